This is an optimization exercise on Yosys and OpenROAD, whose aim is small area, not a production implementation.
Function was checked by simulation only, so behaviour that the tests miss may differ from the original.
Runs are listed by start time; runs that overlapped did not see each other's results, and the first one shown may already differ from the original design.
Some runs may be left out. An edit can pass the tests and still lose a function that they never use.
No driver is modelled on the clock port, so clocking that relies on it looks cheaper here than on a real chip.
Power figures rest on the tool's default switching activity, not on a simulated workload.

File: design.v
package occf_sink_pkg;
  typedef enum logic [1:0] {S_IDLE, S_IN_FRAME, S_TRUNC} t_occf_state;
  function automatic integer c_OCCF_SEL_WIDTH(input integer dw);
    c_OCCF_SEL_WIDTH = dw / 8;
  endfunction
  function automatic integer f_count_width(input integer n);
    f_count_width = $clog2(n + 1);
  endfunction
  function automatic integer f_ptr_width(input integer depth);
    f_ptr_width = depth > 1 ? $clog2(depth) : 1;
  endfunction
endpackage
module occf_sync_fifo
#(
  parameter int g_WIDTH = 8,
  parameter int g_DEPTH = 8,
  parameter int g_WITH_FIFO_INFERRED = 1
) (
  input  logic                                clk_i,
  input  logic                                rst_i,
  input  logic                                push_i,
  input  logic                                pop_i,
  input  logic [g_WIDTH-1:0]                  wdata_i,
  output logic [g_WIDTH-1:0]                  rdata_o,
  output logic                                empty_o,
  output logic                                full_o,
  output logic [occf_sink_pkg::f_count_width(g_DEPTH)-1:0]   level_o
);
  localparam int PW = occf_sink_pkg::f_ptr_width(g_DEPTH);
  localparam int VW = occf_sink_pkg::f_count_width(g_DEPTH);
  logic [PW-1:0] wr_ptr, rd_ptr;
  logic do_push, do_pop;
  assign empty_o = level_o == '0;
  assign full_o = level_o == VW'(g_DEPTH);
  assign do_pop = pop_i & ~empty_o;
  assign do_push = push_i & (~full_o | do_pop);
  always_ff @(posedge clk_i)
    if (rst_i) begin
      wr_ptr <= '0;
      rd_ptr <= '0;
      level_o <= '0;
    end else begin
      wr_ptr <= wr_ptr + PW'(do_push);
      rd_ptr <= rd_ptr + PW'(do_pop);
      level_o <= level_o + VW'(do_push) - VW'(do_pop);
    end
  generate
    if (g_WITH_FIFO_INFERRED != 0) begin : g_ram
      logic [g_WIDTH-1:0] mem [g_DEPTH];
      always_ff @(posedge clk_i)
        if (do_push) mem[wr_ptr] <= wdata_i;
      assign rdata_o = mem[rd_ptr];
    end else begin : g_regs
      logic [g_WIDTH-1:0] regs [g_DEPTH];
      always_ff @(posedge clk_i)
        if (rst_i) for (int k = 0; k < g_DEPTH; k++) regs[k] <= '0;
        else for (int k = 0; k < g_DEPTH; k++) if (do_push && wr_ptr == PW'(k)) regs[k] <= wdata_i;
      assign rdata_o = regs[rd_ptr];
    end
  endgenerate
endmodule
module wb_occf_sink_gen
#(
  parameter int g_DATA_WIDTH = 128,
  parameter int g_ADDR_WIDTH = 4,
  parameter int g_FIFO_DEPTH = 8,
  parameter int g_STALL_MARGIN = 2,
  parameter int g_MAX_FRAME_WORDS = 1024,
  parameter int g_WITH_FIFO_INFERRED = 1
) (
  input  logic                                          clk_i,
  input  logic                                          rst_i,
  input  logic [g_DATA_WIDTH-1:0]                       snk_dat_i,
  input  logic [g_ADDR_WIDTH-1:0]                       snk_adr_i,
  input  logic [g_DATA_WIDTH/8-1:0]                     snk_sel_i,
  input  logic                                          snk_cyc_i,
  input  logic                                          snk_stb_i,
  input  logic                                          snk_we_i,
  output logic                                          snk_stall_o,
  output logic                                          snk_ack_o,
  output logic                                          snk_err_o,
  output logic                                          snk_rty_o,
  output logic [g_ADDR_WIDTH-1:0]                       addr_o,
  output logic [g_DATA_WIDTH-1:0]                       data_o,
  output logic [g_DATA_WIDTH/8-1:0]                     bytesel_o,
  output logic                                          dvalid_o,
  output logic                                          sof_o,
  output logic                                          eof_o,
  output logic                                          frame_err_o,
  output logic [occf_sink_pkg::f_count_width(g_MAX_FRAME_WORDS)-1:0]   frame_len_o,
  output logic [occf_sink_pkg::f_count_width(g_FIFO_DEPTH)-1:0]        fifo_level_o,
  input  logic                                          dreq_i
);
  localparam int SW = occf_sink_pkg::c_OCCF_SEL_WIDTH(g_DATA_WIDTH);
  localparam int LW = occf_sink_pkg::f_count_width(g_MAX_FRAME_WORDS);
  localparam int VW = occf_sink_pkg::f_count_width(g_FIFO_DEPTH);
  localparam logic [VW-1:0] STALL_LVL = VW'(g_FIFO_DEPTH - g_STALL_MARGIN);
  localparam logic [LW-1:0] LAST_CNT = LW'(g_MAX_FRAME_WORDS - 1);
  typedef struct packed {
    logic                    err;
    logic [LW-1:0]           len;
    logic                    eof;
    logic                    sof;
    logic [SW-1:0]           sel;
    logic [g_ADDR_WIDTH-1:0] adr;
    logic [g_DATA_WIDTH-1:0] dat;
  } t_occf_word;
  localparam int FW = 3 + LW + SW + g_ADDR_WIDTH + g_DATA_WIDTH;
  occf_sink_pkg::t_occf_state state_q, state_n;
  t_occf_word hold_q, fifo_wr, fifo_rd;
  logic hold_v_q, stall_q;
  logic [LW-1:0] cnt_q;
  logic accept, err_ev, push, push_last, pop, fifo_empty, fifo_full;
  logic [VW-1:0] level;
  assign snk_stall_o = stall_q | rst_i;
  assign snk_rty_o = 1'b0;
  assign fifo_level_o = level;
  always_ff @(posedge clk_i) state_q <= rst_i ? occf_sink_pkg::S_IDLE : state_n;
  always_comb state_n = !snk_cyc_i ? occf_sink_pkg::S_IDLE
                      : (accept && cnt_q == LAST_CNT) ? occf_sink_pkg::S_TRUNC
                      : (accept && state_q == occf_sink_pkg::S_IDLE) ? occf_sink_pkg::S_IN_FRAME : state_q;
  always_comb begin
    accept = snk_cyc_i & snk_stb_i & snk_we_i & ~snk_stall_o & (state_q != occf_sink_pkg::S_TRUNC);
    err_ev = snk_cyc_i & snk_stb_i & ~snk_stall_o & (~snk_we_i | state_q == occf_sink_pkg::S_TRUNC);
    push_last = hold_v_q & (state_q == occf_sink_pkg::S_TRUNC | ~snk_cyc_i);
    push = (accept & hold_v_q) | push_last;
    fifo_wr = hold_q;
    fifo_wr.eof = push_last;
    fifo_wr.err = push_last & (state_q == occf_sink_pkg::S_TRUNC);
  end
  always_ff @(posedge clk_i)
    if (rst_i) begin
      hold_v_q <= 1'b0;
      hold_q <= '0;
      cnt_q <= '0;
      stall_q <= 1'b1;
      snk_ack_o <= 1'b0;
      snk_err_o <= 1'b0;
    end else begin
      stall_q <= level >= STALL_LVL || fifo_full;
      snk_ack_o <= accept;
      snk_err_o <= err_ev;
      cnt_q <= !snk_cyc_i ? '0 : accept ? cnt_q + LW'(1) : cnt_q;
      hold_v_q <= accept | (hold_v_q & ~push);
      if (accept) begin
        hold_q.err <= 1'b0;
        hold_q.len <= cnt_q + LW'(1);
        hold_q.eof <= 1'b0;
        hold_q.sof <= state_q == occf_sink_pkg::S_IDLE;
        hold_q.sel <= snk_sel_i;
        hold_q.adr <= snk_adr_i;
        hold_q.dat <= snk_dat_i;
      end
    end
  occf_sync_fifo #(
    .g_WIDTH(FW),
    .g_DEPTH(g_FIFO_DEPTH),
    .g_WITH_FIFO_INFERRED(g_WITH_FIFO_INFERRED)
  ) u_fifo (
    .clk_i(clk_i),
    .rst_i(rst_i),
    .push_i(push),
    .pop_i(pop),
    .wdata_i(fifo_wr),
    .rdata_o(fifo_rd),
    .empty_o(fifo_empty),
    .full_o(fifo_full),
    .level_o(level)
  );
  assign pop = dreq_i & ~fifo_empty;
  always_ff @(posedge clk_i)
    if (rst_i) begin
      dvalid_o <= 1'b0;
      sof_o <= 1'b0;
      eof_o <= 1'b0;
      frame_err_o <= 1'b0;
      frame_len_o <= '0;
      data_o <= '0;
      addr_o <= '0;
      bytesel_o <= '0;
    end else begin
      dvalid_o <= pop;
      sof_o <= pop & fifo_rd.sof;
      eof_o <= pop & fifo_rd.eof;
      frame_err_o <= pop & fifo_rd.err;
      frame_len_o <= (pop & fifo_rd.eof) ? fifo_rd.len : '0;
      if (pop) begin
        data_o <= fifo_rd.dat;
        addr_o <= fifo_rd.adr;
        bytesel_o <= fifo_rd.sel;
      end
    end
endmodule
File: run.sh
#!/bin/bash
# synth_recipe.tcl (not shown) runs the flow's synth.tcl, then flattens the netlist and writes it again
# the make line also repeats each setting of config.mk as NAME=value (left out here)
make -C /OpenROAD-flow-scripts/flow DESIGN_CONFIG=/design/flow/config.mk WORK_HOME=/design/flow/orfs CLKGATE_MAP_FILE= SYNTH_SCRIPT=/design/flow/synth_recipe.tcl finish
File: config.mk
export PLATFORM = sky130hd
export DESIGN_NAME = wb_occf_sink_gen
export DESIGN_NICKNAME = wb_occf_sink_gen
export VERILOG_FILES = /design/flow/design.v
export SDC_FILE = /design/flow/constraint.sdc
export NUM_CORES = 4
export LEC_CHECK = 0
export CAP_MARGIN = 20
export CORE_MARGIN = 2
export CORE_UTILIZATION = 40
export SLEW_MARGIN = 20
File: constraint.sdc
create_clock -name core_clock -period 5.0 [get_ports {clk_i}]
set_input_delay 1.0000 -clock core_clock [delete_from_list [all_inputs] [get_ports {clk_i}]]
set_output_delay 1.0000 -clock core_clock [all_outputs]
set_load 0.01 [all_outputs]
==> results of run 1 <==
## placed cells by master (no fill, tap or decap), drive strengths merged, types with 149 or more instances in the layout
cell type	synthesis	layout
dfxtp	350	350
nor3	153	153
clkbuf	117	249
clkdlybuf4s50	0	322
nand2	306	306
mux4	175	175
a211oi	159	159
a21oi	163	163
edfxtp	1296	1296
mux2i	309	309
nor2	186	186
o22ai	149	149
## worst min-delay path, cell delays in order, from the launching register on
cell	delay, ps
dfxtp_1	300
nor2_1	90
nor3_1	40
## where the power goes
part	internal (W)	leakage, nW	total (W)	switching [W]
combinational	0.00307	5.12	0.00665	0.00357
clock	0.00754	2.81	0.0129	0.00534
sequential	0.0152	13.7	0.0156	0.000449
total	0.0258	21.6	0.0351	0.00936
## metrics by stage
stage	power, W	setup slack (ps)
final	0.0351	1640
after global routing	0.0366	1480
after CTS	0.0356	1590
after detailed placement	0.0227	763
after global placement	0.0226	796
after floorplan	0.0202	-1600
## sequential cells by signal (all words and copies together) (netlist names), 4 cells and up
register / count
addr_o: 4
bytesel_o: 16
cnt_q: 11
data_o: 128
frame_len_o: 11
hold_q: 160
u_fifo.g_ram.mem: 1296
u_fifo.level_o: 4
## cells by family after synthesis
logic type / synth area share
XOR/XNOR: 0.00216
buffers and inverters: 0.0227
other: 0.0000617
AO/OA/AOI/OAI: 0.0502
multiplexers: 0.119
flip-flops: 0.756
AND/OR/NAND/NOR: 0.0471
adder cells (fa/ha/maj): 0.00280
## synthesized netlist by cell type, types with 51 or more instances
cell type and instances:
clkbuf_1 117, nand2_1 306, mux2i_1 309, edfxtp_1 1296
nor2_1 186, buf_2 51, o22ai_1 149, nor3_1 153
a211oi_1 159, a21oi_1 163, dfxtp_1 350, mux4_2 130
## area by class of cell
cell class	instances	share of cell area
clock buffers	249	0.0673
clock inverters	74	0.0131
repair buffers	392	0.0585
well taps	2030	0.0352
multi-input cells	1686	0.188
flip-flops and latches	1646	0.637
inverters	15	0.000920
## worst min-delay path by stage
| stage | endpoint | slack, ps | cells after the start |
|---|---|---|---|
| 4_1_cts | u_fifo.level_o[1] | 460 | 2 |
| 3_3_place_gp | data_o[64] | 480 | 2 |
| 2_1_floorplan | state_q[1] | 450 | 2 |
| 3_5_place_dp | data_o[56] | 480 | 2 |
| 6_report | bytesel_o[3] | 490 | 2 |
| 5_1_grt | data_o[57] | 500 | 2 |
## routing by layer
layer / global-route usage / routed length, um / part of all wire / up-vias
li1: - / - / - / 14600
met1: 0.246 / 62800 / 0.44 / 16600
met2: 0.312 / 72000 / 0.50 / 755
met3: 0.0319 / 6520 / 0.045 / 186
met4: 0.0489 / 2950 / 0.020 / 0
met5: 0 / 0 / 0 / -
==> impl_metrics.yaml, run 1 <==
clocking:
  clk_pin_slew_ps: 60
  clockRootBuffer: "clkbuf_16"
  cts_tree: "done"
  htree_levels: 4
  clock_path_buffers: 3
  cts_made_buffers: 172
  cts_resized: 0
  clock_latency_ps: 810
  hold_buffers: 0
  post-cts-setup-buffer-count: 0
  cts_sinks: 1646
sta:
  hold_ws_ps: 487
  finalCritPeriodShare: 0.672
  drv_slew: 0
  fmax_mhz: 297
  relSlewSlack: 0.157
  fin_skew_ps: 27.6
  tightest_slew_ps: 1260
  period_minus_slack_ps: 3360
  finalSetupTns_ps: 0
  finalSetupViolCount: 0
  rsz0062_at_grt: "no"
  hold_violations: 0
logic_synthesis:
  ys.flop_type: "edfxtp_1"
  ys_seq_area_frac: 0.756
  synthTopCellsByArea: "edfxtp_1, dfxtp_1, mux2i_1"
  synth_top_area_frac: 0.641
  syn_inst: 3582
  syn-num-nets: 3749
  synth_edf_count: 1296
  syn_area_per_cell_um2: 17.0
  synth.cell_area_mm2: 0.0607
  synth_top_cell_by_area: "edfxtp_1"
  ys_warn_count: 2
  synthArstFlopShare: 0
  yosysUniqueCellTypes: 44
  ys_seq_elements: 1646
power_and_ir_drop:
  power_density_mw_per_mm2: 487
  p_leak_nw: 21.6
  peakVddDrop_mv: 0.329
cells_and_area:
  ff_latch_area_mm2: 0.0459
  diodes: 0
  stdcell_count: 6092
  fin_util: 0.476
  nets: 4080
  drive_above_1_share: 0.119
  fillers: 12900
  multi_input_area_mm2: 0.0135
  final_cell_area_mm2: 0.0721
  area_growth_pct: 18.7
min_path:
  hp-start: "bytesel_o[3]"
  worstHoldPathType: "register to register"
worst_setup_path:
  path_depth: 8
  cp_slowest_stage_delay_ps: 570
  crit_start: "snk_cyc_i"
  r2r-end: "u_fifo.g_ram.mem[0][153]"
  path_cells: "clkdlybuf4s50_1 -> and4bb_2 -> nand3_4 -> inv_6 -> o211ai_1 -> nor3_4 -> buf_12 -> buf_4"
  timing.rr.start: "u_fifo.level_o[2]"
  cp-start-kind: "primary input"
  path_class: "primary input to register"
  critPathMaxFanout: 56
  cp.arrival_ps: 3840
  cp_slowest_cell: "clkdlybuf4s50_1"
  crit_required_ps: 5480
  rr_worst_depth: 8
  endpoint: "u_fifo.g_ram.mem[0][153]"
  rrSetupSlack_ps: 1660
  crit_buf_inv: 4
  critical_path.top_delay_family: "buffers and inverters"
  endpoint_kind: "register"
routing:
  drt_drc_violations_left: 0
  first_iter_violations: 2063
  drt_pre_antenna_iters: 5
  wire_per_inst_um: 23.7
  routed_via_density: 5.29
  totalWireLength_um: 144000
  antenna_left: 0
  num_vias: 32200
place:
  gp_congestion: 0.724
  portBuffers: 323
  dp_hpwl_um: 76100
  placedCellCount: 5769
  placed_cell_area_mm2: 0.0663
grt:
  gr-usage-all-layers: 0.185
  grt_overflow_total: 0
  grt_pass1_wl_um: 214000
  grt_pass1_vias: 32800
  grt_antenna_before_repair: 2
  grt_max_degree: 190
die:
  row_count: 143
  start_util: 0.401
  io_pins: 325
  die_h_um: 394
  die_w_um: 394
  dieArea_mm2: 0.155
  core_mm2: 0.151
job:
  maxCapViolCount: 0
outcome:
  run_status: "complete, no violations"
==> run 2: changes to the inputs <==
==> design.v (replaced) <==
package occf_sink_pkg;
  typedef enum logic [1:0] {S_IDLE, S_IN_FRAME, S_TRUNC} t_occf_state;
  function automatic integer c_OCCF_SEL_WIDTH(input integer dw);
    c_OCCF_SEL_WIDTH = dw / 8;
  endfunction
  function automatic integer f_count_width(input integer n);
    f_count_width = $clog2(n + 1);
  endfunction
  function automatic integer f_ptr_width(input integer depth);
    f_ptr_width = depth > 1 ? $clog2(depth) : 1;
  endfunction
endpackage
module occf_sync_fifo
#(
  parameter int g_WIDTH = 8,
  parameter int g_DEPTH = 8,
  parameter int g_WITH_FIFO_INFERRED = 1
) (
  input  logic                   clk_i,
  input  logic [g_DEPTH-1:0]     we_i,
  input  logic [g_WIDTH-1:0]     wdata_i,
  input  logic [g_DEPTH-1:0]     rsel_i,
  output logic [g_WIDTH-1:0]     rdata_o
);
  logic [g_WIDTH-1:0] regs [g_DEPTH];
  always_ff @(posedge clk_i)
    for (int k = 0; k < g_DEPTH; k++) if (we_i[k]) regs[k] <= wdata_i;
  always_comb begin
    rdata_o = '0;
    for (int k = 0; k < g_DEPTH; k++) rdata_o = rdata_o | (regs[k] & {g_WIDTH{rsel_i[k]}});
  end
endmodule
module wb_occf_sink_gen
#(
  parameter int g_DATA_WIDTH = 128,
  parameter int g_ADDR_WIDTH = 4,
  parameter int g_FIFO_DEPTH = 8,
  parameter int g_STALL_MARGIN = 2,
  parameter int g_MAX_FRAME_WORDS = 1024,
  parameter int g_WITH_FIFO_INFERRED = 1
) (
  input  logic                                          clk_i,
  input  logic                                          rst_i,
  input  logic [g_DATA_WIDTH-1:0]                       snk_dat_i,
  input  logic [g_ADDR_WIDTH-1:0]                       snk_adr_i,
  input  logic [g_DATA_WIDTH/8-1:0]                     snk_sel_i,
  input  logic                                          snk_cyc_i,
  input  logic                                          snk_stb_i,
  input  logic                                          snk_we_i,
  output logic                                          snk_stall_o,
  output logic                                          snk_ack_o,
  output logic                                          snk_err_o,
  output logic                                          snk_rty_o,
  output logic [g_ADDR_WIDTH-1:0]                       addr_o,
  output logic [g_DATA_WIDTH-1:0]                       data_o,
  output logic [g_DATA_WIDTH/8-1:0]                     bytesel_o,
  output logic                                          dvalid_o,
  output logic                                          sof_o,
  output logic                                          eof_o,
  output logic                                          frame_err_o,
  output logic [occf_sink_pkg::f_count_width(g_MAX_FRAME_WORDS)-1:0]   frame_len_o,
  output logic [occf_sink_pkg::f_count_width(g_FIFO_DEPTH)-1:0]        fifo_level_o,
  input  logic                                          dreq_i
);
  localparam int SW = occf_sink_pkg::c_OCCF_SEL_WIDTH(g_DATA_WIDTH);
  localparam int LW = occf_sink_pkg::f_count_width(g_MAX_FRAME_WORDS);
  localparam int CW = $clog2(g_MAX_FRAME_WORDS);
  localparam int VW = occf_sink_pkg::f_count_width(g_FIFO_DEPTH);
  localparam int PW = occf_sink_pkg::f_ptr_width(g_FIFO_DEPTH);
  localparam int DW = SW + g_ADDR_WIDTH + g_DATA_WIDTH;
  localparam logic [VW-1:0] STALL_LVL = VW'(g_FIFO_DEPTH - g_STALL_MARGIN);
  localparam logic [CW-1:0] LAST_CNT = CW'(g_MAX_FRAME_WORDS - 1);
  logic trunc_q, hold_v_q, stall_q;
  logic [CW-1:0] cnt_q;
  logic [PW-1:0] tail_q;
  logic [g_FIFO_DEPTH-1:0] rd_oh_q;
  logic [VW-1:0] level_q;
  logic accept, err_ev, push, push_last, pop;
  logic [g_FIFO_DEPTH-1:0] eof_q, we, rsel;
  logic [DW-1:0] rd_word, out_q;
  assign snk_stall_o = stall_q | rst_i;
  assign snk_rty_o = 1'b0;
  assign fifo_level_o = level_q;
  assign accept = snk_cyc_i & snk_stb_i & snk_we_i & ~snk_stall_o & ~trunc_q;
  assign err_ev = snk_cyc_i & snk_stb_i & ~snk_stall_o & (~snk_we_i | trunc_q);
  assign push_last = hold_v_q & (trunc_q | ~snk_cyc_i);
  assign push = (accept & hold_v_q) | push_last;
  assign pop = dreq_i & (level_q != '0);
  always_ff @(posedge clk_i)
    if (rst_i) begin
      trunc_q <= 1'b0;
      hold_v_q <= 1'b0;
      cnt_q <= '0;
      stall_q <= 1'b1;
      snk_ack_o <= 1'b0;
      snk_err_o <= 1'b0;
      tail_q <= '0;
      rd_oh_q <= g_FIFO_DEPTH'(1);
      level_q <= '0;
    end else begin
      trunc_q <= snk_cyc_i & (trunc_q | (accept & cnt_q == LAST_CNT));
      hold_v_q <= accept | (hold_v_q & ~push);
      cnt_q <= !snk_cyc_i ? '0 : accept ? cnt_q + CW'(1) : cnt_q;
      stall_q <= level_q >= STALL_LVL;
      snk_ack_o <= accept;
      snk_err_o <= err_ev;
      tail_q <= tail_q + PW'(accept);
      if (pop) rd_oh_q <= {rd_oh_q[g_FIFO_DEPTH-2:0], rd_oh_q[g_FIFO_DEPTH-1]};
      level_q <= level_q + VW'(push) - VW'(pop);
    end
  logic [PW-1:0] held_slot;
  assign held_slot = tail_q - PW'(1);
  always_comb
    for (int k = 0; k < g_FIFO_DEPTH; k++) begin
      we[k] = accept & (tail_q == PW'(k));
      rsel[k] = ~rst_i & pop & rd_oh_q[k];
    end
  always_ff @(posedge clk_i)
    for (int k = 0; k < g_FIFO_DEPTH; k++)
      if (we[k]) eof_q[k] <= 1'b0;
      else if (push_last && held_slot == PW'(k)) eof_q[k] <= 1'b1;
  occf_sync_fifo #(
    .g_WIDTH(DW),
    .g_DEPTH(g_FIFO_DEPTH),
    .g_WITH_FIFO_INFERRED(g_WITH_FIFO_INFERRED)
  ) u_fifo (
    .clk_i(clk_i),
    .we_i(we),
    .wdata_i({snk_sel_i, snk_adr_i, snk_dat_i}),
    .rsel_i(rsel),
    .rdata_o(rd_word)
  );
  logic keep, rd_eof, first_q;
  logic [LW-1:0] ocnt_q;
  assign keep = ~rst_i & ~pop;
  assign rd_eof = |(eof_q & rsel);
  always_ff @(posedge clk_i) out_q <= rd_word | (out_q & {DW{keep}});
  assign {bytesel_o, addr_o, data_o} = out_q;
  always_ff @(posedge clk_i)
    if (rst_i) begin
      dvalid_o <= 1'b0;
      sof_o <= 1'b0;
      eof_o <= 1'b0;
      first_q <= 1'b1;
      ocnt_q <= '0;
    end else begin
      dvalid_o <= pop;
      sof_o <= pop & first_q;
      eof_o <= pop & rd_eof;
      if (pop) begin
        first_q <= rd_eof;
        ocnt_q <= first_q ? LW'(1) : ocnt_q + LW'(1);
      end
    end
  assign frame_len_o = eof_o ? ocnt_q : '0;
  assign frame_err_o = eof_o & ocnt_q[LW-1];
endmodule
==> run 2 against run 1 <==
Compared with the run above:
- still clean
- critical path depth is 4 lower
- worst hold slack worse by 23 ps
- power down 23%
- first-iteration DRC count rose by 54%
- clock power fell by 19%
- via count decreased by 14%
- area after synthesis down 21%
- final area fell by 19%
- non-clock buffer count is 5 lower
- fmax fell by 4.6%
- combinational power decreased by 52%
- clock skew down 6.1 ps
- largest power group unchanged
==> impl_metrics.yaml, run 2 <==
sta:
  relSlewSlack: 0.252
  drv_slew: 0
  rsz0062_at_grt: "no"
  fmax_mhz: 284
  period_minus_slack_ps: 3520
  tightest_slew_ps: 1120
  hold_ws_ps: 463
  finalSetupViolCount: 0
  hold_violations: 0
  finalCritPeriodShare: 0.705
  fin_skew_ps: 21.5
  finalSetupTns_ps: 0
  timing.final.ws_setup_ps: 1480
power_and_ir_drop:
  seqPwrFrac: 0.493
  p_clk_frac: 0.388
  p_leak_nw: 18.6
  p_comb_frac: 0.118
  peakVddDrop_mv: 0.327
  switching_share: 0.245
  p_int_w: 0.0205
  power_switching_w: 0.00663
  power_density_mw_per_mm2: 465
cells_and_area:
  largest_reg_flops: 1184
  area_growth_pct: 21.5
  layout_commonest_cell: "edfxtp_1"
  fin_util: 0.488
  regMostFlops: "u_fifo.regs"
  nets: 3211
  drive_above_1_share: 0.0959
  mostFrequentLayoutCells: "edfxtp_1, clkdlybuf4s50_1, a22oi_1, dfxtp_1, nand2_1"
  top_regs: "u_fifo.regs (1184), out_q (148), ocnt_q (11)"
die:
  start_util: 0.402
  die_h_um: 350
  io_pins: 325
  die_w_um: 350
  row_count: 127
  core_mm2: 0.119
  dieArea_mm2: 0.123
routing:
  wire_per_inst_um: 27.7
  drt_pre_antenna_iters: 7
  totalWireLength_um: 133000
  antenna_left: 0
  drt_drc_violations_left: 0
  routed_via_density: 5.77
  num_vias: 27600
  first_iter_violations: 3170
logic_synthesis:
  yosysUniqueCellTypes: 52
  synth_top_area_frac: 0.740
  synthTopCellsByArea: "edfxtp_1, dfxtp_1, a22oi_1"
  ys_warn_count: 3
  syn_inst: 2688
  yosysMostFrequentCell: "edfxtp_1"
  ys.flop_type: "edfxtp_1"
  syn_area_per_cell_um2: 17.9
  synth_commonest_cells: "edfxtp_1, a22oi_1, dfxtp_1"
  ys_seq_area_frac: 0.824
  ys_seq_elements: 1385
  synth_top_cell_by_area: "edfxtp_1"
  synth.cell_area_mm2: 0.0480
  synth_edf_count: 1184
  synthArstFlopShare: 0
  syn-num-nets: 2853
clocking:
  hold_buffers: 0
  post-cts-setup-buffer-count: 0
  clock_path_buffers: 3
  htree_levels: 4
  cts_sinks: 1385
  cts_made_buffers: 145
  clock_latency_ps: 750
  clockRootBuffer: "clkbuf_16"
  clk_pin_slew_ps: 60
  cts_tree: "done"
  cts_resized: 0
worst_setup_path:
  crit_required_ps: 4000
  cp-start-kind: "primary input"
  cp.arrival_ps: 2520
  endpoint_kind: "output port"
  path_class: "primary input to output port"
  rrSetupSlack_ps: 2070
  critPathMaxFanout: 28
place:
  gp_congestion: 0.781
  portBuffers: 323
  dp_hpwl_um: 69300
  preCtsSetupSlack_ps: 867
job:
  maxCapViolCount: 0
grt:
  gr-usage-all-layers: 0.212
  grt_pass1_vias: 28100
  grt_pass1_wl_um: 190000
  grt_antenna_before_repair: 20
  grt_max_degree: 113
  grt_overflow_total: 0
outcome:
  run_status: "complete, no violations"
min_path:
  worstHoldPathType: "register to register"
[run 2: cell count changes in the layout (fill, tap and decap cells not counted), sizes merged, moves of 138 or more]
| cell | delta |
|---|---|
| a221oi | +138 |
| nor2 | -138 |
| a222oi | +139 |
| o22ai | -149 |
| dfxtp | -149 |
| mux4 | -175 |
| o21ai | +142 |
| a21oi | -152 |
| a22oi | +319 |
| a211oi | -159 |
| nor3 | -139 |
| mux2i | -307 |
[run 2: layer usage]
layer,GRT usage,up-vias,part of all wire
met5,0,-,0.0015
met3,0.0511,222,0.081
met2,0.367,1106,0.50
met4,0.0634,30,0.023
li1,-,11900,-
met1,0.264,14300,0.39
[run 2: final cells by class]
cell class                      count  area, um2
Fill cell                        9914      61200
Sequential cell                  1385      39600
Multi-Input combinational cell   1112       7820
Clock buffer                      207       4120
Timing Repair Buffer              387       4110
Tap cell                         1612       2020
Clock inverter                     63        584
Inverter                           15       56.3
Antenna cell                        6       15.0
[run 2: stage by stage]
stage / cell area [um2] / total power [W] / instances
floorplan: 48100 / 0.0150 / 2688
global placement: 53600 / 0.0168 / 4511
detailed placement: 53600 / 0.0168 / 4511
CTS: 58300 / 0.0273 / 4781
global route: 58300 / 0.0280 / 4784
finish: 58300 / 0.0271 / 4787
[run 2: power groups by stage]
stage               combinational [W]  clock [W]  sequential [W]
finish                        0.00320     0.0105          0.0134
global route                  0.00347     0.0112          0.0134
CTS                           0.00325     0.0107          0.0134
detailed placement            0.00323          0          0.0136
global placement              0.00318          0          0.0136
floorplan                     0.00145          0          0.0135
[run 2: logic make-up (layout without fill, tap and decap cells)]
logic type      count (synthesis)  count (layout)  synth area share
flops                        1385            1385             0.824
compound gates                775             775             0.124
simple gates                  308             308            0.0294
buf+inv                       191             672            0.0161
xor+xnor                       15              15           0.00274
fa+ha+maj                      11              11           0.00302
mux                             2               2          0.000417
other cells                     1               7         0.0000781
[run 2: path summary, 6_finish.rpt]
kind                             from     endpoint  depth (start not counted)
setup / recovery                rst_i  snk_stall_o                          4
hold / removal    u_fifo.regs[3][125]   out_q[125]                          2
setup reg to reg           level_q[3]    out_q[29]                          7
hold reg to reg   u_fifo.regs[3][125]   out_q[125]                          2
[run 2: worst max-delay path, cell delays in order]
cell             delay, ps
clkdlybuf4s50_1        490
buf_4                  330
or2_2                  180
clkdlybuf4s50_1        520
==> run 3: changes to the inputs <==
==> flow/run.sh (new file) <==
#!/bin/bash
# Standard ORFS layout (standard synthesis unchanged) with smaller port buffers and a clock
# tree of small buffers without dummy loads. ORFS writes each step's log under orfs/logs.
set -o pipefail
bash standard.sh \
  "BUFFER_PORTS_ARGS=-buffer_cell sky130_fd_sc_hd__buf_1" \
  "CTS_ARGS=-sink_clustering_enable -repair_clock_nets -dont_use_dummy_load -buf_list {sky130_fd_sc_hd__clkbuf_4 sky130_fd_sc_hd__clkbuf_8}" \
  finish > standard.log 2>&1
==> standard.sh (new file) <==
#!/bin/bash
# synth_recipe.tcl (not shown) runs the flow's synth.tcl, then flattens the netlist and writes it again
# the make line also repeats each setting of config.mk as NAME=value (left out here)
make -C /OpenROAD-flow-scripts/flow DESIGN_CONFIG=/design/flow/config.mk WORK_HOME=/design/flow/orfs CLKGATE_MAP_FILE= SYNTH_SCRIPT=/design/flow/synth_recipe.tcl "${@:-finish}"
removed: run.sh
==> run 3 against run 2 <==
Compared with the run above:
- still clean
- critical path depth increased by 8
- sequential power barely moved
- wire length shrank 4.8%
- synthesized cell count did not move
- power is 13% lower
- setup slack better by 170 ps
- clock skew grew 58 ps
- critical path type is now register to register
- largest cell class unchanged
==> impl_metrics.yaml, run 3 <==
outcome:
  run_status: "complete, no violations"
die:
  core_mm2: 0.119
  dieArea_mm2: 0.123
  row_count: 127
  start_util: 0.402
  die_w_um: 350
  die_h_um: 350
  io_pins: 325
logic_synthesis:
  synth.cell_area_mm2: 0.0480
  synth_top_cell_by_area: "edfxtp_1"
  yosysUniqueCellTypes: 52
  ys_warn_count: 3
  synthTopCellsByArea: "edfxtp_1, dfxtp_1, a22oi_1"
  synth_commonest_cells: "edfxtp_1, a22oi_1, dfxtp_1"
  synthArstFlopShare: 0
  ys.flop_type: "edfxtp_1"
  syn_area_per_cell_um2: 17.9
  syn_inst: 2688
  ys_seq_area_frac: 0.824
  syn-num-nets: 2853
  synth_edf_count: 1184
  synth_top_area_frac: 0.740
  yosysMostFrequentCell: "edfxtp_1"
  ys_seq_elements: 1385
cells_and_area:
  area_growth_pct: 13.2
  drive_above_1_share: 0.0951
  layout_commonest_cell: "edfxtp_1"
  top_regs: "u_fifo.regs (1184), out_q (148), ocnt_q (11)"
  regMostFlops: "u_fifo.regs"
  fin_util: 0.455
  largest_reg_flops: 1184
  stdcell_count: 4720
  mostFrequentLayoutCells: "edfxtp_1, buf_1, a22oi_1, clkbuf_8, dfxtp_1"
  nets: 3269
grt:
  grt_overflow_total: 0
  grt_antenna_before_repair: 15
  grt_pass1_vias: 27400
  grt_max_degree: 146
  grt_pass1_wl_um: 182000
  gr-usage-all-layers: 0.202
sta:
  drv_slew: 0
  period_minus_slack_ps: 3360
  finalSetupViolCount: 0
  tightest_slew_ps: 1010
  finalCritPeriodShare: 0.671
  hold_violations: 0
  rsz0062_at_grt: "no"
  fin_skew_ps: 79.1
  fmax_mhz: 298
  hold_ws_ps: 424
  relSlewSlack: 0.326
worst_setup_path:
  critPathMaxFanout: 16
  cp.arrival_ps: 4080
  crit_required_ps: 5720
  path_class: "register to register"
  endpoint_kind: "register"
  cp-start-kind: "register"
routing:
  num_vias: 27300
  drt_drc_violations_left: 0
  antenna_left: 0
  totalWireLength_um: 126000
  routed_via_density: 5.78
  first_iter_violations: 3113
  drt_pre_antenna_iters: 10
  wire_per_inst_um: 26.7
clocking:
  cts_resized: 0
  clock_latency_ps: 920
  cts_made_buffers: 214
  clockRootBuffer: "clkbuf_8"
  clock_path_buffers: 3
  post-cts-setup-buffer-count: 0
  cts_tree: "done"
  clk_pin_slew_ps: 50
  hold_buffers: 0
  htree_levels: 4
  cts_sinks: 1385
job:
  maxCapViolCount: 0
power_and_ir_drop:
  power_w: 0.0235
  p_leak_nw: 16.9
  peakVddDrop_mv: 0.261
  power_density_mw_per_mm2: 433
place:
  placedCellCount: 4500
  portBuffers: 323
  dp_hpwl_um: 65100
  gp_congestion: 0.730
min_path:
  worstHoldPathType: "register to register"
## run 3: cell counts after synthesis
No cell type changed its count.
## run 3: cells by family after synthesis
kind of cell,synth area share
DFF,0.824
AOI/OAI and AO/OA,0.124
and+or+nand+nor,0.0294
buffers and inverters,0.0161
xor gates and xnor gates,0.00274
adders and majority gates,0.00302
muxes,0.000417
other,0.0000781
## run 3: final cells by class
cell class	count	area [um2]
repair buffers	376	1870
flip-flops and latches	1385	39600
well taps	1612	2020
diodes	6	15.0
clock buffers	214	2950
inverters	15	56.3
multi-input cells	1112	7830
fillers	10400	65200
## run 3: worst paths after layout
path / from / end / slack (ps) / depth (start not counted)
setup reg to reg: level_q[2] / level_q[2] / 1640 / 12
setup / recovery: level_q[2] / level_q[2] / 1640 / 12
hold reg to reg: u_fifo.regs[0][53] / out_q[53] / 420 / 2
hold / removal: u_fifo.regs[0][53] / out_q[53] / 420 / 2
## run 3: routing by layer
metal / track usage / vias to the layer above / part of all wire
met2: 0.336 / 1117 / 0.49
met5: 0 / - / 0.00098
met1: 0.261 / 14100 / 0.41
li1: - / 11900 / -
met4: 0.0588 / 20 / 0.019
met3: 0.0521 / 188 / 0.082
## run 3: worst max-delay path, stage by stage, from the launching register on
cell	delay [ps]
dfxtp_1	330
inv_1	80
ha_1	160
or3b_1	550
nand2_1	460
inv_1	370
ha_1	380
inv_1	60
ha_1	150
inv_1	60
fa_1	400
xor2_1	160
nor2_1	50
## run 3: stage by stage
| stage | TNS (ps) | area [um2] | setup slack [ps] |
|---|---|---|---|
| after detailed placement | 0 | 51400 | 1380 |
| after CTS | 0 | 54300 | 1640 |
| final | 0 | 54300 | 1640 |
| after floorplan | -772500 | 48100 | -1890 |
| after global routing | 0 | 54300 | 1420 |
| after global placement | 0 | 51400 | 1160 |
## run 3: power by group
part / internal [W] / switching (W)
Clock: 0.00374 / 0.00378
Combinational: 0.000882 / 0.00178
Sequential: 0.0129 / 0.000392
==> run 4: changes to the inputs <==
==> flow/run.sh (replaced) <==
#!/bin/bash
# The standard ORFS layout with three changes:
#  - synthesis maps logic with an area-oriented ABC script (registers are untouched),
#  - ports get the smallest buffer, sky130_fd_sc_hd__buf_1,
#  - the clock tree uses larger sink clusters of small buffers and no dummy loads.
# ORFS writes each step's full log under orfs/logs; make's output goes to standard.log.
set -o pipefail
bash standard.sh \
  "SYNTH_SCRIPT=$PWD/flow/synth.tcl" \
  "FLOW_ABC_SCRIPT=$PWD/flow/abc_area.script" \
  "BUFFER_PORTS_ARGS=-buffer_cell sky130_fd_sc_hd__buf_1" \
  "CTS_ARGS=-sink_clustering_enable -repair_clock_nets -dont_use_dummy_load -sink_clustering_size 25 -sink_clustering_max_diameter 80 -buf_list {sky130_fd_sc_hd__clkbuf_8 sky130_fd_sc_hd__clkbuf_16}" \
  finish > standard.log 2>&1
==> flow/abc_area.script (new file) <==
&get -n
&st
&syn2
&dch
&nf -a -R 1000
&put
topo
==> flow/synth.tcl (new file) <==
# The standard flow's synthesis script (synth_recipe.tcl) unchanged, except that ABC maps the logic with the
# area-oriented script flow/abc_area.script instead of ORFS's speed script.
proc synth {args} { yosys synth -nofsm -noshare {*}$args }
proc abc {args} {
  set i [lsearch -exact $args -script]
  if {$i >= 0} { lset args [expr {$i + 1}] $::env(FLOW_ABC_SCRIPT) }
  yosys abc {*}$args
}
source $::env(SCRIPTS_DIR)/synth.tcl
# left out here: clear keep_hierarchy, flatten, clean up, hide names made inside functions, write 1_2_yosys.v
--- a/config.mk
+++ b/config.mk
@@ -9,3 +9,3 @@
 export CORE_MARGIN = 2
-export CORE_UTILIZATION = 40
+export CORE_UTILIZATION = 60
 export SLEW_MARGIN = 20
==> run 4 against run 3 <==
Compared with the run above:
- still clean on timing, DRC and antenna
- non-clock buffer count is the same
- sequential power is essentially flat
- via count shrank 8.1%
- area after synthesis shrank 3.9%
- register-to-register slack lost 70 ps
- critical path depth shrank 2
- clock skew shrank 31 ps
- power shrank 13%
- sequential share of layout area grew 4.7 points
- clock power shrank 29%
- critical path type unchanged
- critical endpoint is now out_q[79]
- largest cell class unchanged
==> impl_metrics.yaml, run 4 <==
outcome:
  run_status: "complete, no violations"
power_and_ir_drop:
  power_density_mw_per_mm2: 402
  p_leak_nw: 15.9
  peakVddDrop_mv: 0.369
  power_w: 0.0205
clocking:
  clockRootBuffer: "clkbuf_16"
  cts_sinks: 1385
  hold_buffers: 0
  post-cts-setup-buffer-count: 0
  clock_latency_ps: 670
  htree_levels: 2
  cts_made_buffers: 61
  clk_pin_slew_ps: 100
  cts_resized: 0
  cts_tree: "done"
  clock_path_buffers: 3
sta:
  finalCritPeriodShare: 0.685
  period_minus_slack_ps: 3430
  timing.final.ws_setup_ps: 1570
  fmax_mhz: 292
  tightest_slew_ps: 1020
  rsz0062_at_grt: "no"
  hold_violations: 0
  finalSetupViolCount: 0
  relSlewSlack: 0.312
  drv_slew: 0
  fin_skew_ps: 48.2
logic_synthesis:
  synth_top_cell_by_area: "edfxtp_1"
  synth-simple-area-share: 0.0324
  synth_xor_area_frac: 0.00247
  syn_inst: 2219
  ys.flop_type: "edfxtp_1"
  yosysUniqueCellTypes: 32
  syn_area_per_cell_um2: 20.8
  synth_comb_area_leader: "compound AO/OA/AOI/OAI gates"
  syn-num-nets: 2384
  synth_top_area_frac: 0.770
  synth_edf_count: 1184
  synthArstFlopShare: 0
  synth_compound_area_frac: 0.103
  yosysMostFrequentCell: "edfxtp_1"
  ys_seq_elements: 1385
  synth.cell_area_mm2: 0.0462
  synth_fa_ha_area_frac: 0.00314
  synthTopCellsByArea: "edfxtp_1, a222oi_1, dfxtp_1"
  ys_warn_count: 3
  synth_commonest_cells: "edfxtp_1, a222oi_1, dfxtp_1"
  ys_seq_area_frac: 0.857
  synth.mux.area_fraction: 0
grt:
  gr-usage-all-layers: 0.275
  grt_overflow_total: 0
  grt_max_degree: 108
  grt_pass1_vias: 24900
  grt_antenna_before_repair: 18
  grt_pass1_wl_um: 160000
cells_and_area:
  nets: 2821
  regMostFlops: "u_fifo.regs"
  layout_commonest_cell: "edfxtp_1"
  fillers: 5101
  largest_reg_flops: 1184
  ff_latch_area_mm2: 0.0396
  multi_input_area_mm2: 0.00665
  area_growth_pct: 10.5
  drive_above_1_share: 0.0501
  top_regs: "u_fifo.regs (1184), out_q (148), ocnt_q (11)"
  mostFrequentLayoutCells: "edfxtp_1, a222oi_1, buf_1, dfxtp_1, nand3_1"
die:
  dieArea_mm2: 0.0792
  row_count: 101
  die_h_um: 281
  die_w_um: 281
  core_mm2: 0.0761
  start_util: 0.607
  io_pins: 325
routing:
  drt_drc_violations_left: 0
  drt_pre_antenna_iters: 9
  routed_via_density: 6.79
  wire_per_inst_um: 29.8
  first_iter_violations: 3964
  totalWireLength_um: 110000
  antenna_left: 0
  num_vias: 25100
worst_setup_path:
  endpoint_kind: "register"
  cp.arrival_ps: 4010
  crit_required_ps: 5580
  cp-start-kind: "register"
  critPathMaxFanout: 55
  path_class: "register to register"
place:
  preCtsSetupSlack_ps: 1240
  gp_congestion: 0.783
  portBuffers: 323
  dp_hpwl_um: 55900
job:
  maxCapViolCount: 0
min_path:
  worstHoldPathType: "register to register"
[run 4: changes by cell type after synthesis, sizes merged, moves of 116 or more]
cell,before,now
a222oi,139,444
a221oi,138,0
o21ai,148,4
a22oi,319,0
clkbuf,136,0
nand2,169,53
[run 4: worst paths after layout]
path / end / startpoint / slack, ps / cells after the start
max: out_q[79] / level_q[2] / 1570 / 10
min: rd_oh_q[4] / rd_oh_q[4] / 460 / 1
max reg2reg: out_q[79] / level_q[2] / 1570 / 10
min reg2reg: rd_oh_q[4] / rd_oh_q[4] / 460 / 1
[run 4: per-layer routing]
metal / GRT usage / share of wire / vias up / wire [um]
met5: 0 / 0.0011 / - / 118
met4: 0.0638 / 0.019 / 20 / 2100
met3: 0.0507 / 0.094 / 135 / 10300
met2: 0.451 / 0.49 / 1188 / 53600
met1: 0.389 / 0.40 / 13000 / 43700
li1: - / - / 10800 / -
[run 4: final cells by class]
cell class / instances / share of cell area
Tap cell: 1030 / 0.0253
Clock buffer: 61 / 0.0299
Timing Repair Buffer: 376 / 0.0377
Multi-Input combinational cell: 817 / 0.130
Antenna cell: 8 / 0.000392
Sequential cell: 1385 / 0.775
Inverter: 15 / 0.00110
[run 4: per-stage QoR]
stage          std cells  instance area [um2]  hold slack (ps)  utilization  TNS [ps]
2_1_floorplan       2219                46300              418            -   -467380
3_3_place_gp        3623                49500              434        0.651         0
3_5_place_dp        3623                49500              442        0.651         0
4_1_cts             3684                51000              463        0.671         0
5_1_grt             3689                51000              481        0.671         0
6_report            3692                51000              461        0.671         0
[run 4: where the power goes]
| group | internal [W] | switching, W |
|---|---|---|
| clock network | 0.00217 | 0.00317 |
| logic | 0.000681 | 0.00126 |
| registers | 0.0129 | 0.000316 |
| total | 0.0158 | 0.00475 |
[run 4: logic make-up (layout without fill, tap and decap cells)]
group / after synthesis / in the layout
AO/OA/AOI/OAI: 490 / 490
other: 1 / 9
flip-flops: 1385 / 1385
AND/OR/NAND/NOR: 302 / 302
adder cells (fa/ha/maj): 11 / 11
XOR/XNOR: 13 / 13
buffers and inverters: 17 / 452
[run 4: worst max-delay path, stage by stage (launching register included)]
cell      delay [ps]
dfxtp_1          390
clkinv_1         110
ha_1             220
nand2_1           60
nand2_1          170
nor2_1           590
and2_4           900
buf_4            480
a222oi_1         180
and2_0           190
nand2_1           60
==> run 5: changes to the inputs <==
--- a/flow/run.sh
+++ b/flow/run.sh
@@ -11,3 +11,3 @@
   "BUFFER_PORTS_ARGS=-buffer_cell sky130_fd_sc_hd__buf_1" \
-  "CTS_ARGS=-sink_clustering_enable -repair_clock_nets -dont_use_dummy_load -sink_clustering_size 25 -sink_clustering_max_diameter 80 -buf_list {sky130_fd_sc_hd__clkbuf_8 sky130_fd_sc_hd__clkbuf_16}" \
+  "CTS_ARGS=-sink_clustering_enable -repair_clock_nets -dont_use_dummy_load -sink_clustering_size 30 -sink_clustering_max_diameter 90 -buf_list {sky130_fd_sc_hd__clkbuf_8 sky130_fd_sc_hd__clkbuf_16}" \
   finish > standard.log 2>&1
--- a/config.mk
+++ b/config.mk
@@ -7,5 +7,6 @@
 export LEC_CHECK = 0
-export CAP_MARGIN = 20
+export CAP_MARGIN = 10
 export CORE_MARGIN = 2
-export CORE_UTILIZATION = 60
-export SLEW_MARGIN = 20
+export CORE_UTILIZATION = 75
+export PLACE_DENSITY = 0.8
+export SLEW_MARGIN = 10
==> run 5 against run 4 <==
Compared with the run above:
- largest power group unchanged
- final cell count shrank 6.9%
- power shrank 1.9%
- worst hold slack lost 31 ps
==> impl_metrics.yaml, run 5 <==
routing:
  routed_via_density: 7.53
  drt_drc_violations_left: 0
  num_vias: 25900
  antenna_left: 0
  wire_per_inst_um: 31.3
  first_iter_violations: 5437
  drt_pre_antenna_iters: 13
  totalWireLength_um: 108000
sta:
  finalSetupTns_ps: 0
  relSlewSlack: 0.326
  drv_slew: 0
  period_minus_slack_ps: 3270
  fin_skew_ps: 56.2
  finalSetupViolCount: 0
  tightest_slew_ps: 1010
  rsz0062_at_grt: "no"
  finalCritPeriodShare: 0.654
  fmax_mhz: 306
  hold_violations: 0
clocking:
  clockRootBuffer: "clkbuf_16"
  clock_latency_ps: 650
  cts_tree: "done"
  cts_resized: 0
  htree_levels: 2
  cts_made_buffers: 52
  cts_sinks: 1385
  clock_path_buffers: 3
  post-cts-setup-buffer-count: 0
  hold_buffers: 0
  clk_pin_slew_ps: 100
logic_synthesis:
  yosysMostFrequentCell: "edfxtp_1"
  ys.flop_type: "edfxtp_1"
  synth_edf_count: 1184
  ys_seq_elements: 1385
  synth.cell_area_mm2: 0.0462
  synthTopCellsByArea: "edfxtp_1, a222oi_1, dfxtp_1"
  synth_top_cell_by_area: "edfxtp_1"
  syn_inst: 2219
  ys_seq_area_frac: 0.857
  synthArstFlopShare: 0
  yosysUniqueCellTypes: 32
  ys_warn_count: 3
  syn_area_per_cell_um2: 20.8
  synth_commonest_cells: "edfxtp_1, a222oi_1, dfxtp_1"
  syn-num-nets: 2384
  synth_top_area_frac: 0.770
power_and_ir_drop:
  power_density_mw_per_mm2: 399
  peakVddDrop_mv: 0.440
  p_leak_nw: 15.7
worst_setup_path:
  critPathMaxFanout: 47
  crit_required_ps: 5590
  cp.arrival_ps: 3860
  rrSetupSlack_ps: 1730
  rr_worst_depth: 10
  endpoint_kind: "register"
  r2r-end: "out_q[113]"
  cp-start-kind: "register"
  timing.rr.start: "level_q[2]"
  path_class: "register to register"
place:
  gp_congestion: 0.816
  dp_hpwl_um: 55000
  portBuffers: 323
cells_and_area:
  fillers: 2891
  top_regs: "u_fifo.regs (1184), out_q (148), ocnt_q (11)"
  mostFrequentLayoutCells: "edfxtp_1, a222oi_1, buf_1, dfxtp_1, nand3_1"
  drive_above_1_share: 0.0454
  layout_commonest_cell: "edfxtp_1"
  largest_reg_flops: 1184
  fin_util: 0.833
  area_growth_pct: 9.37
  nets: 2808
  regMostFlops: "u_fifo.regs"
grt:
  gr-usage-all-layers: 0.340
  grt_pass1_wl_um: 158000
  grt_overflow_total: 0
  grt_max_degree: 149
  grt_pass1_vias: 26100
  grt_antenna_before_repair: 21
min_path:
  hp-start: "u_fifo.regs[3][129]"
  min_to: "out_q[129]"
  min_path_cells: 2
  worstHoldPathType: "register to register"
die:
  dieArea_mm2: 0.0636
  die_h_um: 252
  core_mm2: 0.0606
  row_count: 90
  die_w_um: 252
  io_pins: 325
  start_util: 0.762
outcome:
  run_status: "complete, no violations"
job:
  maxCapViolCount: 0
-- run 5: worst max path at each step --
stage	from	end	slack (ps)	depth (start not counted)
2_1_floorplan	snk_we_i	u_fifo.regs[0][0]	-1710	3
5_1_grt	level_q[2]	out_q[90]	1510	10
6_report	level_q[2]	out_q[113]	1730	10
3_5_place_dp	rst_i	out_q[78]	1450	8
3_3_place_gp	rst_i	level_q[2]	1540	14
4_1_cts	level_q[2]	out_q[113]	1730	10
-- run 5: logic make-up after synthesis --
family	count (synthesis)	synth area share
AO/OA/AOI/OAI	490	0.103
XOR/XNOR	13	0.00247
adder cells (fa/ha/maj)	11	0.00314
buffers and inverters	17	0.00154
flip-flops	1385	0.857
other	1	0.0000812
AND/OR/NAND/NOR	302	0.0324
-- run 5: critical path, cell delays in order (launching register included) --
cell      delay (ps)
dfxtp_1          380
clkinv_1         110
ha_1             210
nand2_1           60
nand2_1          180
nor2_1           550
and2_4           760
buf_4            500
a222oi_1         160
and2_0           220
nand2_1           70
-- run 5: per-layer routing --
layer  track usage  up-vias  share of wire
li1              -    10800              -
met2         0.559     2027           0.49
met5             0        -        0.00091
met4         0.117       16          0.028
met3        0.0663      193           0.13
met1         0.468    12900           0.35
-- run 5: final cells by class --
type,instances,area (um2),area share
inverter,15,56.3,0.00112
antenna,16,40.0,0.000793
sequential,1385,39600,0.784
timing repair buffer,372,1890,0.0375
multi-input combinational,817,6650,0.132
clock buffer,52,1300,0.0258
tap,782,978,0.0194
-- run 5: per-stage QoR --
stage / cell area (um2) / std cells / total power (W) / hold slack, ps / setup WS [ps]
floorplan: 46300 / 2219 / 0.0144 / 418 / -1710
global placement: 49200 / 3371 / 0.0153 / 434 / 1540
detailed placement: 49200 / 3371 / 0.0154 / 442 / 1450
CTS: 50500 / 3423 / 0.0202 / 430 / 1730
global route: 50500 / 3434 / 0.0207 / 452 / 1510
finish: 50500 / 3439 / 0.0202 / 431 / 1730
-- run 5: report_power, final --
part | internal, W | leakage [nW] | total [W] | switching [W]
registers | 0.0129 | 12.3 | 0.0132 | 0.000304
clock network | 0.00187 | 0.641 | 0.00494 | 0.00306
logic | 0.000672 | 2.80 | 0.00198 | 0.00130
total | 0.0155 | 15.7 | 0.0202 | 0.00467
==> run 6: changes to the inputs <==
==> flow/abc_area.script (replaced) <==
&get -n
&st
&syn2
&dch
&nf -a -R 2000 -C 32
&put
topo
==> run 6 against run 5 <==
Compared with the run above:
- non-clock buffer count grew 3
- clock power fell by 0.8%
- combinational power shrank 4%
- core utilization about the same
- final area decreased by 0.15%
- final cell count down 0.84%
==> impl_metrics.yaml, run 6 <==
routing:
  drt_drc_violations_left: 0
  totalWireLength_um: 108000
  antenna_left: 0
  drt_pre_antenna_iters: 14
  first_iter_violations: 5795
  num_vias: 25900
  routed_via_density: 7.61
  wire_per_inst_um: 31.8
logic_synthesis:
  ys.flop_type: "edfxtp_1"
  syn_inst: 2177
  synth_commonest_cells: "edfxtp_1, a222oi_1, dfxtp_1"
  synth_top_cell_by_area: "edfxtp_1"
  synthArstFlopShare: 0
  synth.cell_area_mm2: 0.0460
  ys_warn_count: 3
  synth_edf_count: 1184
  synth_top_area_frac: 0.774
  ys_seq_area_frac: 0.861
  syn_area_per_cell_um2: 21.1
  yosysUniqueCellTypes: 32
  syn-num-nets: 2342
  yosysMostFrequentCell: "edfxtp_1"
  synthTopCellsByArea: "edfxtp_1, a222oi_1, dfxtp_1"
  ys_seq_elements: 1385
cells_and_area:
  multi_input_area_mm2: 0.00643
  nets: 2769
  final_cell_area_mm2: 0.0504
  drive_above_1_share: 0.0473
  largest_reg_flops: 1184
  layout_commonest_cell: "edfxtp_1"
  top_regs: "u_fifo.regs (1184), out_q (148), ocnt_q (11)"
  fillers: 2796
  area_growth_pct: 9.70
  ff_latch_area_mm2: 0.0396
  regMostFlops: "u_fifo.regs"
  stdcell_count: 3410
  mostFrequentLayoutCells: "edfxtp_1, a222oi_1, buf_1, dfxtp_1, nand3_1"
grt:
  grt_pass1_wl_um: 160000
  grt_overflow_total: 0
  gr-usage-all-layers: 0.342
  grt_antenna_before_repair: 27
  grt_pass1_vias: 25800
  grt_max_degree: 133
die:
  die_w_um: 252
  die_h_um: 252
  dieArea_mm2: 0.0633
  start_util: 0.760
  row_count: 90
  core_mm2: 0.0605
  io_pins: 325
clocking:
  cts_sinks: 1385
  hold_buffers: 0
  clock_latency_ps: 650
  post-cts-setup-buffer-count: 0
  clock_path_buffers: 3
  cts_tree: "done"
  cts_made_buffers: 52
  clk_pin_slew_ps: 110
  clockRootBuffer: "clkbuf_16"
  htree_levels: 2
  cts_resized: 0
worst_setup_path:
  path_cells: "clkinv_1 -> ha_1 -> nand2_1 -> nand2_1 -> nor2_1 -> and2_4 -> buf_4 -> a222oi_1 -> nand3_1"
  cp_slowest_cell: "and2_4"
  cp_slowest_stage_delay_ps: 970
  path_class: "register to register"
  crit_buf_inv: 2
  critPathMaxFanout: 66
  cp.arrival_ps: 3970
  endpoint_kind: "register"
  crit_top_cell: "nand2_1"
  cp-start-kind: "register"
  critical_path.top_delay_family: "simple AND/OR/NAND/NOR gates"
  crit_required_ps: 5580
job:
  maxCapViolCount: 0
place:
  portBuffers: 323
  placedCellCount: 3332
  dp_hpwl_um: 57800
  gp_congestion: 0.818
  preCtsSetupSlack_ps: 1090
  placed_cell_area_mm2: 0.0491
sta:
  finalCritPeriodShare: 0.678
  period_minus_slack_ps: 3390
  timing.final.ws_setup_ps: 1610
  hold_violations: 0
  finalSetupViolCount: 0
  drv_slew: 0
  fin_skew_ps: 47.7
  relSlewSlack: 0.295
  fmax_mhz: 295
  hold_ws_ps: 456
  rsz0062_at_grt: "no"
  tightest_slew_ps: 1060
power_and_ir_drop:
  p_leak_nw: 15.7
  seqPwrFrac: 0.661
  p_comb_frac: 0.095
  power_switching_w: 0.00463
  p_int_w: 0.0155
  switching_share: 0.230
  peakVddDrop_mv: 0.410
  p_clk_frac: 0.244
  power_density_mw_per_mm2: 399
min_path:
  worstHoldPathType: "register to register"
outcome:
  run_status: "complete, no violations"
run 6: path summary, 6_finish.rpt:
path / start / endpoint / slack (ps) / cells after the start
setup reg to reg: level_q[2] / out_q[129] / 1610 / 9
hold / removal: u_fifo.regs[7][128] / out_q[128] / 460 / 2
setup / recovery: level_q[2] / out_q[129] / 1610 / 9
hold reg to reg: u_fifo.regs[7][128] / out_q[128] / 460 / 2
run 6: layer usage:
| layer | track usage | part of all wire | wire length [um] | up-vias |
|---|---|---|---|---|
| li1 | - | - | - | 10700 |
| met1 | 0.476 | 0.34 | 37400 | 13000 |
| met2 | 0.559 | 0.49 | 53700 | 2060 |
| met3 | 0.0652 | 0.13 | 13900 | 212 |
| met4 | 0.120 | 0.031 | 3410 | 16 |
| met5 | 0 | 0.00093 | 101 | - |
run 6: worst reg2reg max path, cell delays in order (launching register included):
cell and delay, ps:
dfxtp_1 390, clkinv_1 120, ha_1 200, nand2_1 80, nand2_1 180, nor2_1 600
and2_4 970, buf_4 460, a222oi_1 180, nand3_1 170
run 6: layout make-up:
class	instances	area share
multi-input combinational	775	0.128
tap	782	0.0194
timing repair buffer	375	0.0397
antenna	26	0.00129
inverter	15	0.00112
sequential	1385	0.785
clock buffer	52	0.0258
run 6: kinds of logic after synthesis:
group / count (synthesis) / synth area share
fa+ha+maj: 11 / 0.00316
buf+inv: 17 / 0.00155
xor+xnor: 12 / 0.00229
compound gates: 489 / 0.103
flops: 1385 / 0.861
simple gates: 262 / 0.0285
other cells: 1 / 0.0000816
run 6: power groups by stage:
stage | clock [W] | sequential (W) | combinational, W
floorplan | 0 | 0.0136 | 0.000806
global placement | 0 | 0.0135 | 0.00181
detailed placement | 0 | 0.0135 | 0.00189
CTS | 0.00493 | 0.0133 | 0.00191
global route | 0.00526 | 0.0133 | 0.00204
finish | 0.00490 | 0.0133 | 0.00191
run 6: stage by stage:
stage	TNS [ps]	power [W]	utilization
floorplan	-467380	0.0144	-
global placement	0	0.0153	0.811
detailed placement	0	0.0154	0.811
CTS	0	0.0201	0.833
global route	0	0.0206	0.833
finish	0	0.0201	0.834
==> run 7: changes to the inputs <==
--- a/config.mk
+++ b/config.mk
@@ -9,4 +9,4 @@
 export CORE_MARGIN = 2
-export CORE_UTILIZATION = 75
-export PLACE_DENSITY = 0.8
+export CORE_UTILIZATION = 80
+export PLACE_DENSITY = 0.9
 export SLEW_MARGIN = 10
==> run 7 against run 6 <==
Compared with the run above:
- synthesized cell count unchanged
- sequential power about the same
- clock-buffer cell count unchanged
==> impl_metrics.yaml, run 7 <==
clocking:
  clock_path_buffers: 3
  cts_tree: "done"
  cts_made_buffers: 52
  htree_levels: 2
  cts_resized: 0
  post-cts-setup-buffer-count: 0
  clk_pin_slew_ps: 110
  clock_latency_ps: 650
  cts_sinks: 1385
  hold_buffers: 0
  clockRootBuffer: "clkbuf_16"
die:
  start_util: 0.812
  row_count: 87
  die_h_um: 244
  die_w_um: 244
  core_mm2: 0.0566
  dieArea_mm2: 0.0594
  io_pins: 325
routing:
  drt_pre_antenna_iters: 14
  first_iter_violations: 6945
  routed_via_density: 8.14
  antenna_left: 0
  wire_per_inst_um: 35.2
  totalWireLength_um: 119000
  drt_drc_violations_left: 0
  num_vias: 27500
cells_and_area:
  area_growth_pct: 9.68
  drive_above_1_share: 0.0480
  regMostFlops: "u_fifo.regs"
  final_cell_area_mm2: 0.0504
  layout_commonest_cell: "edfxtp_1"
  mostFrequentLayoutCells: "edfxtp_1, a222oi_1, buf_1, dfxtp_1, nand3_1"
  nets: 2771
  top_regs: "u_fifo.regs (1184), out_q (148), ocnt_q (11)"
  largest_reg_flops: 1184
  stdcell_count: 3374
worst_setup_path:
  rrSetupSlack_ps: 1500
  crit_start: "level_q[2]"
  r2r-end: "out_q[5]"
  cp-start-kind: "register"
  crit_required_ps: 5570
  endpoint: "out_q[5]"
  critPathMaxFanout: 46
  path_class: "register to register"
  rr_worst_depth: 9
  endpoint_kind: "register"
  cp.arrival_ps: 4070
  timing.rr.start: "level_q[2]"
sta:
  period_minus_slack_ps: 3500
  tightest_slew_ps: 1030
  fmax_mhz: 286
  finalCritPeriodShare: 0.699
  rsz0062_at_grt: "no"
  fin_skew_ps: 62.7
  drv_slew: 0
  finalSetupViolCount: 0
  hold_violations: 0
  relSlewSlack: 0.310
job:
  maxCapViolCount: 0
grt:
  grt_pass1_vias: 26900
  grt_max_degree: 149
  grt_overflow_total: 0
  gr-usage-all-layers: 0.395
  grt_pass1_wl_um: 172000
  grt_antenna_before_repair: 18
min_path:
  worstHoldPathType: "register to register"
  hp-start: "u_fifo.regs[2][89]"
logic_synthesis:
  ys.flop_type: "edfxtp_1"
  synthArstFlopShare: 0
  synthTopCellsByArea: "edfxtp_1, a222oi_1, dfxtp_1"
  synth.cell_area_mm2: 0.0460
  syn-num-nets: 2342
  ys_warn_count: 3
  yosysMostFrequentCell: "edfxtp_1"
  yosysUniqueCellTypes: 32
  synth_top_area_frac: 0.774
  syn_area_per_cell_um2: 21.1
  syn_inst: 2177
  synth_edf_count: 1184
  synth_commonest_cells: "edfxtp_1, a222oi_1, dfxtp_1"
  ys_seq_elements: 1385
  synth_top_cell_by_area: "edfxtp_1"
  ys_seq_area_frac: 0.861
power_and_ir_drop:
  p_leak_nw: 15.7
  peakVddDrop_mv: 0.449
  power_density_mw_per_mm2: 403
  power_w: 0.0203
place:
  gp_congestion: 0.830
  portBuffers: 323
  placedCellCount: 3308
  placed_cell_area_mm2: 0.0491
  dp_hpwl_um: 60400
outcome:
  run_status: "complete, no violations"
run 7: cell types whose count changed in the layout (fill, tap and decap cells not counted), sizes merged:
cell   change
buf        +2
diode     -12
run 7: logic make-up (layout without fill, tap and decap cells):
family,count (synthesis),count (layout),share of synthesized area
fa+ha+maj,11,11,0.00316
other cells,1,15,0.0000816
buf+inv,17,444,0.00155
flops,1385,1385,0.861
compound gates,489,489,0.103
xor+xnor,12,12,0.00229
simple gates,262,262,0.0285
run 7: layer usage:
| layer | up-vias | part of all wire | global-route usage |
|---|---|---|---|
| li1 | 10700 | - | - |
| met1 | 13300 | 0.31 | 0.539 |
| met2 | 3041 | 0.50 | 0.630 |
| met3 | 431 | 0.15 | 0.0810 |
| met4 | 14 | 0.048 | 0.186 |
| met5 | - | 0.00081 | 0 |
run 7: area by class of cell:
type | instances | area, um2
diodes | 14 | 35.0
inverters | 15 | 56.3
well taps | 756 | 946
multi-input cells | 775 | 6430
fillers | 2056 | 6200
repair buffers | 377 | 2060
flip-flops and latches | 1385 | 39600
clock buffers | 52 | 1300
run 7: how the worst min path moves through the flow:
stage                 endpoint  slack [ps]  cells after the start
floorplan           rd_oh_q[1]         420                      1
global placement    rd_oh_q[4]         430                      1
detailed placement  rd_oh_q[4]         440                      1
CTS                  out_q[89]         460                      2
global route         out_q[89]         470                      2
finish               out_q[89]         460                      2
run 7: worst max-delay path, stage by stage, from the launching register on:
cell,delay [ps]
dfxtp_1,400
clkinv_1,140
ha_1,220
nand2_1,80
nand2_1,180
nor2_1,690
and2_4,870
buf_4,470
a222oi_1,180
nand3_1,190
run 7: through the flow:
step           setup slack, ps  setup TNS [ps]  hold slack [ps]   util
6_report                  1500               0              458  0.891
5_1_grt                   1450               0              471  0.890
4_1_cts                   1620               0              456  0.890
3_5_place_dp              1360               0              440  0.867
3_3_place_gp              1480               0              434  0.867
2_1_floorplan            -1710         -467380              418      -
run 7: report_power, final:
part           internal (W)  total, W  switching [W]
Sequential           0.0129    0.0133       0.000366
Clock               0.00188   0.00500        0.00312
Combinational      0.000657   0.00203        0.00137
==> run 8: changes to the inputs <==
--- a/flow/run.sh
+++ b/flow/run.sh
@@ -4,3 +4,4 @@
 #  - ports get the smallest buffer, sky130_fd_sc_hd__buf_1,
-#  - the clock tree uses larger sink clusters of small buffers and no dummy loads.
+#  - the clock tree uses larger sink clusters and no dummy loads,
+#  - after global routing, gates on paths with slack to spare are sized down (RECOVER_POWER).
 # ORFS writes each step's full log under orfs/logs; make's output goes to standard.log.
@@ -12,2 +13,3 @@
   "CTS_ARGS=-sink_clustering_enable -repair_clock_nets -dont_use_dummy_load -sink_clustering_size 30 -sink_clustering_max_diameter 90 -buf_list {sky130_fd_sc_hd__clkbuf_8 sky130_fd_sc_hd__clkbuf_16}" \
+  "RECOVER_POWER=100" \
   finish > standard.log 2>&1
--- a/config.mk
+++ b/config.mk
@@ -9,4 +9,4 @@
 export CORE_MARGIN = 2
-export CORE_UTILIZATION = 80
-export PLACE_DENSITY = 0.9
+export CORE_UTILIZATION = 75
+export PLACE_DENSITY = 0.8
 export SLEW_MARGIN = 10
==> run 8 against run 7 <==
Compared with the run above:
- now fails the layout checks on capacitance limit, slew limit
- worst hold slack better by 3.3 ps
- area after synthesis unchanged
- wire length down 8.8%
==> impl_metrics.yaml, run 8 <==
outcome:
  run_status: "failed layout checks"
  so.violations: "capacitance limit, slew limit"
worst_setup_path:
  crit_buf_inv: 3
  cp-start-kind: "primary input"
  critPathMaxFanout: 36
  rr_worst_depth: 9
  critical_path.top_delay_family: "simple AND/OR/NAND/NOR gates"
  timing.rr.start: "level_q[2]"
  cp.arrival_ps: 4300
  endpoint_kind: "register"
  rrSetupSlack_ps: 1040
  crit_start: "rst_i"
  endpoint: "u_fifo.regs[3][109]"
  r2r-end: "out_q[129]"
  cp_slowest_stage_delay_ps: 1000
  path_class: "primary input to register"
  path_cells: "buf_1 -> clkbuf_1 -> nor2_1 -> nand4_1 -> or3_1 -> nor2_4 -> clkbuf_2"
  cp_slowest_cell: "clkbuf_2"
  crit_required_ps: 5240
  path_depth: 7
cells_and_area:
  final_cell_area_mm2: 0.0503
  top_regs: "u_fifo.regs (1184), out_q (148), ocnt_q (11)"
  fillers: 2826
  area_growth_pct: 9.39
  regMostFlops: "u_fifo.regs"
  mostFrequentLayoutCells: "edfxtp_1, a222oi_1, dfxtp_1, buf_1, clkbuf_1"
  ff_latch_area_mm2: 0.0396
  drive_above_1_share: 0.0427
  multi_input_area_mm2: 0.00639
  nets: 2769
  stdcell_count: 3406
  fin_util: 0.831
  layout_commonest_cell: "edfxtp_1"
  largest_reg_flops: 1184
logic_synthesis:
  synthArstFlopShare: 0
  syn_area_per_cell_um2: 21.1
  ys_seq_area_frac: 0.861
  synth_commonest_cells: "edfxtp_1, a222oi_1, dfxtp_1"
  synth_top_cell_by_area: "edfxtp_1"
  syn-num-nets: 2342
  yosysUniqueCellTypes: 32
  synthTopCellsByArea: "edfxtp_1, a222oi_1, dfxtp_1"
  synth.cell_area_mm2: 0.0460
  syn_inst: 2177
  ys_warn_count: 3
  synth_top_area_frac: 0.774
  synth_edf_count: 1184
  ys.flop_type: "edfxtp_1"
  ys_seq_elements: 1385
  yosysMostFrequentCell: "edfxtp_1"
sta:
  hold_violations: 0
  finalSetupViolCount: 0
  timing.final.ws_setup_ps: 947
  period_minus_slack_ps: 4050
  fmax_mhz: 247
  fin_skew_ps: 47.3
  tightest_slew_ps: 2220
  finalCritPeriodShare: 0.811
  finalSetupTns_ps: 0
  relSlewSlack: -0.481
  drv_slew: 341
  rsz0062_at_grt: "no"
place:
  preCtsSetupSlack_ps: 1090
  placedCellCount: 3332
  dp_hpwl_um: 57800
  placed_cell_area_mm2: 0.0491
  portBuffers: 323
  gp_congestion: 0.818
min_path:
  worstHoldPathType: "register to register"
  hp-start: "u_fifo.regs[7][128]"
power_and_ir_drop:
  p_leak_nw: 15.6
  peakVddDrop_mv: 0.410
  power_density_mw_per_mm2: 399
grt:
  grt_pass1_vias: 25800
  grt_overflow_total: 0
  grt_antenna_before_repair: 29
  use_met1: 0.476
  grt_max_degree: 133
  gr-usage-all-layers: 0.342
  top_usage_layer: "met2"
  grt_pass1_wl_um: 160000
  grt.met3_usage: 0.0652
  gr-usage-met2: 0.559
routing:
  num_vias: 26000
  first_iter_violations: 5720
  drt_pre_antenna_iters: 13
  totalWireLength_um: 108000
  wire_per_inst_um: 31.8
  antenna_left: 0
  routed_via_density: 7.62
  drt_drc_violations_left: 0
clocking:
  clockRootBuffer: "clkbuf_16"
  clock_latency_ps: 640
  cts_resized: 0
  hold_buffers: 0
  post-cts-setup-buffer-count: 0
  clk_pin_slew_ps: 100
  clock_path_buffers: 3
  cts_tree: "done"
  cts_sinks: 1385
  htree_levels: 2
  cts_made_buffers: 52
die:
  start_util: 0.760
  die_w_um: 252
  io_pins: 325
  die_h_um: 252
  row_count: 90
  dieArea_mm2: 0.0633
  core_mm2: 0.0605
job:
  maxCapViolCount: 5
==> run 8: cell counts after synthesis <==
No cell type changed its count.
==> run 8: worst min-delay path, delay by kind of cell (launching register included) <==
family | cells | cell delay, ps
DFF | 1 | 320
and+or+nand+nor | 1 | 90
AOI/OAI and AO/OA | 1 | 70
==> run 8: worst min path at each step <==
stage,to,depth (start not counted)
global placement,rd_oh_q[3],1
finish,out_q[128],2
global route,out_q[128],2
CTS,out_q[128],2
detailed placement,rd_oh_q[5],1
floorplan,rd_oh_q[1],1
==> run 8: per-layer routing <==
| metal | share of wire | vias to the layer above |
|---|---|---|
| met5 | 0.00098 | - |
| met4 | 0.032 | 18 |
| met3 | 0.13 | 214 |
| met2 | 0.49 | 2120 |
| met1 | 0.35 | 12900 |
| li1 | - | 10700 |
==> run 8: final cells by class <==
cell class | instances | area share
sequential | 1385 | 0.787
multi-input combinational | 775 | 0.127
timing repair buffer | 375 | 0.0381
clock buffer | 52 | 0.0259
tap | 782 | 0.0195
inverter | 15 | 0.00112
antenna | 22 | 0.00110
==> run 8: report_power, final <==
part	total (W)	switching (W)	internal [W]
Sequential	0.0133	0.000338	0.0129
Clock	0.00490	0.00302	0.00187
Combinational	0.00190	0.00126	0.000640
Total	0.0201	0.00462	0.0155
==> run 8: metrics by stage <==
| step | power (W) | hold WS (ps) |
|---|---|---|
| after floorplan | 0.0144 | 418 |
| after global placement | 0.0153 | 434 |
| after detailed placement | 0.0154 | 445 |
| after CTS | 0.0201 | 460 |
| after global routing | 0.0206 | 480 |
| final | 0.0201 | 461 |
==> run 8: cells by family after synthesis <==
kind of cell	after synthesis	synth area share
other cells	1	0.0000816
compound gates	489	0.103
fa+ha+maj	11	0.00316
buf+inv	17	0.00155
flops	1385	0.861
xor+xnor	12	0.00229
simple gates	262	0.0285
==> run 9: changes to the inputs <==
--- a/flow/run.sh
+++ b/flow/run.sh
@@ -1,3 +1,3 @@
 #!/bin/bash
-# The standard ORFS layout with three changes:
+# The standard ORFS layout with these changes:
 #  - synthesis maps logic with an area-oriented ABC script (registers are untouched),
@@ -5,2 +5,3 @@
 #  - the clock tree uses larger sink clusters and no dummy loads,
+#  - after CTS, oversized data buffers are sized down (flow/downsize.tcl),
 #  - after global routing, gates on paths with slack to spare are sized down (RECOVER_POWER).
@@ -14,2 +15,3 @@
   "RECOVER_POWER=100" \
+  "POST_CTS_TCL=$PWD/flow/downsize.tcl" \
   finish > standard.log 2>&1
==> flow/downsize.tcl (new file) <==
# POST_CTS hook: size down data buffers that placement repair made larger than their
# loads need. A smaller buffer is kept only if no pin's slew or capacitance comes closer than
# 30% to its limit (or than it was before) and setup slack stays above 0.5 ns.
set_propagated_clock [all_clocks]
estimate_parasitics -placement
set sizes {1 2 4 6 8 12 16}
proc ds_ratios {} {
  list [sta::max_slew_check_slack_limit] [sta::max_capacitance_check_slack_limit] [sta::worst_slack -max]
}
lassign [ds_ratios] s0 c0 w0
puts "downsize: before slew ratio $s0 cap ratio $c0 wns $w0"
set smin [expr {min($s0, 0.3)}]
set cmin [expr {min($c0, 0.3)}]
set changed 0
set saved 0.0
foreach inst [get_cells *] {
  set master [get_property $inst ref_name]
  if {![regexp {^sky130_fd_sc_hd__buf_(\d+)$} $master -> n]} continue
  if {$n <= 1} continue
  set name [get_property $inst full_name]
  if {[string match input* $name] || [string match output* $name]} continue
  set best $master
  foreach m $sizes {
    if {$m >= $n} break
    set cand sky130_fd_sc_hd__buf_$m
    replace_cell $inst $cand
    lassign [ds_ratios] s c w
    if {$s >= $smin && $c >= $cmin && $w >= 0.5} { set best $cand; break }
  }
  replace_cell $inst $best
  if {$best ne $master} {
    incr changed
    puts "downsize: $name $master -> $best"
  }
}
lassign [ds_ratios] s1 c1 w1
puts "downsize: $changed buffers; after slew ratio $s1 cap ratio $c1 wns $w1"
==> run 9 against run 8 <==
Compared with the run above:
- still fails the layout checks on capacitance limit, slew limit
- sequential share of layout area increased by 0.63 points
- final cell count increased by 0.12%
- clock-buffer cell count unchanged
- wire length increased by 0.10%
- first-iteration DRC count increased by 3.5%
- worst hold slack improved by 2.0 ps
- synthesized cell count unchanged
- sequential power about the same
- via count increased by 0.36%
- clock skew decreased by 0.84 ps
- fmax decreased by 7.4%
- largest power group unchanged
- highest routed layer unchanged
==> impl_metrics.yaml, run 9 <==
outcome:
  run_status: "failed layout checks"
  so.violations: "capacitance limit, slew limit"
clocking:
  clock_latency_ps: 640
  cts_tree: "done"
  clk_pin_slew_ps: 100
  cts_sinks: 1385
worst_setup_path:
  cp_slowest_stage_delay_ps: 1130
  path_class: "primary input to register"
  cp_slowest_cell: "nor2_1"
  crit_top_cell: "nor2_1"
  path_cells: "buf_1 -> clkbuf_1 -> nor2_1 -> nand4_1 -> or3_1 -> nor2_1 -> clkbuf_2"
  critPathMaxFanout: 26
  endpoint_kind: "register"
  cp-start-kind: "primary input"
  crit_required_ps: 5280
  cp.arrival_ps: 4660
logic_synthesis:
  synthTopCellsByArea: "edfxtp_1, a222oi_1, dfxtp_1"
  syn_area_per_cell_um2: 21.1
  ys_seq_elements: 1385
  synthArstFlopShare: 0
  ys_warn_count: 3
  syn_inst: 2177
  synth_commonest_cells: "edfxtp_1, a222oi_1, dfxtp_1"
  syn-num-nets: 2342
  yosysUniqueCellTypes: 32
  ys_seq_area_frac: 0.861
  synth.cell_area_mm2: 0.0460
  synth_edf_count: 1184
  yosysMostFrequentCell: "edfxtp_1"
  synth_top_cell_by_area: "edfxtp_1"
  synth_top_area_frac: 0.774
  ys.flop_type: "edfxtp_1"
grt:
  grt_antenna_before_repair: 32
  grt_pass1_vias: 25800
  gr-usage-all-layers: 0.343
  grt_overflow_total: 0
  grt_pass1_wl_um: 160000
  grt_max_degree: 133
power_and_ir_drop:
  power_w: 0.0201
  p_leak_nw: 15.5
  peakVddDrop_mv: 0.408
  power_density_mw_per_mm2: 402
sta:
  hold_violations: 0
  period_minus_slack_ps: 4380
  relSlewSlack: -0.449
  fin_skew_ps: 46.4
  tightest_slew_ps: 2170
  finalSetupViolCount: 0
  fmax_mhz: 228
  rsz0062_at_grt: "no"
  timing.final.ws_setup_ps: 621
  hold_ws_ps: 463
  drv_slew: 813
  finalCritPeriodShare: 0.876
cells_and_area:
  final_cell_area_mm2: 0.0499
  nets: 2769
  top_regs: "u_fifo.regs (1184), out_q (148), ocnt_q (11)"
  multi_input_area_mm2: 0.00636
  fin_util: 0.825
  mostFrequentLayoutCells: "edfxtp_1, a222oi_1, dfxtp_1, clkbuf_1, buf_1"
  layout_commonest_cell: "edfxtp_1"
  fillers: 2871
  ff_latch_area_mm2: 0.0396
  area_growth_pct: 8.52
  largest_reg_flops: 1184
  regMostFlops: "u_fifo.regs"
  drive_above_1_share: 0.0396
routing:
  drt_drc_violations_left: 0
  num_vias: 26100
  wire_per_inst_um: 31.8
  routed_via_density: 7.64
  antenna_left: 0
  totalWireLength_um: 109000
  first_iter_violations: 5921
  drt_pre_antenna_iters: 11
die:
  io_pins: 325
  die_h_um: 252
  core_mm2: 0.0605
  row_count: 90
  start_util: 0.760
  dieArea_mm2: 0.0633
  die_w_um: 252
place:
  portBuffers: 323
  preCtsSetupSlack_ps: 1090
  placed_cell_area_mm2: 0.0491
  dp_hpwl_um: 57800
  gp_congestion: 0.818
min_path:
  worstHoldPathType: "register to register"
job:
  maxCapViolCount: 15
run 9: cell counts after synthesis:
Identical to the previous run, type by type.
run 9: worst max-delay path, delay by kind of cell:
kind                   cells  cell delay (ps)
buffers and inverters      3             1240
AND/OR/NAND/NOR            4             2370
run 9: path summary, 6_finish.rpt:
kind / endpoint / slack [ps] / from / cells past startpoint
worst max-delay path: u_fifo.regs[3][89] / 620 / rst_i / 7
worst min-delay path: out_q[128] / 460 / u_fifo.regs[7][128] / 2
worst max register to register: out_q[54] / 660 / level_q[2] / 9
worst min register to register: out_q[128] / 460 / u_fifo.regs[7][128] / 2
run 9: layout make-up:
type                    count  area share
repair buffers            375      0.0306
multi-input cells         775       0.128
clock buffers              52      0.0261
well taps                 782      0.0196
flip-flops and latches   1385       0.794
diodes                     26     0.00130
inverters                  15     0.00113
run 9: power breakdown:
part / internal [W] / switching (W)
Sequential: 0.0129 / 0.000341
Combinational: 0.000624 / 0.00126
Clock: 0.00187 / 0.00301
Total: 0.0154 / 0.00461
run 9: kinds of logic after synthesis:
kind of cell             after synthesis  synth area share
other                                  1         0.0000816
XOR/XNOR                              12           0.00229
buffers and inverters                 17           0.00155
flip-flops                          1385             0.861
AND/OR/NAND/NOR                      262            0.0285
adder cells (fa/ha/maj)               11           0.00316
AO/OA/AOI/OAI                        489             0.103
run 9: metal layers:
layer / vias up / global-route usage / wire length, um
met5: - / 0 / 119
met4: 20 / 0.125 / 3460
met3: 205 / 0.0654 / 13600
met2: 2089 / 0.558 / 53600
met1: 13100 / 0.475 / 37800
li1: 10700 / - / -
run 9: stage by stage:
stage	setup TNS [ps]	std cells
after floorplan	-467380	2177
after global placement	0	3332
after detailed placement	0	3332
after global routing	0	3403
final	0	3410
==> run 10: changes to the inputs <==
--- a/flow/run.sh
+++ b/flow/run.sh
@@ -5,4 +5,3 @@
 #  - the clock tree uses larger sink clusters and no dummy loads,
-#  - after CTS, oversized data buffers are sized down (flow/downsize.tcl),
-#  - after global routing, gates on paths with slack to spare are sized down (RECOVER_POWER).
+#  - after CTS, oversized data buffers are sized down (flow/downsize.tcl).
 # ORFS writes each step's full log under orfs/logs; make's output goes to standard.log.
@@ -14,3 +13,2 @@
   "CTS_ARGS=-sink_clustering_enable -repair_clock_nets -dont_use_dummy_load -sink_clustering_size 30 -sink_clustering_max_diameter 90 -buf_list {sky130_fd_sc_hd__clkbuf_8 sky130_fd_sc_hd__clkbuf_16}" \
-  "RECOVER_POWER=100" \
   "POST_CTS_TCL=$PWD/flow/downsize.tcl" \
==> run 10 against run 9 <==
Compared with the run above:
- now clean on timing, DRC and antenna
- wire length is 0.14% lower
- register-to-register slack better by 390 ps
- core utilization is 0.23 points higher
- non-clock buffer count stayed put
- final cell count hardly changed
- critical endpoint is now u_fifo.regs[2][59]
==> impl_metrics.yaml, run 10 <==
outcome:
  run_status: "complete, no violations"
clocking:
  clk_pin_slew_ps: 100
  clock_latency_ps: 640
  cts_sinks: 1385
  cts_tree: "done"
power_and_ir_drop:
  p_leak_nw: 15.6
  power_density_mw_per_mm2: 401
  peakVddDrop_mv: 0.408
grt:
  grt_pass1_wl_um: 160000
  grt_pass1_vias: 25800
  grt_max_degree: 133
  gr-usage-all-layers: 0.343
  grt_antenna_before_repair: 30
  grt_overflow_total: 0
min_path:
  worstHoldPathType: "register to register"
  min_path_cells: 2
worst_setup_path:
  crit_required_ps: 5280
  rrSetupSlack_ps: 1050
  rr_worst_depth: 9
  crit_buf_inv: 3
  timing.rr.start: "level_q[2]"
  r2r-end: "out_q[46]"
  path_cells: "buf_1 -> buf_1 -> nor2_4 -> nand4_1 -> or3_1 -> nor2_4 -> buf_2"
  cp_slowest_cell: "buf_2"
  cp.arrival_ps: 4260
  cp-start-kind: "primary input"
  crit_start: "rst_i"
  critical_path.top_delay_family: "simple AND/OR/NAND/NOR gates"
  critPathMaxFanout: 31
  path_depth: 7
  endpoint_kind: "register"
  endpoint: "u_fifo.regs[2][59]"
  path_class: "primary input to register"
  cp_slowest_stage_delay_ps: 830
sta:
  fmax_mhz: 251
  tightest_slew_ps: 1110
  drv_slew: 0
  hold_violations: 0
  finalCritPeriodShare: 0.796
  finalSetupViolCount: 0
  rsz0062_at_grt: "no"
  fin_skew_ps: 47.7
  hold_ws_ps: 459
  relSlewSlack: 0.263
  period_minus_slack_ps: 3980
routing:
  antenna_left: 0
  routed_via_density: 7.63
  totalWireLength_um: 108000
  num_vias: 26000
  first_iter_violations: 5786
  drt_drc_violations_left: 0
  wire_per_inst_um: 31.8
  drt_pre_antenna_iters: 13
logic_synthesis:
  yosysMostFrequentCell: "edfxtp_1"
  ys_warn_count: 3
  synthArstFlopShare: 0
  synth.cell_area_mm2: 0.0460
  syn_inst: 2177
  synth_top_cell_by_area: "edfxtp_1"
  syn_area_per_cell_um2: 21.1
  yosysUniqueCellTypes: 32
  synth_commonest_cells: "edfxtp_1, a222oi_1, dfxtp_1"
  ys_seq_elements: 1385
  ys_seq_area_frac: 0.861
  synth_top_area_frac: 0.774
  syn-num-nets: 2342
  synth_edf_count: 1184
  synthTopCellsByArea: "edfxtp_1, a222oi_1, dfxtp_1"
  ys.flop_type: "edfxtp_1"
cells_and_area:
  area_growth_pct: 8.82
  fin_util: 0.827
  regMostFlops: "u_fifo.regs"
  nets: 2769
  layout_commonest_cell: "edfxtp_1"
  drive_above_1_share: 0.0457
  largest_reg_flops: 1184
  final_cell_area_mm2: 0.0500
  mostFrequentLayoutCells: "edfxtp_1, a222oi_1, buf_1, dfxtp_1, nand3_1"
  top_regs: "u_fifo.regs (1184), out_q (148), ocnt_q (11)"
job:
  maxCapViolCount: 0
die:
  io_pins: 325
  dieArea_mm2: 0.0633
  start_util: 0.760
  die_h_um: 252
  row_count: 90
  core_mm2: 0.0605
  die_w_um: 252
place:
  placed_cell_area_mm2: 0.0491
  gp_congestion: 0.818
  portBuffers: 323
  dp_hpwl_um: 57800
[run 10: kinds of logic after synthesis]
kind of cell | after synthesis | synth area share
AO/OA/AOI/OAI | 489 | 0.103
XOR/XNOR | 12 | 0.00229
adder cells (fa/ha/maj) | 11 | 0.00316
other | 1 | 0.0000816
buffers and inverters | 17 | 0.00155
AND/OR/NAND/NOR | 262 | 0.0285
flip-flops | 1385 | 0.861
[run 10: cell type report]
| cell class | count | area [um2] |
|---|---|---|
| antenna | 25 | 62.6 |
| sequential | 1385 | 39600 |
| multi-input combinational | 775 | 6430 |
| timing repair buffer | 375 | 1600 |
| tap | 782 | 978 |
| inverter | 15 | 56.3 |
| fill | 2851 | 10500 |
| clock buffer | 52 | 1300 |
[run 10: worst min path at each step]
stage                                    from          to  slack, ps
after global placement             rd_oh_q[3]  rd_oh_q[3]        430
after detailed placement           rd_oh_q[5]  rd_oh_q[5]        450
final                     u_fifo.regs[7][128]  out_q[128]        460
after floorplan                    rd_oh_q[1]  rd_oh_q[1]        420
after global routing      u_fifo.regs[7][128]  out_q[128]        480
[run 10: metrics by stage]
step	total power, W	setup slack [ps]	instances	setup TNS [ps]
global route	0.0206	855	3402	0
detailed placement	0.0154	1090	3332	0
global placement	0.0153	1180	3332	0
finish	0.0201	1020	3409	0
floorplan	0.0144	-1710	2177	-467380
[run 10: routing by layer]
layer  routed length, um  share of wire  track usage
met5                 111         0.0010            0
met4                3630          0.033        0.125
met3               13200           0.12       0.0654
met2               53400           0.49        0.558
met1               38100           0.35        0.475
[run 10: worst register-to-register path: stages (launching register included)]
cell and delay, ps:
dfxtp_1 390, clkinv_1 120, ha_1 200, nand2_1 80
nand2_1 180, nor2_1 590, and2_4 930, buf_2 980
a222oi_1 250, nand3_1 190
[run 10: power breakdown]
part	total, W	switching (W)	internal (W)
Combinational	0.00189	0.00126	0.000631
Sequential	0.0133	0.000341	0.0129
Clock	0.00490	0.00302	0.00187
==> run 11: changes to the inputs <==
--- a/flow/run.sh
+++ b/flow/run.sh
@@ -5,3 +5,3 @@
 #  - the clock tree uses larger sink clusters and no dummy loads,
-#  - after CTS, oversized data buffers are sized down (flow/downsize.tcl).
+#  - after CTS, oversized data buffers and gates are sized down (flow/downsize.tcl).
 # ORFS writes each step's full log under orfs/logs; make's output goes to standard.log.
--- a/flow/downsize.tcl
+++ b/flow/downsize.tcl
@@ -1,2 +1,2 @@
-# POST_CTS hook: size down data buffers that placement repair made larger than their
+# POST_CTS hook: size down data buffers and gates that repair made larger than their
 # loads need. A smaller buffer is kept only if no pin's slew or capacitance comes closer than
@@ -17,4 +17,5 @@
   set master [get_property $inst ref_name]
-  if {![regexp {^sky130_fd_sc_hd__buf_(\d+)$} $master -> n]} continue
+  if {![regexp {^(sky130_fd_sc_hd__[a-z0-9]+)_(\d+)$} $master -> base n]} continue
   if {$n <= 1} continue
+  if {[regexp {__(clk|df|edf|sdf|dl|conb|tap|fill|decap|diode)} $base]} continue
   set name [get_property $inst full_name]
@@ -22,5 +23,6 @@
   set best $master
-  foreach m $sizes {
+  foreach m {0 1 2 4 6 8 12 16} {
     if {$m >= $n} break
-    set cand sky130_fd_sc_hd__buf_$m
+    set cand ${base}_$m
+    if {[get_lib_cells -quiet */$cand] eq ""} continue
     replace_cell $inst $cand
==> run 11 against run 10 <==
Compared with the run above:
- still clean on timing, DRC and antenna
- area after synthesis is the same
- final cell count unchanged
- global-route usage about the same
- final area decreased by 0.16%
- combinational power is essentially flat
- first-iteration DRC count down 0.55%
- clock-buffer cell count unchanged
- critical endpoint unchanged
==> impl_metrics.yaml, run 11 <==
logic_synthesis:
  synth_top_area_frac: 0.774
  ys_warn_count: 3
  synthTopCellsByArea: "edfxtp_1, a222oi_1, dfxtp_1"
  yosysMostFrequentCell: "edfxtp_1"
  synth_top_cell_by_area: "edfxtp_1"
  syn-num-nets: 2342
  ys.flop_type: "edfxtp_1"
  synth_commonest_cells: "edfxtp_1, a222oi_1, dfxtp_1"
  ys_seq_elements: 1385
  yosysUniqueCellTypes: 32
  syn_area_per_cell_um2: 21.1
  synthArstFlopShare: 0
  synth_edf_count: 1184
  ys_seq_area_frac: 0.861
  syn_inst: 2177
  synth.cell_area_mm2: 0.0460
outcome:
  run_status: "complete, no violations"
job:
  maxCapViolCount: 0
power_and_ir_drop:
  switching_share: 0.230
  seqPwrFrac: 0.662
  power_w: 0.0200
  peakVddDrop_mv: 0.412
  p_leak_nw: 15.6
  power_switching_w: 0.00461
  power_density_mw_per_mm2: 402
  p_comb_frac: 0.094
  p_int_w: 0.0154
  p_clk_frac: 0.244
worst_setup_path:
  cp_slowest_cell: "buf_2"
  cp-start-kind: "primary input"
  endpoint_kind: "register"
  crit_buf_inv: 3
  path_cells: "buf_1 -> buf_1 -> nor2_1 -> nand4_1 -> or3_1 -> nor2_4 -> buf_2"
  critPathMaxFanout: 31
  path_class: "primary input to register"
  cp.arrival_ps: 4260
  crit_required_ps: 5280
  crit_top_cell: "buf_1"
  cp_slowest_stage_delay_ps: 850
  critical_path.top_delay_family: "simple AND/OR/NAND/NOR gates"
sta:
  hold_violations: 0
  relSlewSlack: 0.261
  rsz0062_at_grt: "no"
  finalCritPeriodShare: 0.796
  drv_slew: 0
  fmax_mhz: 251
  tightest_slew_ps: 1110
  fin_skew_ps: 48.7
  finalSetupTns_ps: 0
  period_minus_slack_ps: 3980
  finalSetupViolCount: 0
grt:
  grt_pass1_vias: 25800
  grt_overflow_total: 0
  grt_pass1_wl_um: 160000
  gr-usage-all-layers: 0.342
  grt_antenna_before_repair: 30
  grt_max_degree: 133
cells_and_area:
  drive_above_1_share: 0.0415
  regMostFlops: "u_fifo.regs"
  stdcell_count: 3409
  largest_reg_flops: 1184
  top_regs: "u_fifo.regs (1184), out_q (148), ocnt_q (11)"
  fillers: 2867
  mostFrequentLayoutCells: "edfxtp_1, a222oi_1, buf_1, dfxtp_1, nand3_1"
  area_growth_pct: 8.65
  layout_commonest_cell: "edfxtp_1"
  nets: 2769
place:
  portBuffers: 323
  dp_hpwl_um: 57800
  gp_congestion: 0.818
  placedCellCount: 3332
routing:
  routed_via_density: 7.63
  antenna_left: 0
  wire_per_inst_um: 31.9
  num_vias: 26000
  drt_drc_violations_left: 0
  drt_pre_antenna_iters: 12
  totalWireLength_um: 109000
  first_iter_violations: 5754
die:
  die_h_um: 252
  io_pins: 325
  core_mm2: 0.0605
  start_util: 0.760
  die_w_um: 252
  row_count: 90
  dieArea_mm2: 0.0633
clocking:
  clk_pin_slew_ps: 100
  clock_latency_ps: 640
  cts_tree: "done"
  cts_sinks: 1385
min_path:
  worstHoldPathType: "register to register"
run 11: power groups by stage:
stage	Sequential, W	Combinational [W]	Clock (W)
3_3_place_gp	0.0135	0.00181	0
3_5_place_dp	0.0135	0.00189	0
5_1_grt	0.0133	0.00201	0.00526
2_1_floorplan	0.0136	0.000806	0
6_report	0.0133	0.00188	0.00489
run 11: cells by family after synthesis:
kind of cell	synth area share
other	0.0000816
and+or+nand+nor	0.0285
AOI/OAI and AO/OA	0.103
xor gates and xnor gates	0.00229
DFF	0.861
adders and majority gates	0.00316
buffers and inverters	0.00155
run 11: metrics by stage:
step                      setup slack [ps]  instance area (um2)  utilization  hold slack (ps)
after detailed placement              1090                49100        0.811              445
after floorplan                      -1710                46100            -              418
after global routing                   902                49900        0.825              480
final                                 1020                49900        0.826              454
after global placement                1180                49100        0.811              434
run 11: cell type report:
cell class,count,area (um2),share of cell area
clock buffer,52,1300,0.0261
sequential,1385,39600,0.793
tap,782,978,0.0196
timing repair buffer,375,1600,0.0320
inverter,15,56.3,0.00113
antenna,25,62.6,0.00125
multi-input combinational,775,6350,0.127
run 11: path summary, 6_finish.rpt:
| check | end | cells past startpoint | slack (ps) | startpoint |
|---|---|---|---|---|
| setup / recovery | u_fifo.regs[2][59] | 7 | 1020 | rst_i |
| hold / removal | out_q[128] | 2 | 450 | u_fifo.regs[7][128] |
| setup reg to reg | out_q[26] | 9 | 1130 | level_q[2] |
| hold reg to reg | out_q[128] | 2 | 450 | u_fifo.regs[7][128] |
run 11: metal layers:
metal,up-vias,GRT usage,part of all wire
li1,10700,-,-
met1,13000,0.475,0.35
met2,2106,0.558,0.49
met3,210,0.0654,0.13
met4,18,0.125,0.033
met5,-,0,0.0010
run 11: worst reg2reg max path: stages (launching register included):
cell	delay (ps)
dfxtp_1	390
clkinv_1	120
ha_1	200
nand2_1	80
nand2_1	150
nor2_1	540
and2_4	930
buf_2	970
a222oi_1	260
nand3_1	160

==> separate check: timing with driven ports <==
In the flow no input, the clock included, has a driving cell. The finished layouts below were timed again as built, in two steps.
Step 1 assumes that a clkbuf_16 drives the clock port and a buf_2 every other input.
Step 2, shift: input delay + t, output delay - t, t = (earliest + latest rising clock arrival at the registers) / 2. This alone moves slack from input paths to output paths.
Slacks: no drivers / after step 1 / after step 2; pairs: no drivers / after step 1.
run	t, ns	setup WS [ns]	slew at the worst register clock pin (ns)
run 1	0.870	1.638 / 1.662 / 0.822	0.06 / 0.06
run 2	0.806	1.476 / 1.440 / 0.907	0.06 / 0.06
run 3	0.944	1.643 / 1.643 / 1.319	0.06 / 0.06
run 4	0.722	1.573 / 1.573 / 1.233	0.10 / 0.10
run 5	0.690	1.731 / 1.731 / 1.395	0.11 / 0.11
run 6	0.691	1.612 / 1.612 / 1.045	0.11 / 0.11
run 7	0.680	1.503 / 1.503 / 1.184	0.11 / 0.11
run 8	0.690	0.947 / 0.994 / 0.304	0.11 / 0.11
run 9	0.689	0.621 / 0.663 / -0.021	0.11 / 0.11
run 10	0.690	1.018 / 1.047 / 0.374	0.11 / 0.11
run 11	0.689	1.022 / 1.068 / 0.380	0.11 / 0.11
The setup slack of run 1, which loses most, moves by +0.024 ns with the drivers and by -0.816 ns with both steps.
